Context: an optimization exercise on an open-source flow, tuned for a short achievable clock period and few clock cycles. The choices shown serve that exercise and are no tape-out recipe.
RTL that was checked went through simulation tests only; none was proved equivalent to the original.
Order is by start time. A run may have started before the one above it ended, and the first run may already hold edits.
The series may have gaps, and a smaller design here may also do less where the tests do not look.
No functional check of the RTL was part of run 1.
Power figures rest on the tool's default switching activity, not on a simulated workload.

`design/flow/config.mk`:
```
export PLATFORM = sky130hd
export DESIGN_NAME = cpu_top
export DESIGN_NICKNAME = cpu_top
export VERILOG_FILES = /design/flow/design.v
export SDC_FILE = /design/flow/constraint.sdc
export NUM_CORES = 4
export LEC_CHECK = 0
export CAP_MARGIN = 20
export CORE_MARGIN = 2
export CORE_UTILIZATION = 40
export SETUP_SLACK_MARGIN = 4.5
export SLEW_MARGIN = 20
```
`design/flow/constraint.sdc`:
```
create_clock -name core_clock -period 7.0 [get_ports {clk}]
set_input_delay 1.4000 -clock core_clock [delete_from_list [all_inputs] [get_ports {clk}]]
set_output_delay 1.4000 -clock core_clock [all_outputs]
set_load 0.01 [all_outputs]
```
`design/flow/design.v`:
```
localparam logic [5:0] OP_HALT = 6'd0;
localparam logic [5:0] OP_NOT  = 6'd4;
localparam logic [5:0] OP_AND  = 6'd7;
localparam logic [5:0] OP_OR   = 6'd8;
localparam logic [5:0] OP_XOR  = 6'd9;
localparam logic [5:0] OP_ADD  = 6'd10;
localparam logic [5:0] OP_SUB  = 6'd12;
localparam logic [5:0] OP_CMP  = 6'd16;
localparam logic [5:0] OP_JMP  = 6'd23;
localparam logic [5:0] OP_JZ   = 6'd24;
localparam logic [5:0] OP_JNZ  = 6'd25;
localparam logic [5:0] OP_JC   = 6'd26;
localparam logic [5:0] OP_JNC  = 6'd27;
localparam logic [5:0] OP_MOV  = 6'd32;
localparam logic [5:0] OP_LD   = 6'd33;
localparam logic [5:0] OP_LDI  = 6'd35;
localparam logic [5:0] OP_ST   = 6'd37;
`timescale 1ns/1ns
module alu (
    input  logic                   f_not,
    input  logic                   f_and,
    input  logic                   f_or,
    input  logic                   f_xor,
    input  logic                   f_add,
    input  logic                   f_sub,    
    input  logic                   f_mov,
    input  logic [16-1:0] a,
    input  logic [16-1:0] b,
    output logic [16-1:0] result,
    output logic                   zero,
    output logic                   carry
);
    localparam int W = 16;
    logic [W-1:0] sum, dif, lres;
    logic         c_add, borrow;
    logic         z_add, z_sub, z_log;
    assign {c_add, sum}  = {1'b0, a} + {1'b0, b};
    assign {borrow, dif} = {1'b0, a} - {1'b0, b};
    assign lres = ({W{f_not}} & ~a)
                | ({W{f_and}} & (a & b))
                | ({W{f_or}}  & (a | b))
                | ({W{f_xor}} & (a ^ b));
    assign result = lres
                  | ({W{f_add}} & sum)
                  | ({W{f_sub}} & dif)
                  | ({W{f_mov}} & b);
    assign z_add = ((a ^ b) == {(a[W-2:0] | b[W-2:0]), 1'b0});
    assign z_sub = (a == b);
    assign z_log = ~|lres;
    assign zero  = f_add ? z_add : (f_sub ? z_sub : z_log);
    assign carry = (f_add & c_add) | (f_sub & borrow);
endmodule
`timescale 1ns/1ns
module cpu_top (
    input  logic                   clk,
    input  logic                   rst,
    input  logic [16-1:0] mem_rdata,
    output logic [16-1:0] mem_addr,
    output logic [16-1:0] mem_wdata,
    output logic                   mem_we,
    output logic                   halted
);
localparam logic [5:0] OP_HALT = 6'd0;
localparam logic [5:0] OP_NOT  = 6'd4;
localparam logic [5:0] OP_AND  = 6'd7;
localparam logic [5:0] OP_OR   = 6'd8;
localparam logic [5:0] OP_XOR  = 6'd9;
localparam logic [5:0] OP_ADD  = 6'd10;
localparam logic [5:0] OP_SUB  = 6'd12;
localparam logic [5:0] OP_CMP  = 6'd16;
localparam logic [5:0] OP_JMP  = 6'd23;
localparam logic [5:0] OP_JZ   = 6'd24;
localparam logic [5:0] OP_JNZ  = 6'd25;
localparam logic [5:0] OP_JC   = 6'd26;
localparam logic [5:0] OP_JNC  = 6'd27;
localparam logic [5:0] OP_MOV  = 6'd32;
localparam logic [5:0] OP_LD   = 6'd33;
localparam logic [5:0] OP_LDI  = 6'd35;
localparam logic [5:0] OP_ST   = 6'd37;
    localparam int W = 16;
    logic [8-1:0][W-1:0] rf;
    logic             zf, cf;
    logic [W-1:0]     addr, pc, wdata;   
    logic             we;
    logic             s_data;            
    logic             s_mem;             
    logic [2:0]       ld_x;              
    logic [W-1:0]     ir;
    logic             ir_v;
    logic             e_v, e_we, e_fl;
    logic             e_not, e_and, e_or, e_xor, e_add, e_sub, e_mov;
    logic [2:0]       e_x;
    logic [W-1:0]     opa, opb;
    logic [W-1:0] res;
    logic         ez, ec;
    alu u_alu (
        .f_not  (e_not),
        .f_and  (e_and),
        .f_or   (e_or),
        .f_xor  (e_xor),
        .f_add  (e_add),
        .f_sub  (e_sub),
        .f_mov  (e_mov),
        .a      (opa),
        .b      (opb),
        .result (res),
        .zero   (ez),
        .carry  (ec)
    );
    logic zn, cn;   
    assign zn = (e_v & e_fl) ? ez : zf;
    assign cn = (e_v & e_fl) ? ec : cf;
    logic [5:0] op;
    logic [2:0] ix, iy;
    assign op = ir[15:10];
    assign ix = ir[9:7];
    assign iy = ir[6:4];
    logic d_halt, d_not, d_and, d_or, d_xor, d_add, d_sub, d_cmp, d_mov;
    logic d_ld, d_ldi, d_st, d_jmp, d_jz, d_jnz, d_jc, d_jnc;
    assign d_halt = ir_v & (op == OP_HALT);
    assign d_not  = ir_v & (op == OP_NOT);
    assign d_and  = ir_v & (op == OP_AND);
    assign d_or   = ir_v & (op == OP_OR);
    assign d_xor  = ir_v & (op == OP_XOR);
    assign d_add  = ir_v & (op == OP_ADD);
    assign d_sub  = ir_v & (op == OP_SUB);
    assign d_cmp  = ir_v & (op == OP_CMP);
    assign d_mov  = ir_v & (op == OP_MOV);
    assign d_ld   = ir_v & (op == OP_LD);
    assign d_ldi  = ir_v & (op == OP_LDI);
    assign d_st   = ir_v & (op == OP_ST);
    assign d_jmp  = ir_v & (op == OP_JMP);
    assign d_jz   = ir_v & (op == OP_JZ);
    assign d_jnz  = ir_v & (op == OP_JNZ);
    assign d_jc   = ir_v & (op == OP_JC);
    assign d_jnc  = ir_v & (op == OP_JNC);
    logic d_alu, d_exe, d_jump, d_two, d_stall, d_take;
    assign d_alu   = d_not | d_and | d_or | d_xor | d_add | d_sub | d_cmp;
    assign d_exe   = d_alu | d_mov;
    assign d_jump  = d_jmp | d_jz | d_jnz | d_jc | d_jnc;
    assign d_two   = d_ldi | d_jump;           
    assign d_stall = d_two & s_mem;            
    assign d_take  = ~s_mem & (d_jmp | (d_jz & zn) | (d_jnz & ~zn) | (d_jc & cn) | (d_jnc & ~cn));
    logic         e_wr;
    logic [W-1:0] ra, rb;
    assign e_wr = e_v & e_we;
    function automatic logic [W-1:0] rd(input logic [2:0] sel,
                                        input logic [8-1:0][W-1:0] regs,
                                        input logic e_hit, input logic [W-1:0] e_val,
                                        input logic l_hit, input logic [W-1:0] l_val);
        if (e_hit)
            rd = e_val;
        else if (l_hit)
            rd = l_val;
        else
            rd = regs[sel];
    endfunction
    assign ra = rd(ix, rf, e_wr && e_x == ix, res, s_data && ld_x == ix, mem_rdata);
    assign rb = rd(iy, rf, e_wr && e_x == iy, res, s_data && ld_x == iy, mem_rdata);
    logic [W-1:0] pc1;
    assign pc1 = pc + 1'b1;
    always_ff @(posedge clk or posedge rst) begin
        if (rst) begin
            rf     <= '0;
            zf     <= 1'b0;
            cf     <= 1'b0;
            addr   <= '0;
            pc     <= '0;
            wdata  <= '0;
            we     <= 1'b0;
            halted <= 1'b0;
            s_data <= 1'b0;
            s_mem  <= 1'b0;
            ld_x   <= '0;
            ir     <= '0;
            ir_v   <= 1'b0;
            e_v    <= 1'b0;
            e_we   <= 1'b0;
            e_fl   <= 1'b0;
            e_not  <= 1'b0;
            e_and  <= 1'b0;
            e_or   <= 1'b0;
            e_xor  <= 1'b0;
            e_add  <= 1'b0;
            e_sub  <= 1'b0;
            e_mov  <= 1'b0;
            e_x    <= '0;
            opa    <= '0;
            opb    <= '0;
        end else if (!halted) begin
            if (e_wr)
                rf[e_x] <= res;
            if (s_data)
                rf[ld_x] <= mem_rdata;
            if (d_ldi & ~s_mem)
                rf[ix] <= mem_rdata;
            if (e_v & e_fl) begin
                zf <= ez;
                cf <= ec;
            end
            e_v   <= d_exe;
            e_we  <= d_exe & ~d_cmp;
            e_fl  <= d_alu;
            e_not <= d_not;
            e_and <= d_and;
            e_or  <= d_or;
            e_xor <= d_xor;
            e_add <= d_add;
            e_sub <= d_sub | d_cmp;
            e_mov <= d_mov;
            e_x   <= ix;
            opa   <= ra;
            opb   <= rb;
            if (!d_stall) begin
                ir   <= mem_rdata;
                ir_v <= ~s_mem & ~d_two & ~d_halt;
            end
            we     <= 1'b0;
            s_data <= 1'b0;
            s_mem  <= 1'b0;
            ld_x   <= ix;
            if (d_halt) begin
                halted <= 1'b1;
            end else if (d_ld) begin
                addr   <= rb;
                s_data <= 1'b1;
                s_mem  <= 1'b1;
            end else if (d_st) begin
                addr  <= ra;
                wdata <= rb;
                we    <= 1'b1;
                s_mem <= 1'b1;
            end else if (d_take) begin
                addr <= mem_rdata;
                pc   <= mem_rdata;
            end else begin
                addr <= pc1;
                pc   <= pc1;
            end
        end
    end
    assign mem_addr  = addr;
    assign mem_wdata = wdata;
    assign mem_we    = we;
endmodule
```
`design/flow/run.sh`:
```
#!/bin/bash
# synth_recipe.tcl (not shown) runs the flow's synth.tcl, then flattens the netlist and writes it again
# the make line also repeats each setting of config.mk as NAME=value (left out here)
make -C /OpenROAD-flow-scripts/flow DESIGN_CONFIG=/design/flow/config.mk WORK_HOME=/design/flow/orfs CLKGATE_MAP_FILE= SYNTH_SCRIPT=/design/flow/synth_recipe.tcl finish
```
==> impl_results.md, run 1 <==
- Status: complete, no violations
- Fraction of layout instances using a drive strength above 1: 40.2%
- RSZ-0062 raised after global routing: yes
- Startpoint type of the worst setup path: flip-flop
- Full die area: 0.0521 mm²
- Syn avg cell area: 8.29 µm²
- Final worst path period share: 51.1%
- Setup slack after placement: 2570 ps
- Max Freq: 0.280 GHz
- Hold Startpoint: wdata[5]$_DFFE_PP0P_
- Slew @ Worst Pin: 1150 ps
- Congestion Overflow GR: 0
- Worst R2R Setup Slack: 3420 ps
- Top fanout value on the critical path: 5
- CP Data Arrival Time: 3990 ps
- Fin nets: 2,775
- TritonCTS Buffers: 34
- Yosys top cell by area: dfrtp_1
- Final instance area: 0.0291 mm²
- Hold_buf cts: 0
- Htree depth: 2
- Synthesized net count: 2,504
- Final hold violation count: 0
- Top cells by area, synth: dfrtp_1, mux4_2, nand2_1
- Synth top area share: 29.9%
- Most frequent cell after synthesis: nand2_1
- Initial drt markers: 3,374
- WS Path Type: flip-flop to flip-flop
- Gpl congestion: 1.05
- Gr usage total: 40.9%
- Placed Area: 0.0217 mm²
- Maxcap violations: 0
- Drt wl/cell: 33.0 µm
- Ys Warns: 1
- Mapped Area: 0.0201 mm²
- Bufs on Longest Clock Path: 3
- Remaining antenna violation count: 0
- CTS Root Cell: clkbuf_16
- Die height: 228 µm
- Layout area overhead: 44.8%
- Max-slew violation count: 0
- Clock sink count: 240
- Largest net degree at the start of global routing: 80
- Filler cells: 4,354
- Clk_skew: 17.5 ps
- Total Power: 15.2 mW
- CTS tree: done
- Asr flop ratio synth: 100%
- Sequential cell area fraction in the yosys report: 29.9%
- Initial antenna violation count: 2
- Post-synth top cells: nand2_1, dfrtp_1, a21oi_1
- Hold path depth: 2
- First-pass iteration count of the detailed router: 8
- Pwr Density: 523 mW/mm²
- IO Count: 52
- Clock latency on the worst-skew pair: 570 ps
- Tmin final: 3580 ps
- Util after Layout: 58.4%
- Worst r2r src: opa[1]$_DFFE_PP0N_
- R2R depth: 11
- FP Rows: 82
- Main synth FF type: dfrtp_1
- Tightest Hold Check Type: flip-flop to flip-flop
- Total Wirelength: 112,000 µm
- Hpwl dp: 71,200 µm
- Seq cells post-synth: 240
- Setup crit end kind: flip-flop
- # DRC: 0
- R2R Path End: addr[15]$_DFFE_PP0P_
- Leakage: 11.7 nW
- Global-route wire length before repair: 157,000 µm
- Post-synth EDFFs: 0
- Initial Utilization: 40.3%
- Via-to-Cell Ratio: 6.96
- Clock-pin slew on the worst setup and hold paths: 60 ps
- Vias in the first global route: 22,021
- Width of the die: 228 µm
- Post-synthesis cell count: 2,424
- Core area: 0.0499 mm²
- Slew headroom: 23.1%
- VDD IR max: 220 µV
- Worst Hold End: wdata[5]$_DFFE_PP0P_
- Synth cell types: 92
- Req. time, crit path: 7410 ps
- Setup TNS: 0 ps
- Setup ws final: 3420 ps
- IO Port Bufs: 51
- Final setup fails: 0
- Via count: 23,619
[sequential cells by signal (all words and copies together), names as in the netlist, 3 cells and up]
signal  cells
pc         16
ir         12
opa        16
e_x         3
opb        16
wdata      16
rf        128
addr       16
[logic make-up after synthesis]
group	count (synthesis)	synth area share [%]
fa+ha+maj	62	3.93
buf+inv	301	6.01
flops	240	29.9
simple gates	788	18.1
xor+xnor	42	1.83
mux	145	11.4
compound gates	846	28.8
[power breakdown]
group / switching [mW] / total (mW) / internal, mW
Clock: 0.750 / 1.79 / 1.04
Combinational: 6.38 / 10.9 / 4.50
Sequential: 0.625 / 2.54 / 1.92
[area by class of cell]
class	instances	area [µm²]	share of cell area [%]
antenna	1	2.50	0.00860
clock buffer	51	975	3.35
clock inverter	10	121	0.417
inverter	106	445	1.53
multi-input combinational	1887	16400	56.5
sequential	240	6040	20.8
tap	672	841	2.89
timing repair buffer	425	4230	14.5
timing repair inverter	1	5.00	0.0172
[worst max-delay path by stage]
stage / start / end / slack, ps / depth (start not counted)
floorplan: rst / addr[0]$_DFFE_PP0P_ / 2450 / 1
global placement: e_x[0]$_DFFE_PP0N_ / rf[9]$_DFFE_PP0N_ / 2630 / 9
detailed placement: e_x[0]$_DFFE_PP0N_ / rf[78]$_DFFE_PP0N_ / 2570 / 9
CTS: opa[0]$_DFFE_PP0N_ / pc[9]$_DFFE_PP0P_ / 3520 / 16
global route: opb[0]$_DFFE_PP0N_ / addr[14]$_DFFE_PP0P_ / 3360 / 15
finish: opa[1]$_DFFE_PP0N_ / addr[15]$_DFFE_PP0P_ / 3420 / 11
[layout by cell type (no fill, tap or decap), drive strengths merged, types with 19 or more instances in the layout]
cell type,count
a22o,19
a211oi,44
buf,404
and2,21
a221oi,36
a21oi,206
nor2,185
a22oi,85
inv,100
nor3,64
ha,60
o22ai,34
nand2b,27
and3,33
o21a,20
clkbuf,53
a21o,26
or3,21
nand2,291
mux2i,55
mux4,64
nor4,20
o211ai,43
xnor2,33
nand3,65
nor2b,19
mux2,26
o31ai,23
dfrtp,240
o21ai,151
[critical path, stage by stage (launching register included)]
cell,delay [ps]
dfrtp_1,410
inv_2,150
ha_4,250
a21o_1,210
and4_4,190
o2111a_2,330
o41ai_4,350
mux2_4,360
nor3_4,320
o21ai_4,150
o211ai_1,520
o211ai_1,160
[per-layer routing]
| metal | share of wire [%] | vias to the layer above | global-route usage (%) |
|---|---|---|---|
| li1 | - | 9681 | - |
| met1 | 37 | 11623 | 51.1 |
| met2 | 42 | 1772 | 60.8 |
| met3 | 12 | 541 | 11.1 |
| met4 | 9.0 | 2 | 29.6 |
| met5 | 0.0080 | - | 0 |
[per-stage QoR]
stage | cells | hold WS [ps]
2_1_floorplan | 2424 | 442
3_3_place_gp | 3004 | 458
3_5_place_dp | 3004 | 465
4_1_cts | 3276 | 479
5_1_grt | 3392 | 506
6_report | 3393 | 479
[repair_timing]
| action | CTS | global route |
|---|---|---|
| endpoints found under the setup margin | 444 | 300 |
| gates cloned | 15 | 3 |
| pin swaps | 124 | 181 |
| setup buffers | 196 | 113 |
| resized for setup | 639 | 307 |
==> inputs of run 2 (changes only) <==
==> design/flow/design.v (replaced) <==
localparam logic [5:0] OP_HALT = 6'd0;
localparam logic [5:0] OP_NOT  = 6'd4;
localparam logic [5:0] OP_AND  = 6'd7;
localparam logic [5:0] OP_OR   = 6'd8;
localparam logic [5:0] OP_XOR  = 6'd9;
localparam logic [5:0] OP_ADD  = 6'd10;
localparam logic [5:0] OP_SUB  = 6'd12;
localparam logic [5:0] OP_CMP  = 6'd16;
localparam logic [5:0] OP_JMP  = 6'd23;
localparam logic [5:0] OP_JZ   = 6'd24;
localparam logic [5:0] OP_JNZ  = 6'd25;
localparam logic [5:0] OP_JC   = 6'd26;
localparam logic [5:0] OP_JNC  = 6'd27;
localparam logic [5:0] OP_MOV  = 6'd32;
localparam logic [5:0] OP_LD   = 6'd33;
localparam logic [5:0] OP_LDI  = 6'd35;
localparam logic [5:0] OP_ST   = 6'd37;
`timescale 1ns/1ns
module alu (
    input  logic                   f_not,
    input  logic                   f_and,
    input  logic                   f_or,
    input  logic                   f_xor,
    input  logic                   f_add,
    input  logic                   f_sub,    
    input  logic                   f_mov,
    input  logic [16-1:0] a,
    input  logic [16-1:0] b,
    output logic [16-1:0] result,
    output logic                   zero,
    output logic                   carry
);
    localparam int W = 16;
    logic [W-1:0] sum, dif, lres;
    logic         c_add, c_dif, borrow;
    logic         z_add, z_sub, z_log;
    function automatic logic [W:0] pp_add(input logic [W-1:0] x, input logic [W-1:0] y,
                                          input logic cin);
        logic [W-1:0] g, p, gn, pn;
        logic [W-1:0] c;
        g    = x & y;
        p    = x ^ y;
        g[0] = g[0] | (p[0] & cin);
        for (int d = 1; d < W; d = d * 2) begin
            gn = g;
            pn = p;
            for (int i = d; i < W; i++) begin
                gn[i] = g[i] | (p[i] & g[i-d]);
                pn[i] = p[i] & p[i-d];
            end
            g = gn;
            p = pn;
        end
        c = {g[W-2:0], cin};
        pp_add = {g[W-1], (x ^ y) ^ c};
    endfunction
    assign {c_add, sum} = pp_add(a, b, 1'b0);
    assign {c_dif, dif} = pp_add(a, ~b, 1'b1);      
    assign borrow       = ~c_dif;
    assign lres = ({W{f_not}} & ~a)
                | ({W{f_and}} & (a & b))
                | ({W{f_or}}  & (a | b))
                | ({W{f_xor}} & (a ^ b));
    assign result = lres
                  | ({W{f_add}} & sum)
                  | ({W{f_sub}} & dif)
                  | ({W{f_mov}} & b);
    assign z_add = ((a ^ b) == {(a[W-2:0] | b[W-2:0]), 1'b0});
    assign z_sub = (a == b);
    assign z_log = ~|lres;
    assign zero  = f_add ? z_add : (f_sub ? z_sub : z_log);
    assign carry = (f_add & c_add) | (f_sub & borrow);
endmodule
`timescale 1ns/1ns
module cpu_top (
    input  logic                   clk,
    input  logic                   rst,
    input  logic [16-1:0] mem_rdata,
    output logic [16-1:0] mem_addr,
    output logic [16-1:0] mem_wdata,
    output logic                   mem_we,
    output logic                   halted
);
localparam logic [5:0] OP_HALT = 6'd0;
localparam logic [5:0] OP_NOT  = 6'd4;
localparam logic [5:0] OP_AND  = 6'd7;
localparam logic [5:0] OP_OR   = 6'd8;
localparam logic [5:0] OP_XOR  = 6'd9;
localparam logic [5:0] OP_ADD  = 6'd10;
localparam logic [5:0] OP_SUB  = 6'd12;
localparam logic [5:0] OP_CMP  = 6'd16;
localparam logic [5:0] OP_JMP  = 6'd23;
localparam logic [5:0] OP_JZ   = 6'd24;
localparam logic [5:0] OP_JNZ  = 6'd25;
localparam logic [5:0] OP_JC   = 6'd26;
localparam logic [5:0] OP_JNC  = 6'd27;
localparam logic [5:0] OP_MOV  = 6'd32;
localparam logic [5:0] OP_LD   = 6'd33;
localparam logic [5:0] OP_LDI  = 6'd35;
localparam logic [5:0] OP_ST   = 6'd37;
    localparam int W  = 16;
    localparam int NB = 8;               
    localparam int BI = $clog2(NB);
    logic [8-1:0][W-1:0] rf;
    logic             zf, cf;
    logic [W-1:0]     addr;              
    logic [W-1:0]     ret;               
    logic [W-1:0]     wdata;
    logic             we;
    logic             s_data;            
    logic             s_mem;             
    logic [2:0]       ld_x;              
    logic [W-1:0]     ir;
    logic             ir_v;
    logic [W-1:0]     ir_pc;             
    logic             ir_hit;            
    logic             ir_pt;             
    logic             ir_app;            
    logic [W-1:0]     ir_tgt;            
    logic [BI-1:0]    ir_bi;             
    logic             e_v, e_we, e_fl;
    logic             e_not, e_and, e_or, e_xor, e_add, e_sub, e_mov;
    logic [2:0]       e_x;
    logic [W-1:0]     opa, opb;
    logic             w_v;
    logic [2:0]       w_x;
    logic [W-1:0]     w_res;
    logic             e_j;               
    logic [1:0]       e_jt;              
    logic             e_jpred;           
    logic [W-1:0]     e_jalt;            
    logic [BI-1:0]    e_jbi;             
    logic [NB-1:0]         b_v;
    logic [NB-1:0][W-1:0]  b_pc, b_tgt;
    logic [NB-1:0][1:0]    b_cnt;
    logic [BI-1:0]         b_next;
    logic [W-1:0] res;
    logic         ez, ec;
    alu u_alu (
        .f_not  (e_not),
        .f_and  (e_and),
        .f_or   (e_or),
        .f_xor  (e_xor),
        .f_add  (e_add),
        .f_sub  (e_sub),
        .f_mov  (e_mov),
        .a      (opa),
        .b      (opb),
        .result (res),
        .zero   (ez),
        .carry  (ec)
    );
    logic e_wr, e_setf;
    assign e_wr   = e_v & e_we;
    assign e_setf = e_v & e_fl;
    logic j_act, mis;
    assign j_act = e_jt[1] ? (cf ^ e_jt[0]) : (zf ^ e_jt[0]);
    assign mis   = e_j & (j_act != e_jpred);
    logic [5:0] op;
    logic [2:0] ix, iy;
    assign op = ir[15:10];
    assign ix = ir[9:7];
    assign iy = ir[6:4];
    logic ir_isj, nj_fix, ir_ok;
    assign ir_isj = (op == OP_JMP) | (op == OP_JZ) | (op == OP_JNZ) | (op == OP_JC) | (op == OP_JNC);
    assign nj_fix = ir_v & ~mis & ir_hit & ir_app & ~ir_isj;
    assign ir_ok  = ir_v & ~mis & ~nj_fix;
    logic d_halt, d_not, d_and, d_or, d_xor, d_add, d_sub, d_cmp, d_mov;
    logic d_ld, d_ldi, d_st, d_jmp, d_jcc;
    assign d_halt = ir_ok & (op == OP_HALT);
    assign d_not  = ir_ok & (op == OP_NOT);
    assign d_and  = ir_ok & (op == OP_AND);
    assign d_or   = ir_ok & (op == OP_OR);
    assign d_xor  = ir_ok & (op == OP_XOR);
    assign d_add  = ir_ok & (op == OP_ADD);
    assign d_sub  = ir_ok & (op == OP_SUB);
    assign d_cmp  = ir_ok & (op == OP_CMP);
    assign d_mov  = ir_ok & (op == OP_MOV);
    assign d_ld   = ir_ok & (op == OP_LD);
    assign d_ldi  = ir_ok & (op == OP_LDI);
    assign d_st   = ir_ok & (op == OP_ST);
    assign d_jmp  = ir_ok & (op == OP_JMP);
    assign d_jcc  = ir_ok & (op[5:2] == 4'b0110);    
    logic d_alu, d_exe, d_jump;
    assign d_alu  = d_not | d_and | d_or | d_xor | d_add | d_sub | d_cmp;
    assign d_exe  = d_alu | d_mov;
    assign d_jump = d_jmp | d_jcc;
    logic d_cond, d_pend, d_dir;
    assign d_cond = op[1] ? (cf ^ op[0]) : (zf ^ op[0]);
    assign d_pend = d_jcc & e_setf;
    assign d_dir  = d_jmp | (d_jcc & (e_setf ? (~ir_hit | ir_pt) : d_cond));
    logic j_miss, j_hit, j_ok, j_fix, d_two, d_stall;
    assign j_miss  = d_jump & ~ir_hit;
    assign j_hit   = d_jump & ir_hit;
    assign j_ok    = j_hit & ir_app & (ir_pt == d_dir);    
    assign j_fix   = j_hit & ~j_ok;
    assign d_two   = d_ldi | j_miss;           
    assign d_stall = d_two & s_mem;            
    logic [NB-1:0]  f_hv;
    logic           f_hit, f_pt;
    logic [W-1:0]   f_tgt;
    logic [BI-1:0]  f_bi;
    always_comb begin
        f_pt  = 1'b0;
        f_tgt = '0;
        f_bi  = '0;
        for (int i = 0; i < NB; i++) begin
            f_hv[i] = b_v[i] && (b_pc[i] == addr);
            f_tgt   = f_tgt | ({W{f_hv[i]}} & b_tgt[i]);
            f_pt    = f_pt | (f_hv[i] & b_cnt[i][1]);
            f_bi    = f_bi | ({BI{f_hv[i]}} & BI'(i));
        end
        f_hit = |f_hv;
    end
    logic         ea_hit, eb_hit, la_hit, lb_hit, wa_hit, wb_hit;
    logic [W-1:0] ra_base, rb_base, ra_mid, rb_mid, ra, rb;
    assign ea_hit  = e_wr && e_x == ix;
    assign eb_hit  = e_wr && e_x == iy;
    assign la_hit  = s_data && ld_x == ix;
    assign lb_hit  = s_data && ld_x == iy;
    assign wa_hit  = w_v && w_x == ix;
    assign wb_hit  = w_v && w_x == iy;
    assign ra_base = wa_hit ? w_res : rf[ix];
    assign rb_base = wb_hit ? w_res : rf[iy];
    assign ra_mid  = la_hit ? mem_rdata : ra_base;
    assign rb_mid  = lb_hit ? mem_rdata : rb_base;
    assign ra      = ea_hit ? res : ra_mid;
    assign rb      = eb_hit ? res : rb_mid;
    logic [W-1:0] seq, addr2, ir_pc2, j_tgt;
    assign seq    = s_mem ? ret : addr + 1'b1;   
    assign addr2  = addr + 2'd2;
    assign ir_pc2 = ir_pc + 2'd2;
    assign j_tgt  = ir_hit ? ir_tgt : mem_rdata;
    logic d_steer, f_app;
    assign d_steer = mis | nj_fix | d_halt | d_ld | d_st | j_fix | d_two;
    assign f_app   = ~s_mem & f_hit & ~d_steer;
    logic         a_res, a_rd;
    logic [W-1:0] a_early, a_pred, addr_nxt;
    assign a_res = (d_ld & eb_hit) | (d_st & ea_hit);
    assign a_rd  = (d_ld & ~eb_hit & lb_hit) | (d_st & ~ea_hit & la_hit)
                 | (j_miss & ~s_mem & d_dir & ~mis & ~nj_fix);
    always_comb begin
        if (mis)
            a_early = e_jalt;
        else if (nj_fix)
            a_early = ir_pc;
        else if (d_ld)
            a_early = rb_base;
        else if (d_st)
            a_early = ra_base;
        else if (j_fix)
            a_early = d_dir ? ir_tgt : ir_pc2;
        else
            a_early = seq;
    end
    assign a_pred   = f_pt ? f_tgt : addr2;
    assign addr_nxt = a_res ? res : (a_rd ? mem_rdata : (f_app ? a_pred : a_early));
    logic [8-1:0][W-1:0] rf_nxt;
    always_comb begin
        for (int i = 0; i < 8; i++) begin
            if ((s_data && ld_x == i) || (d_ldi && !s_mem && ix == i))
                rf_nxt[i] = mem_rdata;
            else if (w_v && w_x == i)
                rf_nxt[i] = w_res;
            else
                rf_nxt[i] = rf[i];
        end
    end
    always_ff @(posedge clk or posedge rst) begin
        if (rst) begin
            rf     <= '0;
            zf     <= 1'b0;
            cf     <= 1'b0;
            addr   <= '0;
            we     <= 1'b0;
            halted <= 1'b0;
            s_data <= 1'b0;
            s_mem  <= 1'b0;
            ir_v   <= 1'b0;
            e_v    <= 1'b0;
            e_j    <= 1'b0;
            w_v    <= 1'b0;
            b_v    <= '0;
            b_next <= '0;
        end else begin
            rf   <= rf_nxt;
            w_v  <= e_wr & ~(d_ldi & ~s_mem & ix == e_x);
            addr <= addr_nxt;
            if (e_setf) begin
                zf <= ez;
                cf <= ec;
            end
            e_v <= d_exe;
            e_j <= d_pend & ~d_stall;
            if (!d_stall)
                ir_v <= ~s_mem & ~d_two & ~d_halt & ~j_fix & ~nj_fix & ~mis;
            if (nj_fix)
                b_v[ir_bi] <= 1'b0;
            if (j_miss & ~s_mem) begin
                b_v[b_next] <= 1'b1;
                b_next      <= b_next + 1'b1;
            end
            we     <= d_st & ~halted;
            s_data <= d_ld;
            s_mem  <= d_ld | d_st;
            if (d_halt)
                halted <= 1'b1;
        end
    end
    always_ff @(posedge clk) begin
        begin
            w_x   <= e_x;
            w_res <= res;
            wdata <= rb;
            e_we  <= d_exe & ~d_cmp;
            e_fl  <= d_alu;
            e_not <= d_not;
            e_and <= d_and;
            e_or  <= d_or;
            e_xor <= d_xor;
            e_add <= d_add;
            e_sub <= d_sub | d_cmp;
            e_mov <= d_mov;
            e_x   <= ix;
            opa   <= ra;
            opb   <= rb;
            e_jt    <= op[1:0];
            e_jpred <= d_dir;
            e_jalt  <= d_dir ? ir_pc2 : j_tgt;
            e_jbi   <= ir_hit ? ir_bi : b_next;
            ld_x <= ix;
            if (d_ld | d_st)
                ret <= seq;
            if (!d_stall) begin
                ir     <= mem_rdata;
                ir_pc  <= addr;
                ir_hit <= f_hit;
                ir_pt  <= f_pt;
                ir_app <= f_app;
                ir_tgt <= f_tgt;
                ir_bi  <= f_bi;
            end
            if (j_miss & ~s_mem) begin
                b_pc[b_next]  <= ir_pc;
                b_tgt[b_next] <= mem_rdata;
                b_cnt[b_next] <= d_dir ? 2'b10 : 2'b01;
            end
            if (j_hit & ~d_pend) begin
                if (d_dir && b_cnt[ir_bi] != 2'b11)
                    b_cnt[ir_bi] <= b_cnt[ir_bi] + 1'b1;
                else if (!d_dir && b_cnt[ir_bi] != 2'b00)
                    b_cnt[ir_bi] <= b_cnt[ir_bi] - 1'b1;
            end
            if (e_j) begin
                if (j_act && b_cnt[e_jbi] != 2'b11)
                    b_cnt[e_jbi] <= b_cnt[e_jbi] + 1'b1;
                else if (!j_act && b_cnt[e_jbi] != 2'b00)
                    b_cnt[e_jbi] <= b_cnt[e_jbi] - 1'b1;
            end
        end
    end
    assign mem_addr  = addr;
    assign mem_wdata = wdata;
    assign mem_we    = we;
endmodule
==> impl_results.md, run 2 <==
- Tightest Hold Check Type: flip-flop to flip-flop (unchanged)
- Leakage: 17.9 nW (was 11.7 nW)
- Startpoint type of the worst setup path: flip-flop (unchanged)
- Sequential cell area fraction in the yosys report: 45.0% (was 29.9%)
- Layout area overhead: 32.8% (was 44.8%)
- Asr flop ratio synth: 28.1% (was 100%)
- Clock-pin slew on the worst setup and hold paths: 60 ps (about the same)
- Final setup fails: 0 (unchanged)
- Slew @ Worst Pin: 1210 ps (was 1150 ps)
- Htree depth: 3 (was 2)
- Internal Pwr Total: 9.50 mW (was 7.46 mW)
- WS Path Type: flip-flop to flip-flop (unchanged)
- Clk_skew: 39.2 ps (was 17.5 ps)
- Max-slew violation count: 0 (unchanged)
- Max Freq: 0.319 GHz (was 0.280 GHz)
- Hpwl dp: 83,700 µm (was 71,200 µm)
- Hold_buf cts: 0 (unchanged)
- Vias in the first global route: 30,341 (was 22,021)
- Syn avg cell area: 9.96 µm² (was 8.29 µm²)
- Req. time, crit path: 7530 ps (was 7410 ps)
- CP Data Arrival Time: 3660 ps (was 3990 ps)
- IO Count: 52 (unchanged)
- Die height: 300 µm (was 228 µm)
- Full die area: 0.0902 mm² (was 0.0521 mm²)
- Most frequent cell after synthesis: nand2_1 (unchanged)
- Mapped Area: 0.0351 mm² (was 0.0201 mm²)
- Remaining antenna violation count: 0 (unchanged)
- Maxcap violations: 0 (unchanged)
- Worst path slowest cell: or4bb_4 (was o211ai_1)
- Pwr Density: 346 mW/mm² (was 523 mW/mm²)
- Main synth FF type: edfxtp_1 (was dfrtp_1)
- Largest net degree at the start of global routing: 166 (was 80)
- Top cells by area, synth: edfxtp_1, dfrtp_1, dfxtp_1 (was dfrtp_1, mux4_2, nand2_1)
- IO Port Bufs: 51 (unchanged)
- Setup crit end kind: flip-flop (unchanged)
- Setup slack after placement: 2180 ps (was 2570 ps)
- Final instance area: 0.0467 mm² (was 0.0291 mm²)
- CP delay by family, top: simple AND/OR/NAND/NOR gates (was compound AO/OA/AOI/OAI gates)
- P_sw: 6.67 mW (was 7.76 mW)
- Fraction of layout instances using a drive strength above 1: 33.2% (was 40.2%)
- First-pass iteration count of the detailed router: 6 (was 8)
- Synth cell types: 104 (was 92)
- CP Cell Sequence: buf_12 > xor2_1 > and4b_1 > or4bb_4 > nor2_4 > nor4_4 > a2111oi_4 > buf_4 > nor2_2 > a32oi_2 > o211a_1 (was inv_2 > ha_4 > a21o_1 > and4_4 > o2111a_2 > o41ai_4 > mux2_4 > nor3_4 > o21ai_4 > o211ai_1 > o211ai_1)
- Initial antenna violation count: 8 (was 2)
- Leading cell type in the layout, fill and taps excluded: nand2_1 (unchanged)
- Hold Startpoint: halted$_DFFE_PP0P_ (was wdata[5]$_DFFE_PP0P_)
- FP Rows: 108 (was 82)
- RSZ-0062 raised after global routing: yes (unchanged)
- Top fanout value on the critical path: 9 (was 5)
- Post-synth EDFFs: 322 (was 0)
- Synth top area share: 27.5% (was 29.9%)
- Drt wl/cell: 29.0 µm (was 33.0 µm)
- CTS Root Cell: clkbuf_16 (unchanged)
- Initial drt markers: 4,150 (was 3,374)
- Gr usage total: 30.2% (was 40.9%)
- Worst path max stage delay: 570 ps (was 520 ps)
- Fin nets: 3,888 (was 2,775)
- Setup TNS: 0 ps (unchanged)
- Yosys top cell by area: edfxtp_1 (was dfrtp_1)
- Top Registers: b_pc (128), b_tgt (128), rf (128)
- Placed Area: 0.0370 mm² (was 0.0217 mm²)
- Clock sink count: 588 (was 240)
- Switching Share: 41.3% (was 51.0%)
- Clock latency on the worst-skew pair: 620 ps (was 570 ps)
- Synthesized net count: 3,620 (was 2,504)
- Combinational Power Share: 47.6% (was 71.5%)
- CTS tree: done (unchanged)
- Worst r2r src: addr[7]$_DFF_PP0_ (was opa[1]$_DFFE_PP0N_)
- Ys Warns: 2 (was 1)
- # DRC: 0 (unchanged)
- Initial Utilization: 40.4% (was 40.3%)
- Seq cells post-synth: 588 (was 240)
- Final worst path period share: 44.8% (was 51.1%)
- Tmin final: 3140 ps (was 3580 ps)
- TritonCTS Buffers: 68 (was 34)
- Post-synthesis cell count: 3,526 (was 2,424)
- Most frequent cells in the layout: nand2_1, edfxtp_1, buf_4 (was nand2_1, buf_4, dfrtp_1)
- Bufs on Longest Clock Path: 3 (unchanged)
- Status: complete, no violations (unchanged)
- Gpl congestion: 0.945 (was 1.05)
- Buf/Inv on CP: 2 (was 1)
- CP Launch Point: addr[7]$_DFF_PP0_ (was opa[1]$_DFFE_PP0N_)
- Via count: 32,174 (was 23,619)
- Sequential share of power: 30.6% (was 16.7%)
- Via-to-Cell Ratio: 6.43 (was 6.96)
- VDD IR max: 265 µV (was 220 µV)
- Total Wirelength: 145,000 µm (was 112,000 µm)
- Congestion Overflow GR: 0 (unchanged)
- Core area: 0.0869 mm² (was 0.0499 mm²)
- Final hold violation count: 0 (unchanged)
- Slew headroom: 18.9% (was 23.1%)
- Clock share of power: 21.7% (was 11.8%)
- Global-route wire length before repair: 203,000 µm (was 157,000 µm)
- Setup ws final: 3860 ps (was 3420 ps)
- Width of the die: 300 µm (was 228 µm)
- Post-synth top cells: nand2_1, edfxtp_1, o21ai_0 (was nand2_1, dfrtp_1, a21oi_1)
run 2: worst reg2reg max path: stages, from the launching register on:
cell	delay (ps)
dfrtp_2	430
buf_12	160
xor2_1	190
and4b_1	240
or4bb_4	570
nor2_4	210
nor4_4	90
a2111oi_4	410
buf_4	200
nor2_2	60
a32oi_2	310
o211a_1	190
run 2: area by class of cell:
| class | count | area [µm²] |
|---|---|---|
| Fill cell | 7399 | 40200 |
| Timing Repair Buffer | 472 | 5210 |
| Clock inverter | 29 | 246 |
| Tap cell | 1155 | 1450 |
| Sequential cell | 588 | 15900 |
| Clock buffer | 90 | 1870 |
| Timing Repair inverter | 5 | 51.3 |
| Inverter | 107 | 492 |
| Multi-Input combinational cell | 2552 | 21400 |
| Antenna cell | 4 | 10.0 |
run 2: repair_timing:
| action | CTS | global route |
|---|---|---|
| setup buffers | 229 | 81 |
| resized for setup | 694 | 509 |
| pin swaps | 138 | 141 |
| endpoints found under the setup margin | 788 | 672 |
| gates cloned | 25 | 15 |
| endpoints found under the hold margin | 0 | 0 |
run 2: final timing paths:
check / cells past startpoint / slack [ps] / to
setup / recovery: 11 / 3860 / addr[9]$_DFF_PP0_
hold / removal: 2 / 520 / we$_DFF_PP0_
setup reg to reg: 11 / 3860 / addr[9]$_DFF_PP0_
hold reg to reg: 2 / 520 / we$_DFF_PP0_
max in group asynchronous: 3 / 4720 / addr[8]$_DFF_PP0_
min in group asynchronous: 3 / 1470 / rf[81]$_DFFE_PP0P_
run 2: power groups by stage:
stage	logic, mW	registers [mW]	clock network (mW)
floorplan	3.76	4.62	0
finish	7.70	4.95	3.51
detailed placement	5.34	5.02	0
CTS	6.77	4.90	3.53
global route	8.04	4.97	3.65
global placement	5.31	5.01	0
run 2: stage by stage:
step	utilization, %	hold slack (ps)	instances	total power, mW
6_report	53.7	516	5002	16.2
5_1_grt	53.7	527	4998	16.7
4_1_cts	50.2	500	4902	15.2
3_5_place_dp	42.6	463	4529	10.4
3_3_place_gp	42.6	458	4529	10.3
2_1_floorplan	-	329	3526	8.38
run 2: cells by family (layout without fill, tap and decap cells):
| family | after synthesis | after routing | synth area share (%) |
|---|---|---|---|
| AO/OA/AOI/OAI | 954 | 959 | 18.0 |
| XOR/XNOR | 215 | 215 | 5.48 |
| adder cells (fa/ha/maj) | 76 | 76 | 2.75 |
| buffers and inverters | 395 | 703 | 4.53 |
| flip-flops | 588 | 588 | 45.0 |
| multiplexers | 262 | 262 | 10.1 |
| other | 0 | 4 | 0 |
| AND/OR/NAND/NOR | 1036 | 1040 | 14.1 |
run 2: routing by layer:
layer / share of wire (%) / track usage, %
met1: 39 / 42.0
met2: 44 / 44.7
met3: 13 / 7.25
met4: 4.8 / 13.1
met5: 0.024 / 0
Testbench counts for the RTL of run 2, summed over its fixed seeds: cycles 80,542.
==> inputs of run 3 (changes only) <==
--- a/design/flow/design.v
+++ b/design/flow/design.v
@@ -63,6 +63,6 @@
                 | ({W{f_xor}} & (a ^ b));
-    assign result = lres
-                  | ({W{f_add}} & sum)
-                  | ({W{f_sub}} & dif)
-                  | ({W{f_mov}} & b);
+    logic [W-1:0] arith, other;
+    assign arith  = f_add ? sum : dif;
+    assign other  = lres | ({W{f_mov}} & b);
+    assign result = (f_add | f_sub) ? arith : other;
     assign z_add = ((a ^ b) == {(a[W-2:0] | b[W-2:0]), 1'b0});
@@ -103,2 +103,3 @@
     localparam int BI = $clog2(NB);
+    localparam int PT = 8;               
     logic [8-1:0][W-1:0] rf;
@@ -116,2 +117,3 @@
     logic             ir_hit;            
+    logic             ir_kind;           
     logic             ir_pt;             
@@ -119,3 +121,17 @@
     logic [W-1:0]     ir_tgt;            
+    logic [1:0]       ir_jt;             
+    logic             ir_unc;            
     logic [BI-1:0]    ir_bi;             
+    logic             ir_bad;            
+    logic [NB-1:0]    ir_alias;          
+    logic             q_halt, q_not, q_and, q_or, q_xor, q_add, q_sub, q_cmp;
+    logic             q_mov, q_ld, q_ldi, q_st, q_jmp, q_jcc;
+    logic             p_ok;              
+    logic [W-1:0]     p_pc1;             
+    logic             n_v, n_kind, n_unc;
+    logic [BI-1:0]    n_bi;
+    logic [W-1:0]     n_pc, n_tgt;
+    logic [1:0]       n_cnt, n_jt;
+    logic             u_v, u_act, h_v, h_act;
+    logic [BI-1:0]    u_bi, h_bi;
     logic             e_v, e_we, e_fl;
@@ -127,7 +143,6 @@
     logic [W-1:0]     w_res;
-    logic             e_j;               
-    logic [1:0]       e_jt;              
-    logic             e_jpred;           
-    logic [W-1:0]     e_jalt;            
-    logic [BI-1:0]    e_jbi;             
+    logic             c1_v, c1_late, c1_pred, c2_v, c2_pred;
+    logic [1:0]       c1_t, c2_t;        
+    logic [W-1:0]     c1_alt, c2_alt;    
+    logic [BI-1:0]    c1_bi, c2_bi;
     logic [NB-1:0]         b_v;
@@ -135,2 +150,4 @@
     logic [NB-1:0][1:0]    b_cnt;
+    logic [NB-1:0]         b_kind, b_unc;
+    logic [NB-1:0][1:0]    b_jt;
     logic [BI-1:0]         b_next;
@@ -152,8 +169,15 @@
     );
+    logic act1, act2, chk1, chk2, mis1, mis2, mis, mis1_q, mis2_q;
+    logic [W-1:0] mis_alt;
+    assign act1    = c1_t[1] ? (cf ^ c1_t[0]) : (zf ^ c1_t[0]);
+    assign act2    = c2_t[1] ? (cf ^ c2_t[0]) : (zf ^ c2_t[0]);
+    assign chk2    = c2_v;
+    assign mis2    = mis2_q;
+    assign chk1    = c1_v & ~c1_late & ~mis2;
+    assign mis1    = mis1_q & ~mis2_q;
+    assign mis     = mis1_q | mis2_q;
+    assign mis_alt = mis2 ? c2_alt : c1_alt;
     logic e_wr, e_setf;
-    assign e_wr   = e_v & e_we;
-    assign e_setf = e_v & e_fl;
-    logic j_act, mis;
-    assign j_act = e_jt[1] ? (cf ^ e_jt[0]) : (zf ^ e_jt[0]);
-    assign mis   = e_j & (j_act != e_jpred);
+    assign e_wr   = e_v & e_we & ~mis2;
+    assign e_setf = e_v & e_fl & ~mis2;
     logic [5:0] op;
@@ -163,25 +187,45 @@
     assign iy = ir[6:4];
-    logic ir_isj, nj_fix, ir_ok;
-    assign ir_isj = (op == OP_JMP) | (op == OP_JZ) | (op == OP_JNZ) | (op == OP_JC) | (op == OP_JNC);
-    assign nj_fix = ir_v & ~mis & ir_hit & ir_app & ~ir_isj;
-    assign ir_ok  = ir_v & ~mis & ~nj_fix;
+    logic o_halt, o_alu, o_mov, o_ld, o_ldi, o_st, o_jmp, o_jcc, o_jump, o_two;
+    assign o_halt = q_halt;
+    assign o_alu  = q_not | q_and | q_or | q_xor | q_add | q_sub | q_cmp;
+    assign o_mov  = q_mov;
+    assign o_ld   = q_ld;
+    assign o_ldi  = q_ldi;
+    assign o_st   = q_st;
+    assign o_jmp  = q_jmp;
+    assign o_jcc  = q_jcc;
+    assign o_jump = o_jmp | o_jcc;
+    assign o_two  = o_ldi | o_jump;
+    logic [5:0] fop;
+    logic       f_halt, f_jump, f_two;
+    assign fop    = mem_rdata[15:10];
+    assign f_halt = (fop == OP_HALT);
+    assign f_jump = (fop == OP_JMP) | (fop[5:2] == 4'b0110);
+    assign f_two  = f_jump | (fop == OP_LDI);
+    logic ir_fold, bad, ir_ok, hold, act;
+    assign ir_fold = ir_hit & ir_app & ir_kind;
+    assign bad     = ir_v & ~mis & ir_app & ir_bad;
+    assign ir_ok   = ir_v & ~mis & ~bad;
+    assign hold    = ir_ok & c1_v & c1_late & o_halt;
+    assign act     = ir_ok & ~hold;
     logic d_halt, d_not, d_and, d_or, d_xor, d_add, d_sub, d_cmp, d_mov;
     logic d_ld, d_ldi, d_st, d_jmp, d_jcc;
-    assign d_halt = ir_ok & (op == OP_HALT);
-    assign d_not  = ir_ok & (op == OP_NOT);
-    assign d_and  = ir_ok & (op == OP_AND);
-    assign d_or   = ir_ok & (op == OP_OR);
-    assign d_xor  = ir_ok & (op == OP_XOR);
-    assign d_add  = ir_ok & (op == OP_ADD);
-    assign d_sub  = ir_ok & (op == OP_SUB);
-    assign d_cmp  = ir_ok & (op == OP_CMP);
-    assign d_mov  = ir_ok & (op == OP_MOV);
-    assign d_ld   = ir_ok & (op == OP_LD);
-    assign d_ldi  = ir_ok & (op == OP_LDI);
-    assign d_st   = ir_ok & (op == OP_ST);
-    assign d_jmp  = ir_ok & (op == OP_JMP);
-    assign d_jcc  = ir_ok & (op[5:2] == 4'b0110);    
-    logic d_alu, d_exe, d_jump;
-    assign d_alu  = d_not | d_and | d_or | d_xor | d_add | d_sub | d_cmp;
-    assign d_exe  = d_alu | d_mov;
+    assign d_halt = act & o_halt;
+    assign d_not  = act & q_not;
+    assign d_and  = act & q_and;
+    assign d_or   = act & q_or;
+    assign d_xor  = act & q_xor;
+    assign d_add  = act & q_add;
+    assign d_sub  = act & q_sub;
+    assign d_cmp  = act & q_cmp;
+    assign d_mov  = act & o_mov;
+    assign d_ld   = act & o_ld;
+    assign d_ldi  = act & o_ldi;
+    assign d_st   = act & o_st;
+    assign d_jmp  = act & o_jmp;
+    assign d_jcc  = act & o_jcc;
+    logic d_alu, d_exe, d_jump, d_imm;
+    assign d_alu  = act & o_alu;
+    assign d_imm  = d_ldi & ~s_mem;            
+    assign d_exe  = d_alu | d_mov | d_imm;
     assign d_jump = d_jmp | d_jcc;
@@ -198,14 +242,24 @@
     assign d_stall = d_two & s_mem;            
-    logic [NB-1:0]  f_hv;
-    logic           f_hit, f_pt;
+    logic d_fchk;
+    assign d_fchk = act & ir_fold & ~ir_unc;
+    logic [NB-1:0]  f_hv, f_fv;
+    logic           f_hit, f_pt, f_kind, f_unc;
     logic [W-1:0]   f_tgt;
+    logic [1:0]     f_jt;
     logic [BI-1:0]  f_bi;
     always_comb begin
-        f_pt  = 1'b0;
-        f_tgt = '0;
-        f_bi  = '0;
+        f_pt   = 1'b0;
+        f_kind = 1'b0;
+        f_unc  = 1'b0;
+        f_jt   = '0;
+        f_tgt  = '0;
+        f_bi   = '0;
         for (int i = 0; i < NB; i++) begin
-            f_hv[i] = b_v[i] && (b_pc[i] == addr);
+            f_hv[i] = b_v[i] && (b_pc[i][PT-1:0] == addr[PT-1:0]);
+            f_fv[i] = b_v[i] && (b_pc[i] == addr);
             f_tgt   = f_tgt | ({W{f_hv[i]}} & b_tgt[i]);
             f_pt    = f_pt | (f_hv[i] & b_cnt[i][1]);
+            f_kind  = f_kind | (f_hv[i] & b_kind[i]);
+            f_unc   = f_unc | (f_hv[i] & b_unc[i]);
+            f_jt    = f_jt | ({2{f_hv[i]}} & b_jt[i]);
             f_bi    = f_bi | ({BI{f_hv[i]}} & BI'(i));
@@ -217,5 +271,5 @@
     assign ea_hit  = e_wr && e_x == ix;
-    assign eb_hit  = e_wr && e_x == iy;
+    assign eb_hit  = e_wr && e_x == iy && !o_ldi;
     assign la_hit  = s_data && ld_x == ix;
-    assign lb_hit  = s_data && ld_x == iy;
+    assign lb_hit  = (s_data && ld_x == iy) || o_ldi;
     assign wa_hit  = w_v && w_x == ix;
@@ -228,9 +282,11 @@
     assign rb      = eb_hit ? res : rb_mid;
-    logic [W-1:0] seq, addr2, ir_pc2, j_tgt;
+    logic [W-1:0] seq, addr2, addr3, ir_pc2, ir_pc3, j_tgt;
     assign seq    = s_mem ? ret : addr + 1'b1;   
     assign addr2  = addr + 2'd2;
+    assign addr3  = addr + 2'd3;
     assign ir_pc2 = ir_pc + 2'd2;
+    assign ir_pc3 = ir_pc + 2'd3;
     assign j_tgt  = ir_hit ? ir_tgt : mem_rdata;
     logic d_steer, f_app;
-    assign d_steer = mis | nj_fix | d_halt | d_ld | d_st | j_fix | d_two;
+    assign d_steer = mis | bad | hold | d_halt | d_ld | d_st | j_fix | d_two;
     assign f_app   = ~s_mem & f_hit & ~d_steer;
@@ -240,8 +296,10 @@
     assign a_rd  = (d_ld & ~eb_hit & lb_hit) | (d_st & ~ea_hit & la_hit)
-                 | (j_miss & ~s_mem & d_dir & ~mis & ~nj_fix);
+                 | (j_miss & ~s_mem & d_dir);
     always_comb begin
         if (mis)
-            a_early = e_jalt;
-        else if (nj_fix)
+            a_early = mis_alt;
+        else if (bad)
             a_early = ir_pc;
+        else if (hold)
+            a_early = addr;                  
         else if (d_ld)
@@ -255,4 +313,5 @@
     end
-    assign a_pred   = f_pt ? f_tgt : addr2;
-    assign addr_nxt = a_res ? res : (a_rd ? mem_rdata : (f_app ? a_pred : a_early));
+    assign a_pred   = f_pt ? f_tgt : (f_kind ? addr3 : addr2);
+    assign addr_nxt = ({W{a_res}} & res) | ({W{a_rd}} & mem_rdata) | ({W{f_app}} & a_pred)
+                    | ({W{~(a_res | a_rd | f_app)}} & a_early);
     logic [8-1:0][W-1:0] rf_nxt;
@@ -260,3 +319,3 @@
         for (int i = 0; i < 8; i++) begin
-            if ((s_data && ld_x == i) || (d_ldi && !s_mem && ix == i))
+            if (s_data && !mis2 && ld_x == i)
                 rf_nxt[i] = mem_rdata;
@@ -268,2 +327,21 @@
     end
+    logic j_fold, j_new, d_new;
+    assign j_fold = d_jump & ~d_stall & p_ok & (p_pc1 == ir_pc);
+    assign j_new  = j_miss & ~s_mem & ~j_fold;
+    assign d_new  = j_fold | j_new;
+    logic [1:0] u_cnt, h_cnt;
+    assign u_cnt = (n_v && n_bi == u_bi) ? n_cnt : b_cnt[u_bi];
+    assign h_cnt = b_cnt[h_bi];
+    logic         zn, cn, c1n_v, c1n_late, c1n_pred, mis1_n, mis2_n;
+    logic [1:0]   c1n_t;
+    assign zn       = e_setf ? ez : zf;
+    assign cn       = e_setf ? ec : cf;
+    assign c1n_v    = d_pend | d_fchk;
+    assign c1n_late = ~d_pend & d_alu;
+    assign c1n_t    = d_pend ? op[1:0] : ir_jt;
+    assign c1n_pred = d_pend ? d_dir : ir_pt;
+    assign mis1_n   = c1n_v & ~c1n_late
+                    & (c1n_pred != (c1n_t[1] ? (cn ^ c1n_t[0]) : (zn ^ c1n_t[0])));
+    assign mis2_n   = c1_v & c1_late & ~mis2
+                    & (c1_pred != (c1_t[1] ? (cn ^ c1_t[0]) : (zn ^ c1_t[0])));
     always_ff @(posedge clk or posedge rst) begin
@@ -279,10 +357,17 @@
             ir_v   <= 1'b0;
+            p_ok   <= 1'b0;
             e_v    <= 1'b0;
-            e_j    <= 1'b0;
             w_v    <= 1'b0;
+            c1_v   <= 1'b0;
+            c2_v   <= 1'b0;
+            mis1_q <= 1'b0;
+            mis2_q <= 1'b0;
             b_v    <= '0;
             b_next <= '0;
+            n_v    <= 1'b0;
+            u_v    <= 1'b0;
+            h_v    <= 1'b0;
         end else begin
             rf   <= rf_nxt;
-            w_v  <= e_wr & ~(d_ldi & ~s_mem & ix == e_x);
+            w_v  <= e_wr;
             addr <= addr_nxt;
@@ -292,12 +377,22 @@
             end
-            e_v <= d_exe;
-            e_j <= d_pend & ~d_stall;
-            if (!d_stall)
-                ir_v <= ~s_mem & ~d_two & ~d_halt & ~j_fix & ~nj_fix & ~mis;
-            if (nj_fix)
-                b_v[ir_bi] <= 1'b0;
-            if (j_miss & ~s_mem) begin
-                b_v[b_next] <= 1'b1;
-                b_next      <= b_next + 1'b1;
-            end
+            e_v  <= d_exe;
+            c1_v   <= c1n_v;
+            c2_v   <= c1_v & c1_late & ~mis2;
+            mis1_q <= mis1_n;
+            mis2_q <= mis2_n;
+            if (!d_stall && !hold)
+                ir_v <= ~s_mem & ~d_two & ~d_halt & ~j_fix & ~bad & ~mis;
+            if (mis)
+                p_ok <= 1'b0;
+            else if (act & ~d_stall)
+                p_ok <= ~o_two & ~o_halt & ~ir_hit;
+            if (bad)
+                b_v <= b_v & ~ir_alias;
+            n_v <= d_new;
+            u_v <= chk2 | chk1;
+            h_v <= j_hit & ~ir_kind & ~d_pend & ~d_jmp;
+            if (n_v)
+                b_v[n_bi] <= 1'b1;
+            if (d_new)
+                b_next <= b_next + 1'b1;
             we     <= d_st & ~halted;
@@ -310,51 +405,97 @@
     always_ff @(posedge clk) begin
-        begin
-            w_x   <= e_x;
-            w_res <= res;
-            wdata <= rb;
-            e_we  <= d_exe & ~d_cmp;
-            e_fl  <= d_alu;
-            e_not <= d_not;
-            e_and <= d_and;
-            e_or  <= d_or;
-            e_xor <= d_xor;
-            e_add <= d_add;
-            e_sub <= d_sub | d_cmp;
-            e_mov <= d_mov;
-            e_x   <= ix;
-            opa   <= ra;
-            opb   <= rb;
-            e_jt    <= op[1:0];
-            e_jpred <= d_dir;
-            e_jalt  <= d_dir ? ir_pc2 : j_tgt;
-            e_jbi   <= ir_hit ? ir_bi : b_next;
-            ld_x <= ix;
-            if (d_ld | d_st)
-                ret <= seq;
-            if (!d_stall) begin
-                ir     <= mem_rdata;
-                ir_pc  <= addr;
-                ir_hit <= f_hit;
-                ir_pt  <= f_pt;
-                ir_app <= f_app;
-                ir_tgt <= f_tgt;
-                ir_bi  <= f_bi;
-            end
-            if (j_miss & ~s_mem) begin
-                b_pc[b_next]  <= ir_pc;
-                b_tgt[b_next] <= mem_rdata;
-                b_cnt[b_next] <= d_dir ? 2'b10 : 2'b01;
-            end
-            if (j_hit & ~d_pend) begin
-                if (d_dir && b_cnt[ir_bi] != 2'b11)
-                    b_cnt[ir_bi] <= b_cnt[ir_bi] + 1'b1;
-                else if (!d_dir && b_cnt[ir_bi] != 2'b00)
-                    b_cnt[ir_bi] <= b_cnt[ir_bi] - 1'b1;
-            end
-            if (e_j) begin
-                if (j_act && b_cnt[e_jbi] != 2'b11)
-                    b_cnt[e_jbi] <= b_cnt[e_jbi] + 1'b1;
-                else if (!j_act && b_cnt[e_jbi] != 2'b00)
-                    b_cnt[e_jbi] <= b_cnt[e_jbi] - 1'b1;
-            end
+        w_x   <= e_x;
+        w_res <= res;
+        wdata <= rb;
+        e_we  <= d_exe & ~d_cmp;
+        e_fl  <= d_alu;
+        e_not <= d_not;
+        e_and <= d_and;
+        e_or  <= d_or;
+        e_xor <= d_xor;
+        e_add <= d_add;
+        e_sub <= d_sub | d_cmp;
+        e_mov <= d_mov | d_ldi;
+        e_x   <= ix;
+        opa   <= ra;
+        opb   <= rb;
+        c1_late <= c1n_late;
+        c1_t    <= c1n_t;
+        c1_pred <= c1n_pred;
+        if (d_pend) begin
+            c1_alt  <= d_dir ? ir_pc2 : j_tgt;
+            c1_bi   <= ir_hit ? ir_bi : b_next;
+        end else begin
+            c1_alt  <= ir_pt ? ir_pc3 : ir_tgt;
+            c1_bi   <= ir_bi;
+        end
+        c2_t    <= c1_t;
+        c2_pred <= c1_pred;
+        c2_alt  <= c1_alt;
+        c2_bi   <= c1_bi;
+        ld_x <= ix;
+        if (d_ld | d_st)
+            ret <= seq;
+        if (!d_stall && !hold) begin
+            ir      <= mem_rdata;
+            ir_bad  <= f_hit & ((f_kind ? (f_two | f_halt) : ~f_jump) | (f_hv != f_fv));
+            ir_alias <= (f_hv != f_fv) ? (f_hv & ~f_fv) : f_hv;
+            q_halt  <= f_halt;
+            q_not   <= (fop == OP_NOT);
+            q_and   <= (fop == OP_AND);
+            q_or    <= (fop == OP_OR);
+            q_xor   <= (fop == OP_XOR);
+            q_add   <= (fop == OP_ADD);
+            q_sub   <= (fop == OP_SUB);
+            q_cmp   <= (fop == OP_CMP);
+            q_mov   <= (fop == OP_MOV);
+            q_ld    <= (fop == OP_LD);
+            q_ldi   <= (fop == OP_LDI);
+            q_st    <= (fop == OP_ST);
+            q_jmp   <= (fop == OP_JMP);
+            q_jcc   <= (fop[5:2] == 4'b0110);
+            ir_pc   <= addr;
+            ir_hit  <= f_hit & (f_hv == f_fv);     
+            ir_kind <= f_kind;
+            ir_pt   <= f_pt;
+            ir_app  <= f_app;
+            ir_tgt  <= f_tgt;
+            ir_jt   <= f_jt;
+            ir_unc  <= f_unc;
+            ir_bi   <= f_bi;
+        end
+        if (act & ~d_stall)
+            p_pc1 <= ir_pc + 1'b1;
+        n_bi   <= b_next;
+        n_pc   <= ir_pc;
+        n_tgt  <= j_tgt;
+        n_cnt  <= d_jmp ? 2'b11 : (d_dir ? 2'b10 : 2'b01);
+        n_kind <= j_fold;
+        n_unc  <= d_jmp;
+        n_jt   <= op[1:0];
+        if (n_v) begin
+            b_pc[n_bi]   <= n_kind ? n_pc - 1'b1 : n_pc;
+            b_tgt[n_bi]  <= n_tgt;
+            b_kind[n_bi] <= n_kind;
+            b_unc[n_bi]  <= n_unc;
+            b_jt[n_bi]   <= n_jt;
+        end
+        u_act <= chk2 ? act2 : act1;
+        u_bi  <= chk2 ? c2_bi : c1_bi;
+        h_act <= d_dir;
+        h_bi  <= ir_bi;
+        if (n_v)
+            b_cnt[n_bi] <= n_cnt;
+        if (h_v) begin
+            if (h_act && h_cnt != 2'b11)
+                b_cnt[h_bi] <= h_cnt + 1'b1;
+            else if (!h_act && h_cnt != 2'b00)
+                b_cnt[h_bi] <= h_cnt - 1'b1;
+        end
+        if (u_v) begin
+            if (u_act && u_cnt != 2'b11)
+                b_cnt[u_bi] <= u_cnt + 1'b1;
+            else if (!u_act && u_cnt != 2'b00)
+                b_cnt[u_bi] <= u_cnt - 1'b1;
+            else
+                b_cnt[u_bi] <= u_cnt;
         end
@@ -363,3 +504,3 @@
     assign mem_wdata = wdata;
-    assign mem_we    = we;
+    assign mem_we    = we & ~mis2;
 endmodule
==> impl_results.md, run 3 <==
- Hpwl dp: 94,100 µm (was 83,700 µm)
- First-pass iteration count of the detailed router: 8 (was 6)
- Yosys top cell by area: edfxtp_1 (unchanged)
- Maxcap violations: 0 (unchanged)
- Post-synth top cells: edfxtp_1, nand2_1, a22o_1 (was nand2_1, edfxtp_1, o21ai_0)
- Gr usage total: 28.9% (was 30.2%)
- Main combinational cell family by area after synthesis: compound AO/OA/AOI/OAI gates (unchanged)
- Total Power: 19.5 mW (was 16.2 mW)
- FP Rows: 116 (was 108)
- Setup crit end kind: flip-flop (unchanged)
- R2R Path End: addr[5]$_DFF_PP0_ (was addr[9]$_DFF_PP0_)
- Initial drt markers: 4,570 (was 4,150)
- Max Freq: 0.317 GHz (was 0.319 GHz)
- Gpl congestion: 0.956 (was 0.945)
- CP Cell Sequence: buf_12 > buf_4 > xnor2_2 > nand4_1 > nor3_4 > buf_12 > or4_4 > o41ai_4 > buf_6 > o21ai_2 > or4_4 > o221ai_4 (was buf_12 > xor2_1 > and4b_1 > or4bb_4 > nor2_4 > nor4_4 > a2111oi_4 > buf_4 > nor2_2 > a32oi_2 > o211a_1)
- Top fanout value on the critical path: 14 (was 9)
- WS Path Type: flip-flop to flip-flop (unchanged)
- Adder and majority gate portion of the synthesized area: 2.87% (was 2.75%)
- IO Port Bufs: 51 (unchanged)
- Layout area overhead: 26.1% (was 32.8%)
- Congestion Overflow GR: 0 (unchanged)
- Vias in the first global route: 32,468 (was 30,341)
- Worst path slowest cell: dfrtp_4 (was or4bb_4)
- Compound-cell area share of the yosys netlist: 17.7% (was 18.0%)
- Leading cell type in the layout, fill and taps excluded: edfxtp_1 (was nand2_1)
- Finished Layout Cells: 5,498 (was 5,002)
- Remaining antenna violation count: 0 (unchanged)
- Tightest Hold Check Type: flip-flop to flip-flop (unchanged)
- Top Registers: b_pc (128), b_tgt (128), rf (128) (unchanged)
- Slew @ Worst Pin: 1110 ps (was 1210 ps)
- Slew headroom: 25.5% (was 18.9%)
- Worst R2R Setup Slack: 3840 ps (was 3860 ps)
- Startpoint type of the worst setup path: flip-flop (unchanged)
- Drt wl/cell: 28.1 µm (was 29.0 µm)
- Filler cells: 8,820 (was 7,399)
- Final setup fails: 0 (unchanged)
- Placed Area: 0.0428 mm² (was 0.0370 mm²)
- Synthesized net count: 3,957 (was 3,620)
- IO Count: 52 (unchanged)
- Worst r2r src: addr[1]$_DFF_PP0_ (was addr[7]$_DFF_PP0_)
- XOR/XNOR Fraction of Synth Area: 5.84% (was 5.48%)
- Setup TNS: 0 ps (unchanged)
- Via count: 34,499 (was 32,174)
- Most frequent cells in the layout: edfxtp_1, nand2_1, a22o_1 (was nand2_1, edfxtp_1, buf_4)
- Setup ws final: 3840 ps (was 3860 ps)
- Area of the multi-input gates: 0.0218 mm² (was 0.0214 mm²)
- Width of the die: 323 µm (was 300 µm)
- Initial antenna violation count: 9 (was 8)
- Clock latency on the worst-skew pair: 660 ps (was 620 ps)
- Global-route wire length before repair: 224,000 µm (was 203,000 µm)
- Total Wirelength: 154,000 µm (was 145,000 µm)
- Dpl cells: 5,026 (was 4,529)
- CTS Root Cell: clkbuf_16 (unchanged)
- Hold Startpoint: c1_bi[1]$_DFF_P_ (was halted$_DFFE_PP0P_)
- Leakage: 19.6 nW (was 17.9 nW)
- Clock sink count: 737 (was 588)
- Status: complete, no violations (unchanged)
- Asr flop ratio synth: 23.3% (was 28.1%)
- Sequential cell area fraction in the yosys report: 48.1% (was 45.0%)
- Req. time, crit path: 7540 ps (was 7530 ps)
- Post-synth EDFFs: 393 (was 322)
- Seq cells post-synth: 737 (was 588)
- Fin nets: 4,179 (was 3,888)
- Largest net degree at the start of global routing: 171 (was 166)
- Synth top area share: 29.0% (was 27.5%)
- Ys Warns: 2 (unchanged)
- Fraction of layout instances using a drive strength above 1: 27.1% (was 33.2%)
- R2R depth: 12 (was 11)
- CP Data Arrival Time: 3690 ps (was 3660 ps)
- Most frequent cell after synthesis: edfxtp_1 (was nand2_1)
- Final instance area: 0.0513 mm² (was 0.0467 mm²)
- RSZ-0062 raised after global routing: yes (unchanged)
- FF/Latch Area: 0.0197 mm² (was 0.0159 mm²)
- CTS tree: done (unchanged)
- Initial Utilization: 40.5% (was 40.4%)
- Syn avg cell area: 10.6 µm² (was 9.96 µm²)
- Setup slack after placement: 2960 ps (was 2180 ps)
- Post-synthesis cell count: 3,847 (was 3,526)
- Clock-pin slew on the worst setup and hold paths: 60 ps (about the same)
- Full die area: 0.104 mm² (was 0.0902 mm²)
- Mux cell area share after synthesis: 9.63% (was 10.1%)
- TritonCTS Buffers: 85 (was 68)
- VDD IR max: 352 µV (was 265 µV)
- Htree depth: 3 (unchanged)
- Critical Path Sink: addr[5]$_DFF_PP0_ (was addr[9]$_DFF_PP0_)
- Final hold violation count: 0 (unchanged)
- Max-slew violation count: 0 (unchanged)
- Synth cell types: 87 (was 104)
- Final worst path period share: 45.1% (was 44.8%)
- Pwr Density: 380 mW/mm² (was 346 mW/mm²)
- Die height: 323 µm (was 300 µm)
- Simple-gate share of the synthesized area: 11.7% (was 14.1%)
- CP Launch Point: addr[1]$_DFF_PP0_ (was addr[7]$_DFF_PP0_)
- Top cells by area, synth: edfxtp_1, dfrtp_1, dfxtp_1 (unchanged)
- Worst path max stage delay: 500 ps (was 570 ps)
- Mapped Area: 0.0406 mm² (was 0.0351 mm²)
- Main synth FF type: edfxtp_1 (unchanged)
- # DRC: 0 (unchanged)
- Via-to-Cell Ratio: 6.27 (was 6.43)
- Bufs on Longest Clock Path: 3 (unchanged)
- Min Hold Slack: 346 ps (was 516 ps)
- Core area: 0.100 mm² (was 0.0869 mm²)
- Tmin final: 3160 ps (was 3140 ps)
- Clk_skew: 35.3 ps (was 39.2 ps)
- Util after Layout: 51.0% (was 53.7%)
## run 3: worst min path at each step
stage                              endpoint  slack (ps)  cells after the start
after global placement     c2_bi[1]$_DFF_P_         330                      0
after global routing      c2_alt[0]$_DFF_P_         350                      0
after floorplan            c2_bi[0]$_DFF_P_         330                      0
after CTS                 c2_alt[0]$_DFF_P_         340                      0
final                      c2_bi[1]$_DFF_P_         350                      0
after detailed placement   c2_bi[2]$_DFF_P_         330                      0
## run 3: metal layers
layer	up-vias	GRT usage (%)	routed length, µm
li1	14801	-	-
met1	17146	41.0	63700
met2	2153	42.3	66300
met3	387	7.18	18000
met4	12	11.0	6340
met5	-	0	82
## run 3: cell type report
| cell class | instances | share of cell area [%] |
|---|---|---|
| flip-flops and latches | 737 | 38.4 |
| multi-input cells | 2682 | 42.6 |
| repair buffers | 458 | 9.29 |
| clock inverters | 47 | 1.07 |
| clock buffers | 110 | 4.43 |
| diodes | 2 | 0.00976 |
| repair inverters | 1 | 0.0317 |
| inverters | 104 | 0.879 |
| well taps | 1357 | 3.31 |
## run 3: cells by family after synthesis
group,count (synthesis)
compound gates,1012
xor+xnor,271
fa+ha+maj,92
buf+inv,430
flops,737
mux,296
simple gates,1009
## run 3: repair_timing
| action | 4_1_cts | 5_1_grt |
|---|---|---|
| gates resized for setup | 670 | 203 |
| pin swaps | 125 | 104 |
| setup buffers | 230 | 69 |
| hold buffers | 0 | 0 |
| endpoints found under the setup margin | 656 | 550 |
| gates cloned | 10 | 4 |
## run 3: report_power, final
| group | leakage, nW | switching (mW) | internal [mW] |
|---|---|---|---|
| combinational | 11.0 | 5.09 | 3.66 |
| clock | 1.37 | 1.88 | 2.71 |
| sequential | 7.15 | 0.701 | 5.44 |
| total | 19.6 | 7.67 | 11.8 |
## run 3: critical path: cells and delay by family, from the launching register on
| family | cells | cell delay (ps) |
|---|---|---|
| compound gates | 3 | 650 |
| simple gates | 4 | 1090 |
| xor+xnor | 1 | 130 |
| flops | 1 | 500 |
| buf+inv | 4 | 660 |
Testbench counts for the RTL of run 3, summed over its fixed seeds: cycles 71,958.
==> inputs of run 4 (changes only) <==
--- a/design/flow/config.mk
+++ b/design/flow/config.mk
@@ -9,3 +9,3 @@
 export CORE_MARGIN = 2
-export CORE_UTILIZATION = 40
+export CORE_UTILIZATION = 30
 export SETUP_SLACK_MARGIN = 4.5
==> impl_results.md, run 4 <==
- Worst R2R Setup Slack: 3880 ps (was 3840 ps)
- CTS Root Cell: clkbuf_16 (unchanged)
- Final worst path period share: 44.6% (was 45.1%)
- Max Freq: 0.320 GHz (was 0.317 GHz)
- Sequential cell area fraction in the yosys report: 48.1% (unchanged)
- Fraction of layout instances using a drive strength above 1: 29.0% (was 27.1%)
- Setup slack after placement: 3130 ps (was 2960 ps)
- Ys Warns: 2 (unchanged)
- Buf/Inv on CP: 6 (was 4)
- IO Port Bufs: 51 (unchanged)
- Pwr Density: 373 mW/mm² (was 380 mW/mm²)
- CP Launch Point: addr[3]$_DFF_PP0_ (was addr[1]$_DFF_PP0_)
- Worst r2r src: addr[3]$_DFF_PP0_ (was addr[1]$_DFF_PP0_)
- Min Hold Slack: 351 ps (was 346 ps)
- FP Rows: 135 (was 116)
- Synth cell types: 87 (unchanged)
- Yosys top cell by area: edfxtp_1 (unchanged)
- Initial Utilization: 30.1% (was 40.5%)
- Final hold violation count: 0 (unchanged)
- Asr flop ratio synth: 23.3% (unchanged)
- Global-route wire length before repair: 227,000 µm (was 224,000 µm)
- # DRC: 0 (unchanged)
- Seq cells post-synth: 737 (unchanged)
- Top cells by area, synth: edfxtp_1, dfrtp_1, dfxtp_1 (unchanged)
- Dpl cells: 5,460 (was 5,026)
- Clock sink count: 737 (unchanged)
- WS Path Type: flip-flop to flip-flop (unchanged)
- Synth top area share: 29.0% (unchanged)
- Top fanout value on the critical path: 7 (was 14)
- Clock latency on the worst-skew pair: 670 ps (was 660 ps)
- Max-slew violation count: 0 (unchanged)
- First-pass iteration count of the detailed router: 7 (was 8)
- Drt wl/cell: 26.5 µm (was 28.1 µm)
- Clk_skew: 52.5 ps (was 35.3 ps)
- Post-synth top cells: edfxtp_1, nand2_1, a22o_1 (unchanged)
- Finished Layout Cells: 5,989 (was 5,498)
- Htree depth: 3 (unchanged)
- Largest net degree at the start of global routing: 174 (was 171)
- CP dominant cell by count: buf_12
- Status: complete, no violations (unchanged)
- Initial drt markers: 4,257 (was 4,570)
- Startpoint type of the worst setup path: flip-flop (unchanged)
- Mapped Area: 0.0406 mm² (unchanged)
- Worst path max stage delay: 520 ps (was 500 ps)
- Util after Layout: 39.0% (was 51.0%)
- Full die area: 0.138 mm² (was 0.104 mm²)
- Leakage: 20.0 nW (was 19.6 nW)
- Via count: 34,306 (was 34,499)
- CP Data Arrival Time: 3650 ps (was 3690 ps)
- Top Registers: b_pc (128), b_tgt (128), rf (128) (unchanged)
- Total Power: 19.6 mW (was 19.5 mW)
- Die height: 372 µm (was 323 µm)
- Setup TNS: 0 ps (unchanged)
- Synthesized net count: 3,957 (unchanged)
- Bufs on Longest Clock Path: 3 (unchanged)
- Post-synth EDFFs: 393 (unchanged)
- Clock-pin slew on the worst setup and hold paths: 70 ps (was 60 ps)
- Width of the die: 372 µm (was 323 µm)
- Tightest Hold Check Type: flip-flop to flip-flop (unchanged)
- Hpwl dp: 96,900 µm (was 94,100 µm)
- Gpl congestion: 0.971 (was 0.956)
- Slew headroom: 21.1% (was 25.5%)
- Req. time, crit path: 7520 ps (was 7540 ps)
- Placed Area: 0.0434 mm² (was 0.0428 mm²)
- Final instance area: 0.0527 mm² (was 0.0513 mm²)
- RSZ-0062 raised after global routing: yes (unchanged)
- CP delay by family, top: buffers and inverters (was simple AND/OR/NAND/NOR gates)
- Vias in the first global route: 32,450 (was 32,468)
- Syn avg cell area: 10.6 µm² (unchanged)
- TritonCTS Buffers: 79 (was 85)
- Tmin final: 3120 ps (was 3160 ps)
- Initial antenna violation count: 12 (was 9)
- Setup crit end kind: flip-flop (unchanged)
- Congestion Overflow GR: 0 (unchanged)
- Maxcap violations: 0 (unchanged)
- CP Cell Sequence: buf_6 > buf_12 > xnor2_2 > nand4_1 > nor3_4 > buf_12 > or4_4 > o41ai_4 > buf_4 > nor3_4 > buf_12 > buf_12 > a222oi_1 > o211ai_1 (was buf_12 > buf_4 > xnor2_2 > nand4_1 > nor3_4 > buf_12 > or4_4 > o41ai_4 > buf_6 > o21ai_2 > or4_4 > o221ai_4)
- Hold Startpoint: c1_bi[1]$_DFF_P_ (unchanged)
- Post-synthesis cell count: 3,847 (unchanged)
- Most frequent cells in the layout: edfxtp_1, buf_4, nand2_1 (was edfxtp_1, nand2_1, a22o_1)
- Main synth FF type: edfxtp_1 (unchanged)
- Gr usage total: 22.0% (was 28.9%)
- CTS tree: done (unchanged)
- Total Wirelength: 158,000 µm (was 154,000 µm)
- Via-to-Cell Ratio: 5.73 (was 6.27)
- Core area: 0.135 mm² (was 0.100 mm²)
- Most frequent cell after synthesis: edfxtp_1 (unchanged)
- Remaining antenna violation count: 0 (unchanged)
- Final setup fails: 0 (unchanged)
- Layout area overhead: 29.6% (was 26.1%)
- Fin nets: 4,247 (was 4,179)
- VDD IR max: 255 µV (was 352 µV)
- Slew @ Worst Pin: 1180 ps (was 1110 ps)
- Leading cell type in the layout, fill and taps excluded: edfxtp_1 (unchanged)
- Setup ws final: 3880 ps (was 3840 ps)
- IO Count: 52 (unchanged)
- Worst path slowest cell: or4_4 (was dfrtp_4)
run 4: cell counts after synthesis:
No cell type changed its count.
run 4: where the power goes:
part / total [mW] / switching (mW) / internal, mW
clock network: 4.51 / 1.91 / 2.61
registers: 6.11 / 0.676 / 5.44
logic: 9.02 / 5.16 / 3.86
run 4: per-layer routing:
| metal | vias to the layer above | track usage (%) | part of all wire, % |
|---|---|---|---|
| met5 | - | 0 | 0.069 |
| met4 | 16 | 9.65 | 4.3 |
| met3 | 322 | 5.01 | 10 |
| met2 | 1903 | 32.9 | 44 |
| met1 | 17117 | 30.4 | 41 |
| li1 | 14948 | - | - |
run 4: cell families after synthesis:
group,count (synthesis),synth area share (%)
mux,296,9.63
flops,737,48.1
xor+xnor,271,5.84
compound gates,1012,17.7
simple gates,1009,11.7
buf+inv,430,4.20
fa+ha+maj,92,2.87
run 4: final timing paths:
| kind | end | cells past startpoint |
|---|---|---|
| worst max-delay path | addr[6]$_DFF_PP0_ | 14 |
| min in group asynchronous | s_mem$_DFF_PP0_ | 2 |
| worst max register to register | addr[6]$_DFF_PP0_ | 14 |
| max in group asynchronous | addr[7]$_DFF_PP0_ | 3 |
| worst min register to register | c2_bi[1]$_DFF_P_ | 0 |
| worst min-delay path | c2_bi[1]$_DFF_P_ | 0 |
run 4: what timing repair did:
item | 4_1_cts | 5_1_grt
resized for setup | 668 | 254
setup endpoints to repair | 701 | 501
hold endpoints to repair | 0 | 0
pin swaps | 142 | 131
setup buffers | 258 | 105
hold buffers | 0 | 0
cloned | 10 | 4
run 4: final cells by class:
type,count,area [µm²]
fill,12824,82300
multi-input combinational,2682,22100
sequential,737,19700
timing repair buffer,532,5420
clock buffer,115,2330
tap,1781,2230
inverter,104,469
clock inverter,32,443
timing repair inverter,1,16.3
antenna,5,12.5
==> inputs of run 5 (changes only) <==
--- a/design/flow/design.v
+++ b/design/flow/design.v
@@ -104,2 +104,4 @@
     localparam int PT = 8;               
+    localparam int NC = 32;              
+    localparam int CI = $clog2(NC);
     logic [8-1:0][W-1:0] rf;
@@ -107,3 +109,11 @@
     logic [W-1:0]     addr;              
-    logic [W-1:0]     ret;               
+    logic [W-1:0]     addr_o;            
+    logic [W-1:0]     fpc;               
+    logic [W-1:0]     fpc_b;             
+    logic [NC-1:0]              c_v;
+    logic [NC-1:0][W-CI-1:0]    c_tag;
+    logic [NC-1:0][W-1:0]       c_dat;
+    logic             seq_q;             
+    logic             hseq_q;            
+    logic [W-1:0]     dseq_q;            
     logic [W-1:0]     wdata;
@@ -198,5 +208,16 @@
     assign o_two  = o_ldi | o_jump;
+    logic [CI-1:0] c_i, c_n;
+    logic [W-1:0]  fpc_bn;
+    logic          c_hit, f_valid, hseq;
+    logic [W-1:0]  f_word;
+    assign c_i     = fpc_b[CI-1:0];
+    assign c_hit   = seq_q & hseq_q;
+    assign f_valid = ~s_mem | c_hit;
+    assign f_word  = s_mem ? dseq_q : mem_rdata;
+    assign fpc_bn  = fpc_b + 1'b1;
+    assign c_n     = fpc_bn[CI-1:0];
+    assign hseq    = c_v[c_n] && c_tag[c_n] == fpc_bn[W-1:CI];
     logic [5:0] fop;
     logic       f_halt, f_jump, f_two;
-    assign fop    = mem_rdata[15:10];
+    assign fop    = f_word[15:10];
     assign f_halt = (fop == OP_HALT);
@@ -228,3 +249,3 @@
     assign d_alu  = act & o_alu;
-    assign d_imm  = d_ldi & ~s_mem;            
+    assign d_imm  = d_ldi & f_valid;           
     assign d_exe  = d_alu | d_mov | d_imm;
@@ -241,3 +262,3 @@
     assign d_two   = d_ldi | j_miss;           
-    assign d_stall = d_two & s_mem;            
+    assign d_stall = d_two & ~f_valid;         
     logic d_fchk;
@@ -257,4 +278,4 @@
         for (int i = 0; i < NB; i++) begin
-            f_hv[i] = b_v[i] && (b_pc[i][PT-1:0] == addr[PT-1:0]);
-            f_fv[i] = b_v[i] && (b_pc[i] == addr);
+            f_hv[i] = b_v[i] && (b_pc[i][PT-1:0] == fpc_b[PT-1:0]);
+            f_fv[i] = b_v[i] && (b_pc[i] == fpc_b);
             f_tgt   = f_tgt | ({W{f_hv[i]}} & b_tgt[i]);
@@ -273,3 +294,3 @@
     assign la_hit  = s_data && ld_x == ix;
-    assign lb_hit  = (s_data && ld_x == iy) || o_ldi;
+    assign lb_hit  = s_data && ld_x == iy && !o_ldi;
     assign wa_hit  = w_v && w_x == ix;
@@ -279,39 +300,43 @@
     assign ra_mid  = la_hit ? mem_rdata : ra_base;
-    assign rb_mid  = lb_hit ? mem_rdata : rb_base;
+    assign rb_mid  = lb_hit ? mem_rdata : (o_ldi ? f_word : rb_base);
     assign ra      = ea_hit ? res : ra_mid;
     assign rb      = eb_hit ? res : rb_mid;
-    logic [W-1:0] seq, addr2, addr3, ir_pc2, ir_pc3, j_tgt;
-    assign seq    = s_mem ? ret : addr + 1'b1;   
-    assign addr2  = addr + 2'd2;
-    assign addr3  = addr + 2'd3;
+    logic [W-1:0] fpc1, fpc2, fpc3, ir_pc2, ir_pc3, j_tgt;
+    assign fpc1   = fpc + 1'b1;
+    assign fpc2   = fpc + 2'd2;
+    assign fpc3   = fpc + 2'd3;
     assign ir_pc2 = ir_pc + 2'd2;
     assign ir_pc3 = ir_pc + 2'd3;
-    assign j_tgt  = ir_hit ? ir_tgt : mem_rdata;
+    assign j_tgt  = ir_hit ? ir_tgt : f_word;
     logic d_steer, f_app;
-    assign d_steer = mis | bad | hold | d_halt | d_ld | d_st | j_fix | d_two;
-    assign f_app   = ~s_mem & f_hit & ~d_steer;
-    logic         a_res, a_rd;
-    logic [W-1:0] a_early, a_pred, addr_nxt;
-    assign a_res = (d_ld & eb_hit) | (d_st & ea_hit);
-    assign a_rd  = (d_ld & ~eb_hit & lb_hit) | (d_st & ~ea_hit & la_hit)
-                 | (j_miss & ~s_mem & d_dir);
+    assign d_steer = mis | bad | hold | d_halt | j_fix | d_two;
+    assign f_app   = f_valid & f_hit & ~d_steer;
+    logic         s_jt;
+    logic [W-1:0] s_early, a_pred, fpc_nxt;
+    assign s_jt = j_miss & f_valid & d_dir;    
     always_comb begin
         if (mis)
-            a_early = mis_alt;
+            s_early = mis_alt;
         else if (bad)
-            a_early = ir_pc;
-        else if (hold)
-            a_early = addr;                  
-        else if (d_ld)
-            a_early = rb_base;
-        else if (d_st)
-            a_early = ra_base;
+            s_early = ir_pc;
+        else if (hold || !f_valid)
+            s_early = fpc;                   
         else if (j_fix)
-            a_early = d_dir ? ir_tgt : ir_pc2;
+            s_early = d_dir ? ir_tgt : ir_pc2;
         else
-            a_early = seq;
+            s_early = fpc1;
     end
-    assign a_pred   = f_pt ? f_tgt : (f_kind ? addr3 : addr2);
-    assign addr_nxt = ({W{a_res}} & res) | ({W{a_rd}} & mem_rdata) | ({W{f_app}} & a_pred)
-                    | ({W{~(a_res | a_rd | f_app)}} & a_early);
+    assign a_pred  = f_pt ? f_tgt : (f_kind ? fpc3 : fpc2);
+    assign fpc_nxt = ({W{s_jt}} & f_word) | ({W{f_app}} & a_pred)
+                   | ({W{~(s_jt | f_app)}} & s_early);
+    logic         d_mem, a_res, a_rd, a_jt, a_pr;
+    logic [W-1:0] a_early, addr_nxt;
+    assign d_mem = d_ld | d_st;
+    assign a_res = (d_ld & eb_hit) | (d_st & ea_hit);
+    assign a_rd  = (d_ld & ~eb_hit & lb_hit) | (d_st & ~ea_hit & la_hit);
+    assign a_jt  = s_jt & ~d_mem;
+    assign a_pr  = f_app & ~d_mem;
+    assign a_early = d_ld ? rb_base : (d_st ? ra_base : s_early);
+    assign addr_nxt = ({W{a_res}} & res) | ({W{a_rd}} & mem_rdata) | ({W{a_jt}} & f_word)
+                    | ({W{a_pr}} & a_pred) | ({W{~(a_res | a_rd | a_jt | a_pr)}} & a_early);
     logic [8-1:0][W-1:0] rf_nxt;
@@ -329,3 +354,3 @@
     assign j_fold = d_jump & ~d_stall & p_ok & (p_pc1 == ir_pc);
-    assign j_new  = j_miss & ~s_mem & ~j_fold;
+    assign j_new  = j_miss & f_valid & ~j_fold;
     assign d_new  = j_fold | j_new;
@@ -352,2 +377,5 @@
             addr   <= '0;
+            fpc    <= '0;
+            c_v    <= '0;
+            seq_q  <= 1'b0;
             we     <= 1'b0;
@@ -373,2 +401,6 @@
             addr <= addr_nxt;
+            fpc  <= fpc_nxt;
+            seq_q <= ~s_jt & ~f_app & ~mis & ~bad & ~hold & f_valid & ~j_fix;
+            if (!s_mem)
+                c_v[c_i] <= 1'b1;
             if (e_setf) begin
@@ -383,3 +415,3 @@
             if (!d_stall && !hold)
-                ir_v <= ~s_mem & ~d_two & ~d_halt & ~j_fix & ~bad & ~mis;
+                ir_v <= f_valid & ~d_two & ~d_halt & ~j_fix & ~bad & ~mis;
             if (mis)
@@ -405,2 +437,12 @@
     always_ff @(posedge clk) begin
+        addr_o <= rst ? '0 : addr_nxt;
+        fpc_b  <= rst ? '0 : fpc_nxt;
+        hseq_q <= hseq;
+        dseq_q <= c_dat[c_n];
+        if (!s_mem) begin
+            c_tag[c_i] <= fpc_b[W-1:CI];
+            c_dat[c_i] <= mem_rdata;
+        end
+    end
+    always_ff @(posedge clk) begin
         w_x   <= e_x;
@@ -435,6 +477,4 @@
         ld_x <= ix;
-        if (d_ld | d_st)
-            ret <= seq;
         if (!d_stall && !hold) begin
-            ir      <= mem_rdata;
+            ir      <= f_word;
             ir_bad  <= f_hit & ((f_kind ? (f_two | f_halt) : ~f_jump) | (f_hv != f_fv));
@@ -455,3 +495,3 @@
             q_jcc   <= (fop[5:2] == 4'b0110);
-            ir_pc   <= addr;
+            ir_pc   <= fpc;
             ir_hit  <= f_hit & (f_hv == f_fv);     
@@ -502,3 +542,3 @@
     end
-    assign mem_addr  = addr;
+    assign mem_addr  = addr_o;
     assign mem_wdata = wdata;
==> impl_results.md, run 5 <==
- Status: complete, no violations (unchanged)
- Top fanout value on the critical path: 8 (was 7)
- First-pass iteration count of the detailed router: 7 (unchanged)
- Fin nets: 7,578 (was 4,247)
- Tmin final: 3510 ps (was 3120 ps)
- M3 GR Usage: 5.55% (was 5.01%)
- Req. time, crit path: 7580 ps (was 7520 ps)
- Maxcap violations: 0 (unchanged)
- GR peak layer: met2 (unchanged)
- Seq cells post-synth: 1,667 (was 737)
- Global-route wire length before repair: 470,000 µm (was 227,000 µm)
- Top cells by area, synth: edfxtp_1, mux2_2, mux4_2 (was edfxtp_1, dfrtp_1, dfxtp_1)
- Clock-pin slew on the worst setup and hold paths: 70 ps (about the same)
- Met1 GRT Util: 29.2% (was 30.4%)
- Max reg flops: 512
- Slew @ Worst Pin: 1240 ps (was 1180 ps)
- VDD IR max: 315 µV (was 255 µV)
- Slew headroom: 17.2% (was 21.1%)
- Core area: 0.291 mm² (was 0.135 mm²)
- Htree depth: 4 (was 3)
- Leading cell type in the layout, fill and taps excluded: edfxtp_1 (unchanged)
- Final hold violation count: 0 (unchanged)
- Clk_skew: 67.3 ps (was 52.5 ps)
- Initial Utilization: 30.2% (was 30.1%)
- Post-synth top cells: edfxtp_1, mux2_2, nand2_1 (was edfxtp_1, nand2_1, a22o_1)
- Clock latency on the worst-skew pair: 860 ps (was 670 ps)
- Top Registers: c_dat (512), c_tag (352) (was b_pc (128), b_tgt (128), rf (128))
- CP Data Arrival Time: 4090 ps (was 3650 ps)
- Synth cell types: 87 (unchanged)
- Final worst path period share: 50.1% (was 44.6%)
- Gr usage total: 21.4% (was 22.0%)
- Drt wl/cell: 29.9 µm (was 26.5 µm)
- Main synth FF type: edfxtp_1 (unchanged)
- Met2 GRT Util: 31.8% (was 32.9%)
- Layout area overhead: 32.2% (was 29.6%)
- Placed Area: 0.0924 mm² (was 0.0434 mm²)
- Sequential cell area fraction in the yosys report: 53.3% (was 48.1%)
- Ys Warns: 2 (unchanged)
- Largest net degree at the start of global routing: 206 (was 174)
- Leakage: 42.3 nW (was 20.0 nW)
- WS Path Type: flip-flop to flip-flop (unchanged)
- FP Rows: 198 (was 135)
- CP Launch Point: fpc_b[0]$_SDFF_PP0_ (was addr[3]$_DFF_PP0_)
- Congestion Overflow GR: 0 (unchanged)
- Initial drt markers: 10,554 (was 4,257)
- CTS Root Cell: clkbuf_16 (unchanged)
- Most frequent cell after synthesis: edfxtp_1 (unchanged)
- Hold Startpoint: c1_bi[1]$_DFF_P_ (unchanged)
- Post-synthesis cell count: 6,900 (was 3,847)
- Most flops, register: c_dat
- IO Port Bufs: 51 (unchanged)
- CTS tree: done (unchanged)
- Synthesized net count: 7,014 (was 3,957)
- TritonCTS Buffers: 171 (was 79)
- Util after Layout: 39.9% (was 39.0%)
- Finished Layout Cells: 11,530 (was 5,989)
- Width of the die: 545 µm (was 372 µm)
- Asr flop ratio synth: 12.3% (was 23.3%)
- Setup crit end kind: flip-flop (unchanged)
- Fraction of layout instances using a drive strength above 1: 43.1% (was 29.0%)
- Max Freq: 0.285 GHz (was 0.320 GHz)
- Bufs on Longest Clock Path: 3 (unchanged)
- Final instance area: 0.116 mm² (was 0.0527 mm²)
- Final setup fails: 0 (unchanged)
- Remaining antenna violation count: 0 (unchanged)
- IO Count: 52 (unchanged)
- Full die area: 0.297 mm² (was 0.138 mm²)
- Synth top area share: 42.5% (was 29.0%)
- Clock sink count: 1,667 (was 737)
- Die height: 545 µm (was 372 µm)
- Total Wirelength: 345,000 µm (was 158,000 µm)
- # DRC: 0 (unchanged)
- Startpoint type of the worst setup path: flip-flop (unchanged)
- Worst r2r src: fpc_b[0]$_SDFF_PP0_ (was addr[3]$_DFF_PP0_)
- Hpwl dp: 186,000 µm (was 96,900 µm)
- RSZ-0062 raised after global routing: yes (unchanged)
- Via-to-Cell Ratio: 5.93 (was 5.73)
- Gpl congestion: 0.952 (was 0.971)
- Tightest Hold Check Type: flip-flop to flip-flop (unchanged)
- Dpl cells: 10,423 (was 5,460)
- Post-synth EDFFs: 1,241 (was 393)
- Yosys top cell by area: edfxtp_1 (unchanged)
- Max-slew violation count: 0 (unchanged)
- Initial antenna violation count: 23 (was 12)
- Syn avg cell area: 12.7 µm² (was 10.6 µm²)
- Via count: 68,323 (was 34,306)
- Mapped Area: 0.0878 mm² (was 0.0406 mm²)
- Most frequent cells in the layout: edfxtp_1, nand2_1, mux2_2 (was edfxtp_1, buf_4, nand2_1)
- Vias in the first global route: 64,472 (was 32,450)
- Pwr Density: 474 mW/mm² (was 373 mW/mm²)
==> run 5: cell types whose count changed in the layout (fill, tap and decap cells not counted), sizes merged, moves of 33 or more <==
cell / previous run / this run
edfxtp: 393 / 1241
dfxtp: 172 / 221
nand2: 341 / 644
a21oi: 163 / 209
o21ai: 222 / 429
mux2: 39 / 749
nand3: 81 / 131
clkinv: 20 / 67
dfrtp: 172 / 205
buf: 507 / 929
clkbuf: 118 / 265
mux4: 72 / 352
==> run 5: layout make-up <==
type / instances / area (µm²)
diodes: 16 / 40.0
fillers: 26209 / 175000
flip-flops and latches: 1667 / 47000
inverters: 129 / 592
repair inverters: 1 / 5.00
clock inverters: 83 / 918
repair buffers: 964 / 12300
well taps: 3900 / 4880
multi-input cells: 4530 / 45500
clock buffers: 240 / 4780
==> run 5: worst paths after layout <==
path	to	slack, ps	depth (start not counted)
min in group asynchronous	fpc[2]$_DFF_PP0_	1310	3
max reg2reg	c_dat[179]$_DFFE_PN_	3490	15
min reg2reg	c2_bi[1]$_DFF_P_	350	0
max in group asynchronous	c_v[6]$_DFFE_PP0N_	4550	4
max	c_dat[179]$_DFFE_PN_	3490	15
min	c2_bi[1]$_DFF_P_	350	0
==> run 5: cell families (layout without fill, tap and decap cells) <==
group / count (synthesis) / after routing / share of synthesized area (%)
buffers and inverters: 735 / 1417 / 3.33
other: 0 / 16 / 0
adders and majority gates: 96 / 96 / 1.39
xor gates and xnor gates: 275 / 275 / 2.75
DFF: 1667 / 1667 / 53.3
muxes: 1309 / 1309 / 21.0
AOI/OAI and AO/OA: 1362 / 1362 / 10.5
and+or+nand+nor: 1456 / 1488 / 7.71
==> run 5: what timing repair did <==
item | 4_1_cts | 5_1_grt
endpoints found under the setup margin | 2526 | 1637
hold buffers | 0 | 0
gates resized for setup | 1705 | 943
pin swaps | 282 | 333
cloned | 86 | 31
setup buffers | 426 | 223
==> run 5: critical path, stage by stage (launching register included) <==
cell and delay [ps]:
dfxtp_4 360, buf_6 120, buf_12 150, buf_12 150, buf_16 130, nor3_4 370, xnor2_2 170, buf_4 180
nor2b_4 280, buf_6 170, nand2_8 60, buf_6 150, nor4_4 250, buf_6 180, clkbuf_16 210, mux2_4 330
==> run 5: power by group <==
part,switching (mW),internal [mW]
registers,2.71,15.2
clock network,4.29,5.29
logic,14.2,13.3
total,21.2,33.8
==> run 5: per-stage QoR <==
step	worst slack [ps]	hold slack [ps]	TNS, ps	power (mW)
finish	3490	349	0	55.0
detailed placement	1910	339	0	34.3
global placement	1990	331	0	33.8
CTS	3780	351	0	50.2
floorplan	-7320	327	-6941040	28.4
global route	3520	362	0	56.5
==> run 5: metal layers <==
layer	vias up	part of all wire, %
met5	-	0.015
met4	8	5.9
met3	1055	12
met2	4625	44
met1	34957	39
li1	27678	-
Testbench counts for the RTL of run 5, summed over its fixed seeds: cycles 64,283.
==> inputs of run 6 (changes only) <==
--- a/design/flow/design.v
+++ b/design/flow/design.v
@@ -104,3 +104,3 @@
     localparam int PT = 8;               
-    localparam int NC = 32;              
+    localparam int NC = 16;              
     localparam int CI = $clog2(NC);
@@ -113,4 +113,8 @@
     logic [NC-1:0]              c_v;
-    logic [NC-1:0][W-CI-1:0]    c_tag;
+    logic [NC-1:0][W-1:0]       c_tag;    
     logic [NC-1:0][W-1:0]       c_dat;
+    logic             fl_v;              
+    logic [CI-1:0]    fl_i;              
+    logic [W-1:0]     fl_tag;
+    logic [W-1:0]     fl_dat;
     logic             seq_q;             
@@ -118,2 +122,8 @@
     logic [W-1:0]     dseq_q;            
+    logic             p2_q, h2_q;        
+    logic [W-1:0]     d2_q;
+    logic             p3_q, h3_q;        
+    logic [W-1:0]     d3_q;
+    logic             tg_q, htg_q;       
+    logic [W-1:0]     dtg_q;
     logic [W-1:0]     wdata;
@@ -213,8 +223,21 @@
     assign c_i     = fpc_b[CI-1:0];
-    assign c_hit   = seq_q & hseq_q;
+    assign c_hit   = (seq_q & hseq_q) | (p2_q & h2_q) | (p3_q & h3_q) | (tg_q & htg_q);
     assign f_valid = ~s_mem | c_hit;
-    assign f_word  = s_mem ? dseq_q : mem_rdata;
+    assign f_word  = ~s_mem ? mem_rdata
+                   : (({W{seq_q}} & dseq_q) | ({W{p2_q}} & d2_q) | ({W{p3_q}} & d3_q)
+                      | ({W{tg_q}} & dtg_q));
     assign fpc_bn  = fpc_b + 1'b1;
     assign c_n     = fpc_bn[CI-1:0];
-    assign hseq    = c_v[c_n] && c_tag[c_n] == fpc_bn[W-1:CI];
+    assign hseq    = c_v[c_n] && c_tag[c_n][W-1:CI] == fpc_bn[W-1:CI];
+    function automatic logic c_look(input logic [W-1:0] a,
+                                    input logic [NC-1:0] v,
+                                    input logic [NC-1:0][W-1:0] tag);
+        c_look = v[a[CI-1:0]] && tag[a[CI-1:0]][W-1:CI] == a[W-1:CI];
+    endfunction
+    logic [W-1:0] fpc_b2, fpc_b3;
+    logic         h2, h3;
+    assign fpc_b2 = fpc_b + 2'd2;
+    assign fpc_b3 = fpc_b + 2'd3;
+    assign h2     = c_look(fpc_b2, c_v, c_tag);
+    assign h3     = c_look(fpc_b3, c_v, c_tag);
     logic [5:0] fop;
@@ -289,2 +312,12 @@
     end
+    logic         htg;
+    logic [W-1:0] dtg;
+    always_comb begin
+        htg = 1'b0;
+        dtg = '0;
+        for (int i = 0; i < NB; i++) begin
+            htg = htg | (f_hv[i] & c_look(b_tgt[i], c_v, c_tag));
+            dtg = dtg | ({W{f_hv[i]}} & c_dat[b_tgt[i][CI-1:0]]);
+        end
+    end
     logic         ea_hit, eb_hit, la_hit, lb_hit, wa_hit, wb_hit;
@@ -380,2 +413,6 @@
             seq_q  <= 1'b0;
+            fl_v   <= 1'b0;
+            p2_q   <= 1'b0;
+            p3_q   <= 1'b0;
+            tg_q   <= 1'b0;
             we     <= 1'b0;
@@ -403,4 +440,8 @@
             seq_q <= ~s_jt & ~f_app & ~mis & ~bad & ~hold & f_valid & ~j_fix;
-            if (!s_mem)
-                c_v[c_i] <= 1'b1;
+            p2_q  <= f_app & ~f_pt & ~f_kind;
+            p3_q  <= f_app & ~f_pt & f_kind;
+            tg_q  <= f_app & f_pt;
+            fl_v <= ~s_mem;
+            if (fl_v)
+                c_v[fl_i] <= 1'b1;
             if (e_setf) begin
@@ -441,5 +482,14 @@
         dseq_q <= c_dat[c_n];
-        if (!s_mem) begin
-            c_tag[c_i] <= fpc_b[W-1:CI];
-            c_dat[c_i] <= mem_rdata;
+        h2_q   <= h2;
+        d2_q   <= c_dat[fpc_b2[CI-1:0]];
+        h3_q   <= h3;
+        d3_q   <= c_dat[fpc_b3[CI-1:0]];
+        htg_q  <= htg;
+        dtg_q  <= dtg;
+        fl_i   <= c_i;
+        fl_tag <= fpc_b;
+        fl_dat <= mem_rdata;
+        if (fl_v) begin
+            c_tag[fl_i] <= fl_tag;
+            c_dat[fl_i] <= fl_dat;
         end
==> impl_results.md, run 6 <==
- Startpoint type of the worst setup path: flip-flop (unchanged)
- Worst R2R Setup Slack: 3640 ps (was 3490 ps)
- Initial Utilization: 30.1% (was 30.2%)
- Finished Layout Cells: 13,220 (was 11,530)
- Compound-cell area share of the yosys netlist: 10.1% (was 10.5%)
- Clock latency on the worst-skew pair: 900 ps (was 860 ps)
- XOR/XNOR Fraction of Synth Area: 3.41% (was 2.75%)
- Mux cell area share after synthesis: 40.1% (was 21.0%)
- Remaining antenna violation count: 0 (unchanged)
- Adder and majority gate portion of the synthesized area: 1.19% (was 1.39%)
- Layout area overhead: 26.4% (was 32.2%)
- Post-synth EDFFs: 825 (was 1,241)
- Final setup fails: 0 (unchanged)
- Gr usage total: 27.5% (was 21.4%)
- Most flops, register: c_dat (unchanged)
- Asr flop ratio synth: 14.6% (was 12.3%)
- WS Path Type: flip-flop to flip-flop (unchanged)
- Full die area: 0.359 mm² (was 0.297 mm²)
- Initial antenna violation count: 42 (was 23)
- Status: complete, no violations (unchanged)
- TritonCTS Buffers: 160 (was 171)
- Yosys top cell by area: mux4_2 (was edfxtp_1)
- Largest net degree at the start of global routing: 151 (was 206)
- Most frequent cells in the layout: mux4_2, edfxtp_1, nand2_1 (was edfxtp_1, nand2_1, mux2_2)
- Drt wl/cell: 39.5 µm (was 29.9 µm)
- Ys Warns: 2 (unchanged)
- Via count: 93,055 (was 68,323)
- CP Launch Point: b_tgt[80]$_DFFE_PP_ (was fpc_b[0]$_SDFF_PP0_)
- Top cells by area, synth: mux4_2, edfxtp_1, dfxtp_1 (was edfxtp_1, mux2_2, mux4_2)
- Dpl cells: 12,074 (was 10,423)
- # DRC: 0 (unchanged)
- Simple-gate share of the synthesized area: 6.36% (was 7.71%)
- Hpwl dp: 278,000 µm (was 186,000 µm)
- Tmin final: 3360 ps (was 3510 ps)
- Maxcap violations: 0 (unchanged)
- Seq cells post-synth: 1,322 (was 1,667)
- CTS tree: done (unchanged)
- FP Rows: 218 (was 198)
- Slew headroom: 11.7% (was 17.2%)
- Htree depth: 4 (unchanged)
- Worst r2r src: b_tgt[80]$_DFFE_PP_ (was fpc_b[0]$_SDFF_PP0_)
- Global-route wire length before repair: 701,000 µm (was 470,000 µm)
- Tightest Hold Check Type: flip-flop to flip-flop (unchanged)
- Setup TNS: 0 ps (unchanged)
- Top fanout value on the critical path: 11 (was 8)
- Req. time, crit path: 7730 ps (was 7580 ps)
- Max reg flops: 256 (was 512)
- Gpl congestion: 0.980 (was 0.952)
- Post-synthesis cell count: 8,310 (was 6,900)
- CTS Root Cell: clkbuf_16 (unchanged)
- Clock sink count: 1,322 (was 1,667)
- R2R Path End: htg_q$_DFF_P_ (was c_dat[179]$_DFFE_PN_)
- Pwr Density: 452 mW/mm² (was 474 mW/mm²)
- IO Count: 52 (unchanged)
- Max Freq: 0.298 GHz (was 0.285 GHz)
- Final hold violation count: 0 (unchanged)
- R2R depth: 8 (was 15)
- Synth cell types: 96 (was 87)
- Main synth FF type: edfxtp_1 (unchanged)
- Fin nets: 8,437 (was 7,578)
- Syn avg cell area: 12.8 µm² (was 12.7 µm²)
- VDD IR max: 314 µV (was 315 µV)
- Min Hold Slack: 350 ps (was 349 ps)
- RSZ-0062 raised after global routing: yes (unchanged)
- Core area: 0.352 mm² (was 0.291 mm²)
- Setup crit end kind: flip-flop (unchanged)
- Final worst path period share: 48.0% (was 50.1%)
- Sequential cell area fraction in the yosys report: 33.6% (was 53.3%)
- Congestion Overflow GR: 0 (unchanged)
- Leading cell type in the layout, fill and taps excluded: mux4_2 (was edfxtp_1)
- Via-to-Cell Ratio: 7.04 (was 5.93)
- IO Port Bufs: 51 (unchanged)
- First-pass iteration count of the detailed router: 16 (was 7)
- Most frequent cell after synthesis: mux4_2 (was edfxtp_1)
- Synthesized net count: 8,428 (was 7,014)
- Leakage: 46.1 nW (was 42.3 nW)
- Width of the die: 599 µm (was 545 µm)
- Slew @ Worst Pin: 1310 ps (was 1240 ps)
- Initial drt markers: 16,981 (was 10,554)
- Critical Path Sink: htg_q$_DFF_P_ (was c_dat[179]$_DFFE_PN_)
- Vias in the first global route: 86,671 (was 64,472)
- Fraction of layout instances using a drive strength above 1: 48.9% (was 43.1%)
- CP Data Arrival Time: 4090 ps (about the same)
- Bufs on Longest Clock Path: 3 (unchanged)
- Die height: 599 µm (was 545 µm)
- Main combinational cell family by area after synthesis: multiplexers (unchanged)
- Total Wirelength: 522,000 µm (was 345,000 µm)
- Clk_skew: 53.0 ps (was 67.3 ps)
- Synth top area share: 35.1% (was 42.5%)
- Mapped Area: 0.106 mm² (was 0.0878 mm²)
- Top Registers: c_dat (256), c_tag (192) (was c_dat (512), c_tag (352))
- Post-synth top cells: mux4_2, clkbuf_1, edfxtp_1 (was edfxtp_1, mux2_2, nand2_1)
- Max-slew violation count: 0 (unchanged)
- Clock-pin slew on the worst setup and hold paths: 60 ps (was 70 ps)
- Total Power: 60.6 mW (was 55.0 mW)
==> run 6: cell types whose count changed in the layout (fill, tap and decap cells not counted), moves of 90 or more <==
cell,change
mux2_2,-175
mux2_4,-300
a22o_1,+111
edfxtp_1,-416
mux4_2,+1304
o21ai_2,-90
==> run 6: routing by layer <==
layer | vias up | track usage [%] | wire (µm)
met4 | 42 | 19.4 | 49200
met3 | 2704 | 14.5 | 94200
met1 | 46791 | 32.5 | 168000
met5 | - | 0.896 | 1000
li1 | 33630 | - | -
met2 | 9888 | 38.0 | 210000
==> run 6: cell families (layout without fill, tap and decap cells) <==
| group | after synthesis | count (layout) |
|---|---|---|
| DFF | 1322 | 1322 |
| and+or+nand+nor | 1452 | 1468 |
| xor gates and xnor gates | 412 | 412 |
| AOI/OAI and AO/OA | 1505 | 1505 |
| muxes | 2131 | 2131 |
| other | 0 | 35 |
| buffers and inverters | 1388 | 1517 |
| adders and majority gates | 100 | 100 |
==> run 6: how the worst min path moves through the flow <==
stage                              from           endpoint  slack (ps)  depth (start not counted)
floorplan           fpc_b[4]$_SDFF_PP0_  fl_tag[4]$_DFF_P_         330                          0
global placement       c1_bi[2]$_DFF_P_   c2_bi[2]$_DFF_P_         340                          0
detailed placement    c1_alt[5]$_DFF_P_  c2_alt[5]$_DFF_P_         340                          0
CTS                   c1_alt[5]$_DFF_P_  c2_alt[5]$_DFF_P_         350                          0
global route          c1_alt[3]$_DFF_P_  c2_alt[3]$_DFF_P_         360                          0
finish                c1_alt[5]$_DFF_P_  c2_alt[5]$_DFF_P_         350                          0
==> run 6: final cells by class <==
class                      count  area, µm²
antenna                       35       87.6
clock buffer                 226       4490
clock inverter                72        843
fill                       32380     218000
inverter                     130        681
multi-input combinational   5616      71000
sequential                  1322      35900
tap                         4730       5920
timing repair buffer        1084      15200
timing repair inverter         5       63.8
==> run 6: per-stage QoR <==
step	area (µm²)	worst slack [ps]	util, %
2_1_floorplan	107000	802	-
3_3_place_gp	110000	2160	31.2
3_5_place_dp	110000	2090	31.2
4_1_cts	129000	3720	36.6
5_1_grt	134000	3650	38.0
6_report	134000	3640	38.1
==> run 6: what timing repair did <==
action                                   CTS  global route
resized for setup                       1571           536
setup buffers                            447           185
endpoints found under the hold margin      0             0
endpoints found under the setup margin  1399          1058
hold buffers                               0             0
pin swaps                                251           231
gates cloned                             133            48
==> run 6: worst max-delay path, cell delays in order, from the launching register on <==
cell	delay [ps]
edfxtp_1	410
buf_4	450
mux4_2	560
mux4_2	540
xor2_1	340
nor4_1	130
nand4_1	140
o22ai_1	100
or4_4	530
==> run 6: power breakdown <==
part | total [mW] | switching [mW] | internal [mW]
logic | 33.7 | 15.9 | 17.8
clock network | 8.75 | 3.85 | 4.89
registers | 18.1 | 6.49 | 11.6
Testbench counts for the RTL of run 6, summed over its fixed seeds: cycles 63,118.

-- re-timing with driven ports --
In the flow no input, the clock included, has a driving cell. The finished layouts below were timed again as built, in two steps.
Step 1 (the two cells are an assumption about what drives the block):
set clk [get_ports {clk}]
set_driving_cell -lib_cell sky130_fd_sc_hd__clkbuf_16 $clk
set_driving_cell -lib_cell sky130_fd_sc_hd__buf_2 [delete_from_list [all_inputs] $clk]
Step 2 adds t to the input delays and takes it off the output delays; t is the mean of the earliest and latest rising clock arrival at the registers after step 1. Input paths then give back, and output paths get back, about the clock's delay inside the block.
a / b / c = ideal / step 1 / step 2; a / b = the first two.
run	t, ns	slack for setup (ns)	hold slack, ns	clock arrival spread, ns
run 1	0.621	3.425 / 3.425 / 3.145	0.479 / 0.479 / 0.479	0.017 / 0.017
run 2	0.675	3.864 / 3.864 / 3.864	0.516 / 0.516 / 0.516	0.044 / 0.044
run 3	0.706	3.844 / 3.844 / 3.612	0.346 / 0.346 / 0.346	0.037 / 0.037
run 4	0.718	3.875 / 3.875 / 3.508	0.351 / 0.351 / 0.351	0.054 / 0.055
run 5	0.918	3.495 / 3.495 / 2.975	0.349 / 0.349 / 0.349	0.076 / 0.076
run 6	0.974	3.640 / 3.640 / 3.144	0.350 / 0.350 / 0.350	0.054 / 0.054
After both steps setup and hold are still met in every run listed. For run 5, which loses most, drivers alone change the setup slack by 0.000 ns; drivers and shift together by -0.520 ns.
